Source: an optimization exercise on an open RTL-to-GDS flow (aim: small area, a short achievable clock period and few clock cycles per item). Production flows keep margins and buffers that such runs may drop. The RTL was checked by simulation tests, not by an equivalence proof against the original design. Order is by start time. A run may have started before the one above it ended, and the first run may already hold edits. Not every run is shown, and edits may drop behaviour that the tests do not exercise.

--- design/flow/config.mk ---
export PLATFORM = sky130hd
export DESIGN_NAME = strict_priority_multi_fifo_core
export DESIGN_NICKNAME = strict_priority_multi_fifo_core
export VERILOG_FILES = /design/flow/design.v
export SDC_FILE = /design/flow/constraint.sdc
export NUM_CORES = 4
export LEC_CHECK = 0
export CAP_MARGIN = 20
export CORE_MARGIN = 2
export CORE_UTILIZATION = 40
export SETUP_SLACK_MARGIN = 0.2
export SLEW_MARGIN = 20
--- design/flow/constraint.sdc ---
create_clock -name core_clock -period 6.0 [get_ports {clk}]
set_input_delay 1.2000 -clock core_clock [delete_from_list [all_inputs] [get_ports {clk}]]
set_output_delay 1.2000 -clock core_clock [all_outputs]
set_load 0.01 [all_outputs]
--- design/flow/design.v ---
package spmf_pkg;
	localparam int LEVELS_DEF      = 5;
	localparam int LEVEL_DEPTH_DEF = 16;
	localparam int HANDLE_BITS_DEF = 16;
	localparam int PRIO_W     = 8;
	localparam int PAYLOAD_W  = 16;
	localparam int STATUS_W   = 3;
	localparam int OUT_PRIO_W = 3;
	localparam int S_TDATA_W  = 24;
	localparam int M_TDATA_W  = 24;
	localparam logic ACT_PUSH = 1'b0;
	localparam logic ACT_POP  = 1'b1;
	typedef enum logic [STATUS_W-1:0] {
		ST_PUSHED   = 3'd0,
		ST_BAD_PRIO = 3'd1,
		ST_FULL     = 3'd2,
		ST_POPPED   = 3'd3,
		ST_EMPTY    = 3'd4
	} status_t;
	typedef enum logic [1:0] {
		S_IDLE,
		S_EXEC,
		S_READ
	} state_t;
	typedef struct packed {
		logic take;      
		logic exec;      
		logic fin_pop;   
	} cmd_t;
	typedef struct packed {
		logic pop_hit;   
		logic out_free;  
	} sts_t;
endpackage
module spmf_ctrl (
	input  logic           clk,
	input  logic           arst_n,
	input  logic           in_valid,
	output logic           in_ready,
	input  spmf_pkg::sts_t sts,
	output spmf_pkg::cmd_t cmd
);
	spmf_pkg::state_t state_q;
	spmf_pkg::state_t state_d;
	always_ff @(posedge clk or negedge arst_n) begin
		if (!arst_n) begin
			state_q <= spmf_pkg::S_IDLE;
		end else begin
			state_q <= state_d;
		end
	end
	always_comb begin
		state_d     = state_q;
		in_ready    = 1'b0;
		cmd.take    = 1'b0;
		cmd.exec    = 1'b0;
		cmd.fin_pop = 1'b0;
		case (state_q)
			spmf_pkg::S_IDLE: begin
				in_ready = 1'b1;
				if (in_valid) begin
					cmd.take = 1'b1;
					state_d  = spmf_pkg::S_EXEC;
				end
			end
			spmf_pkg::S_EXEC: begin
				if (sts.out_free) begin
					cmd.exec = 1'b1;
					state_d  = sts.pop_hit ? spmf_pkg::S_READ : spmf_pkg::S_IDLE;
				end
			end
			spmf_pkg::S_READ: begin
				cmd.fin_pop = 1'b1;
				state_d     = spmf_pkg::S_IDLE;
			end
			default: begin
				state_d = spmf_pkg::S_IDLE;
			end
		endcase
	end
endmodule
module spmf_ram #(
	parameter int WIDTH = 16,
	parameter int DEPTH = 80
) (
	input  logic                     clk,
	input  logic                     we,
	input  logic [$clog2(DEPTH)-1:0] waddr,
	input  logic [WIDTH-1:0]         wdata,
	input  logic                     re,
	input  logic [$clog2(DEPTH)-1:0] raddr,
	output logic [WIDTH-1:0]         rdata
);
	logic [WIDTH-1:0] mem_q [DEPTH];
	logic [WIDTH-1:0] rdata_q;
	always_ff @(posedge clk) begin
		if (we) begin
			mem_q[waddr] <= wdata;
		end
		if (re) begin
			rdata_q <= mem_q[raddr];
		end
	end
	assign rdata = rdata_q;
endmodule
module spmf_dpath #(
	parameter int LEVELS      = spmf_pkg::LEVELS_DEF,
	parameter int LEVEL_DEPTH = spmf_pkg::LEVEL_DEPTH_DEF,
	parameter int HANDLE_BITS = spmf_pkg::HANDLE_BITS_DEF
) (
	input  logic                             clk,
	input  logic                             arst_n,
	input  spmf_pkg::cmd_t                   cmd,
	output spmf_pkg::sts_t                   sts,
	input  logic                             in_action,
	input  logic [spmf_pkg::PRIO_W-1:0]      in_prio,
	input  logic [spmf_pkg::PAYLOAD_W-1:0]   in_payload,
	output logic                             out_valid,
	input  logic                             out_ready,
	output spmf_pkg::status_t                out_status,
	output logic [spmf_pkg::OUT_PRIO_W-1:0]  out_prio,
	output logic [spmf_pkg::PAYLOAD_W-1:0]   out_payload
);
	localparam int LW    = $clog2(LEVELS);
	localparam int IW    = $clog2(LEVEL_DEPTH);
	localparam int CW    = $clog2(LEVEL_DEPTH + 1);
	localparam int DEPTH = LEVELS * LEVEL_DEPTH;
	localparam int AW    = $clog2(DEPTH);
	localparam int CB    = (HANDLE_BITS < spmf_pkg::PAYLOAD_W) ? HANDLE_BITS : spmf_pkg::PAYLOAD_W;
	logic                   act_q;
	logic [spmf_pkg::PRIO_W-1:0]      prio_q;
	logic [HANDLE_BITS-1:0] pay_q;
	logic [IW-1:0] head_q [LEVELS];
	logic [IW-1:0] tail_q [LEVELS];
	logic [CW-1:0] cnt_q  [LEVELS];
	logic                  out_valid_q;
	spmf_pkg::status_t               out_status_q;
	logic [spmf_pkg::OUT_PRIO_W-1:0] out_prio_q;
	logic [spmf_pkg::PAYLOAD_W-1:0]  out_pay_q;
	logic [LW-1:0]         pop_lv_q;
	logic                   is_pop;
	logic                   prio_ok;
	logic [spmf_pkg::PRIO_W-1:0]      prio_m1;
	logic [LW-1:0]          push_lv;
	logic                   lvl_full;
	logic                   push_ok;
	logic                   pop_found;
	logic [LW-1:0]          pop_lv;
	spmf_pkg::status_t                res_status;
	logic                   load_res;
	logic                   ram_we;
	logic                   ram_re;
	logic [AW-1:0]          ram_waddr;
	logic [AW-1:0]          ram_raddr;
	logic [HANDLE_BITS-1:0] ram_rdata;
	function automatic logic [IW-1:0] next_slot(input logic [IW-1:0] s);
		next_slot = (s == IW'(LEVEL_DEPTH - 1)) ? '0 : s + IW'(1);
	endfunction
	always_ff @(posedge clk) begin
		if (cmd.take) begin
			act_q  <= in_action;
			prio_q <= in_prio;
			pay_q  <= HANDLE_BITS'(in_payload[CB-1:0]);
		end
	end
	always_comb begin
		pop_found = 1'b0;
		pop_lv    = '0;
		for (int i = LEVELS - 1; i >= 0; i--) begin
			if (cnt_q[i] != '0) begin
				pop_found = 1'b1;
				pop_lv    = LW'(i);
			end
		end
	end
	assign is_pop   = (act_q == spmf_pkg::ACT_POP);
	assign prio_ok  = (prio_q >= spmf_pkg::PRIO_W'(1)) && (prio_q <= spmf_pkg::PRIO_W'(LEVELS));
	assign prio_m1  = prio_q - spmf_pkg::PRIO_W'(1);
	assign push_lv  = prio_m1[LW-1:0];
	assign lvl_full = (cnt_q[push_lv] == CW'(LEVEL_DEPTH));
	assign push_ok  = !is_pop && prio_ok && !lvl_full;
	always_comb begin
		if (is_pop) begin
			res_status = pop_found ? spmf_pkg::ST_POPPED : spmf_pkg::ST_EMPTY;
		end else if (!prio_ok) begin
			res_status = spmf_pkg::ST_BAD_PRIO;
		end else if (lvl_full) begin
			res_status = spmf_pkg::ST_FULL;
		end else begin
			res_status = spmf_pkg::ST_PUSHED;
		end
	end
	assign sts.pop_hit  = is_pop && pop_found;
	assign sts.out_free = !out_valid_q || out_ready;
	assign ram_we    = cmd.exec && push_ok;
	assign ram_re    = cmd.exec && sts.pop_hit;
	assign ram_waddr = AW'(AW'(push_lv) * AW'(LEVEL_DEPTH) + AW'(tail_q[push_lv]));
	assign ram_raddr = AW'(AW'(pop_lv) * AW'(LEVEL_DEPTH) + AW'(head_q[pop_lv]));
	spmf_ram #(
		.WIDTH (HANDLE_BITS),
		.DEPTH (DEPTH)
	) u_store (
		.clk   (clk),
		.we    (ram_we),
		.waddr (ram_waddr),
		.wdata (pay_q),
		.re    (ram_re),
		.raddr (ram_raddr),
		.rdata (ram_rdata)
	);
	always_ff @(posedge clk or negedge arst_n) begin
		if (!arst_n) begin
			for (int i = 0; i < LEVELS; i++) begin
				head_q[i] <= '0;
				tail_q[i] <= '0;
				cnt_q[i]  <= '0;
			end
		end else begin
			for (int i = 0; i < LEVELS; i++) begin
				if (ram_we && push_lv == LW'(i)) begin
					tail_q[i] <= next_slot(tail_q[i]);
					cnt_q[i]  <= cnt_q[i] + CW'(1);
				end
				if (ram_re && pop_lv == LW'(i)) begin
					head_q[i] <= next_slot(head_q[i]);
					cnt_q[i]  <= cnt_q[i] - CW'(1);
				end
			end
		end
	end
	assign load_res = cmd.exec && !sts.pop_hit;
	always_ff @(posedge clk or negedge arst_n) begin
		if (!arst_n) begin
			out_valid_q <= 1'b0;
		end else if (load_res || cmd.fin_pop) begin
			out_valid_q <= 1'b1;
		end else if (out_ready) begin
			out_valid_q <= 1'b0;
		end
	end
	always_ff @(posedge clk) begin
		if (cmd.exec) begin
			pop_lv_q <= pop_lv;
		end
		if (load_res) begin
			out_status_q <= res_status;
			out_prio_q   <= '0;
			out_pay_q    <= '0;
		end else if (cmd.fin_pop) begin
			out_status_q <= spmf_pkg::ST_POPPED;
			out_prio_q   <= spmf_pkg::OUT_PRIO_W'({1'b0, pop_lv_q} + (LW + 1)'(1));
			out_pay_q    <= spmf_pkg::PAYLOAD_W'(ram_rdata[CB-1:0]);
		end
	end
	assign out_valid   = out_valid_q;
	assign out_status  = out_status_q;
	assign out_prio    = out_prio_q;
	assign out_payload = out_pay_q;
endmodule
module strict_priority_multi_fifo_core #(
	parameter int LEVELS      = spmf_pkg::LEVELS_DEF,
	parameter int LEVEL_DEPTH = spmf_pkg::LEVEL_DEPTH_DEF,
	parameter int HANDLE_BITS = spmf_pkg::HANDLE_BITS_DEF
) (
	input  logic                           clk,
	input  logic                           arst_n,
	input  logic                           s_tvalid,
	output logic                           s_tready,
	input  logic [spmf_pkg::S_TDATA_W-1:0] s_tdata,
	input  logic [0:0]                     s_tuser,
	output logic                           m_tvalid,
	input  logic                           m_tready,
	output logic [spmf_pkg::M_TDATA_W-1:0] m_tdata,
	output logic [spmf_pkg::STATUS_W-1:0]  m_tuser
);
	localparam int M_PAD_W = spmf_pkg::M_TDATA_W - spmf_pkg::OUT_PRIO_W - spmf_pkg::PAYLOAD_W;
	spmf_pkg::cmd_t                  cmd;
	spmf_pkg::sts_t                  sts;
	spmf_pkg::status_t               out_status;
	logic [spmf_pkg::OUT_PRIO_W-1:0] out_prio;
	logic [spmf_pkg::PAYLOAD_W-1:0]  out_payload;
	spmf_ctrl u_ctrl (
		.clk      (clk),
		.arst_n   (arst_n),
		.in_valid (s_tvalid),
		.in_ready (s_tready),
		.sts      (sts),
		.cmd      (cmd)
	);
	spmf_dpath #(
		.LEVELS      (LEVELS),
		.LEVEL_DEPTH (LEVEL_DEPTH),
		.HANDLE_BITS (HANDLE_BITS)
	) u_dpath (
		.clk         (clk),
		.arst_n      (arst_n),
		.cmd         (cmd),
		.sts         (sts),
		.in_action   (s_tuser[0]),
		.in_prio     (s_tdata[spmf_pkg::PRIO_W-1:0]),
		.in_payload  (s_tdata[spmf_pkg::PRIO_W+spmf_pkg::PAYLOAD_W-1:spmf_pkg::PRIO_W]),
		.out_valid   (m_tvalid),
		.out_ready   (m_tready),
		.out_status  (out_status),
		.out_prio    (out_prio),
		.out_payload (out_payload)
	);
	assign m_tdata = {{M_PAD_W{1'b0}}, out_payload, out_prio};
	assign m_tuser = out_status;
endmodule
--- design/flow/run.sh ---
#!/bin/bash
# synth_recipe.tcl (not shown) runs the flow's synth.tcl, then flattens the netlist and writes it again
# the make line also repeats each setting of config.mk as NAME=value (left out here)
make -C /OpenROAD-flow-scripts/flow DESIGN_CONFIG=/design/flow/config.mk WORK_HOME=/design/flow/orfs CLKGATE_MAP_FILE= SYNTH_SCRIPT=/design/flow/synth_recipe.tcl finish
==> results.toml, run 1 <==
[placement]
dp_hpwl_um = 107000
port_buffers = 52
place_congestion = 0.928

[logic_synthesis]
synth_fa_ha_area_share_pct = 0.861
synth_cell_types = 82
synthMuxAreaShare_pct = 6.18
synthesis.instances = 3773
synthXorXnorAreaFrac_pct = 0.495
ys_top_cells_by_area = "edfxtp_1, nand2_1, mux4_2"
synth-simple-area-share_pct = 10.3
synth_compound_area_share_pct = 6.34
yosysWarnings = 6
synth_top_area_share_pct = 70.3
post_synth.cell_area_avg_um2 = 15.0
synth_comb_area_leader = "simple AND/OR/NAND/NOR gates"
async_flop_share_pct = 4.81
yosys.area.top_type = "edfxtp_1"
ys_top_cells_by_count = "edfxtp_1, nand2_1, nand3_1"
synth-seq-cells = 1414
yosysMostFrequentCell = "edfxtp_1"
synth_edf_count = 1327
ys.flop_type = "edfxtp_1"
ys_seq_area_share_pct = 74.0
synth_area_um2 = 56700

[sta]
hold_violations = 0
fin_crit_sh_pct = 96.9
worstMarginPinSlew_ps = 1260
setup-tns-final_ps = 0
period_needed_ps = 5820
max-slew-margin-rel_pct = 16.0
rsz0062_at_grt = "no"
setup_viol = 0
fmax_ghz = 0.172
finClkSkew_ps = 30.1
maxSlewViolCount = 0

[setup_path]
start_kind = "register"
crit_fanout = 16
crit_arrival_ps = 6440
end_kind = "register"
crit_required_ps = 6630
criticalPathCategory = "register to register"

[die]
die_x_um = 380
core-area_um2 = 141000
die_h_um = 380
ioPinCount = 58
rows = 138
dieArea_um2 = 145000
start_util_pct = 40.2

[route]
first_iter_violations = 4989
routed-via-count = 35260
drc = 0
routedWlPerCell_um = 28.5
routed_wl_um = 171000
ant_nets = 0
drt-pass1-iter-count = 5
viasPerCell = 5.86

[global_routing]
grt_pass1_vias = 33388
antenna_found_initial = 11
track_usage_pct = 23.3
grt_max_degree = 117
overflow = 0
grt_pass1_wl_um = 245000

[final_layout]
drive_gt1_share_pct = 14.4
area_growth_pct = 15.3
n_fill_cell = 12199
fin_nets = 4069

[cts]
path_clk_slew_ps = 60
tritoncts = "done"
root_buffer = "clkbuf_16"
post_cts_buffers = 0
post_cts_resized = 0
ctsHoldBuffers = 0
cts_num_sinks = 1414
insertion_delay_ps = 780
clk_path_buf_depth = 3
numCtsBuffers = 144
htreeDepth = 4

[outcome]
outcome = "timing/DRC/antenna clean"

[worst_hold_path]
holdCritPathClass = "register to register"

[job]
cap_violations = 0
## path summary, 6_finish.rpt
path	slack (ps)	endpoint	depth (start not counted)	start
hold reg to reg	450	u_dpath.out_prio_q[1]$_SDFFE_PP0P_	2	u_dpath.out_prio_q[1]$_SDFFE_PP0P_
setup reg to reg	180	u_dpath.u_store.rdata_q[0]$_DFFE_PP_	10	u_dpath.cnt_q[0][0]$_DFFE_PN0P_
hold / removal	450	u_dpath.out_prio_q[1]$_SDFFE_PP0P_	2	u_dpath.out_prio_q[1]$_SDFFE_PP0P_
min in group asynchronous	660	u_dpath.cnt_q[0][0]$_DFFE_PN0P_	2	arst_n
setup / recovery	180	u_dpath.u_store.rdata_q[0]$_DFFE_PP_	10	u_dpath.cnt_q[0][0]$_DFFE_PN0P_
max in group asynchronous	4760	u_dpath.cnt_q[2][4]$_DFFE_PN0P_	2	arst_n
## area by class of cell
| cell class | instances | area [µm²] | area share, % |
|---|---|---|---|
| multi-input combinational | 2122 | 13800 | 21.1 |
| tap | 1890 | 2360 | 3.62 |
| inverter | 23 | 86.3 | 0.132 |
| clock inverter | 66 | 609 | 0.932 |
| antenna | 3 | 7.51 | 0.0115 |
| clock buffer | 197 | 3980 | 6.09 |
| timing repair buffer | 299 | 2560 | 3.92 |
| sequential | 1414 | 41900 | 64.2 |
## logic make-up after synthesis
logic type	count (synthesis)
compound gates	494
mux	236
simple gates	1319
fa+ha+maj	36
flops	1414
buf+inv	241
xor+xnor	32
other cells	1
## through the flow
stage	hold slack [ps]	cells	utilization, %	area, µm²	setup WS [ps]
2_1_floorplan	440	3777	-	56700	2030
3_3_place_gp	444	5747	43.0	60700	156
3_5_place_dp	446	5748	43.1	60800	422
4_1_cts	455	6011	46.3	65300	397
5_1_grt	471	6012	46.3	65300	218
6_report	451	6014	46.3	65400	185
## sequential cells by signal, indices dropped and copies added (netlist names)
| register | cells |
|---|---|
| u_dpath.u_store.rdata_q | 16 |
| u_dpath.head_q | 20 |
| u_dpath.u_store.mem_q | 1280 |
| u_dpath.out_status_q | 3 |
| u_dpath.tail_q | 20 |
| u_dpath.pay_q | 16 |
| u_dpath.pop_lv_q | 3 |
| u_dpath.out_prio_q | 3 |
| u_dpath.act_q | 1 |
| u_ctrl.state_q | 2 |
| u_dpath.cnt_q | 25 |
| u_dpath.prio_q | 8 |
| u_dpath.out_valid_q | 1 |
| u_dpath.out_pay_q | 16 |
## critical path, cell delays in order, from the launching register on
cell and delay, ps:
dfrtp_1 430, nor4_1 720, nand2b_1 250, a311o_1 430
o32ai_4 1030, nand2_1 450, buf_4 340, a221oi_1 990
o22ai_1 550, and4_1 330, a21boi_1 120
## routing by layer
| layer | track usage [%] | up-vias | routed length, µm |
|---|---|---|---|
| met5 | 0 | - | 75 |
| met4 | 10.8 | 10 | 8390 |
| met3 | 4.68 | 381 | 16900 |
| met2 | 35.3 | 1875 | 77100 |
| met1 | 32.4 | 17979 | 68800 |
| li1 | - | 15015 | - |
## cells in the final DEF, fill, tap and decap left out, drive strengths merged, types with 22 or more instances in the layout
master            n
a311oi           48
clkbuf          197
a22oi            37
nand3           305
mux2i           125
clkdlybuf4s50    51
nor2            131
nand4            32
mux4             89
clkinv           53
xnor2            22
mux2             22
edfxtp         1327
o21ai            64
a211oi           70
a221oi           36
buf             248
nand2           714
a31oi            32
dfrtp            68
and3             68
a21oi            83
inv              25
ha               31
Testbench counts, summed over its fixed seeds: cycles 28,866, items 12,000.
Power of run 1 is not shown: the default activity estimate is doubtful for this run.
==> run 2: changes to the inputs <==
==> design/flow/design.v (replaced) <==
package spmf_pkg;
	localparam int LEVELS      = 5;
	localparam int LEVEL_DEPTH = 16;
	localparam int PAYLOAD_W   = 16;
	localparam logic [2:0] ST_PUSHED   = 3'd0;
	localparam logic [2:0] ST_BAD_PRIO = 3'd1;
	localparam logic [2:0] ST_FULL     = 3'd2;
	localparam logic [2:0] ST_POPPED   = 3'd3;
	localparam logic [2:0] ST_EMPTY    = 3'd4;
	localparam int RES_W = 22;
endpackage
module spmf_ctrl (
	input  logic        clk,
	input  logic        arst_n,
	input  logic        s_tvalid,
	output logic        s_tready,
	input  logic [23:0] s_tdata,
	input  logic        s_act,
	input  logic        exec,      
	input  logic        busy_nx,   
	output logic        cmd_v,
	output logic        cmd_pop,
	output logic [4:0]  cmd_lvl,   
	output logic [15:0] cmd_pay
);
	logic v_nx;
	logic [4:0] lvl;
	always_comb begin
		for (int l = 0; l < 5; l++) begin
			lvl[l] = (s_tdata[7:0] == 8'(l + 1));
		end
	end
	assign v_nx = (s_tvalid && s_tready) || (cmd_v && !exec);
	always_ff @(posedge clk or negedge arst_n) begin
		if (!arst_n) begin
			cmd_v    <= 1'b0;
			s_tready <= 1'b1;
		end else begin
			cmd_v    <= v_nx;
			s_tready <= !(v_nx && busy_nx);
		end
	end
	always_ff @(posedge clk) begin
		if (s_tready) begin
			cmd_pop <= s_act;
			cmd_lvl <= lvl;
			cmd_pay <= s_tdata[23:8];
		end
	end
endmodule
module spmf_ram (
	input  logic        clk,
	input  logic        arst_n,
	input  logic        push,
	input  logic        pop,
	input  logic [15:0] wdata,
	output logic        nonempty,
	output logic        full,
	output logic [15:0] rdata
);
	logic [15:0] mem_q [16];
	logic [4:0]  r_q;
	always_ff @(posedge clk) begin
		if (push) begin
			mem_q[0] <= wdata;
			for (int i = 1; i < 16; i++) begin
				mem_q[i] <= mem_q[i-1];
			end
		end
	end
	always_ff @(posedge clk or negedge arst_n) begin
		if (!arst_n) begin
			r_q <= 5'h1f;
		end else if (push) begin
			r_q <= r_q + 5'd1;
		end else if (pop) begin
			r_q <= r_q - 5'd1;
		end
	end
	assign nonempty = !r_q[4];
	assign full     = (r_q == 5'd15);
	always_comb begin
		rdata = '0;
		for (int i = 0; i < 16; i++) begin
			rdata = rdata | (mem_q[i] & {16{r_q[3:0] == 4'(i)}});
		end
	end
endmodule
module spmf_dpath (
	input  logic                        clk,
	input  logic                        arst_n,
	input  logic                        exec,
	input  logic                        cmd_pop,
	input  logic [4:0]                  cmd_lvl,
	input  logic [15:0]                 cmd_pay,
	output logic [spmf_pkg::RES_W-1:0]  res
);
	logic [4:0]  ne;
	logic [4:0]  fl;
	logic [15:0] rd [5];
	logic [4:0]  first;    
	logic [4:0]  push;
	logic [4:0]  pop;
	logic        found;
	logic        lvl_full;
	logic        bad;
	logic [15:0] pop_pay;
	logic [2:0]  pop_lvl;
	always_comb begin
		for (int l = 0; l < 5; l++) begin
			first[l] = ne[l];
			for (int k = 0; k < l; k++) begin
				if (ne[k]) first[l] = 1'b0;
			end
		end
	end
	assign found    = |ne;
	assign bad      = ~|cmd_lvl;
	assign lvl_full = |(cmd_lvl & fl);
	assign push     = (exec && !cmd_pop) ? (cmd_lvl & ~fl) : 5'd0;
	assign pop      = (exec && cmd_pop) ? first : 5'd0;
	for (genvar l = 0; l < 5; l++) begin : g_lvl
		spmf_ram u_lvl (
			.clk      (clk),
			.arst_n   (arst_n),
			.push     (push[l]),
			.pop      (pop[l]),
			.wdata    (cmd_pay),
			.nonempty (ne[l]),
			.full     (fl[l]),
			.rdata    (rd[l])
		);
	end
	always_comb begin
		pop_pay = '0;
		pop_lvl = '0;
		for (int l = 0; l < 5; l++) begin
			if (first[l]) begin
				pop_pay = pop_pay | rd[l];
				pop_lvl = pop_lvl | 3'(l + 1);
			end
		end
	end
	always_comb begin
		if (cmd_pop) begin
			if (found) res = {spmf_pkg::ST_POPPED, pop_lvl, pop_pay};
			else       res = {spmf_pkg::ST_EMPTY, 19'd0};
		end else if (bad) begin
			res = {spmf_pkg::ST_BAD_PRIO, 19'd0};
		end else if (lvl_full) begin
			res = {spmf_pkg::ST_FULL, 19'd0};
		end else begin
			res = {spmf_pkg::ST_PUSHED, 19'd0};
		end
	end
endmodule
module strict_priority_multi_fifo_core (
	input  logic        clk,
	input  logic        arst_n,
	input  logic        s_tvalid,
	output logic        s_tready,
	input  logic [23:0] s_tdata,
	input  logic [0:0]  s_tuser,
	output logic        m_tvalid,
	input  logic        m_tready,
	output logic [23:0] m_tdata,
	output logic [2:0]  m_tuser
);
	localparam int RW = spmf_pkg::RES_W;
	logic          cmd_v;
	logic          cmd_pop;
	logic [4:0]    cmd_lvl;
	logic [15:0]   cmd_pay;
	logic          exec;
	logic [RW-1:0] res;
	logic          out_v_q;
	logic [RW-1:0] out_q;
	logic          sk_v_q;
	logic [RW-1:0] sk_q;
	logic          out_load;
	logic          sk_v_nx;
	assign exec     = cmd_v && !sk_v_q;
	assign out_load = !out_v_q || m_tready;
	assign sk_v_nx  = out_load ? 1'b0 : (sk_v_q || exec);
	spmf_ctrl u_ctrl (
		.clk      (clk),
		.arst_n   (arst_n),
		.s_tvalid (s_tvalid),
		.s_tready (s_tready),
		.s_tdata  (s_tdata),
		.s_act    (s_tuser[0]),
		.exec     (exec),
		.busy_nx  (sk_v_nx),
		.cmd_v    (cmd_v),
		.cmd_pop  (cmd_pop),
		.cmd_lvl  (cmd_lvl),
		.cmd_pay  (cmd_pay)
	);
	spmf_dpath u_dpath (
		.clk     (clk),
		.arst_n  (arst_n),
		.exec    (exec),
		.cmd_pop (cmd_pop),
		.cmd_lvl (cmd_lvl),
		.cmd_pay (cmd_pay),
		.res     (res)
	);
	always_ff @(posedge clk or negedge arst_n) begin
		if (!arst_n) begin
			out_v_q <= 1'b0;
			sk_v_q  <= 1'b0;
		end else begin
			if (out_load) out_v_q <= sk_v_q || exec;
			sk_v_q <= sk_v_nx;
		end
	end
	always_ff @(posedge clk) begin
		if (exec) sk_q <= res;
		if (out_load) out_q <= sk_v_q ? sk_q : res;
	end
	assign m_tvalid = out_v_q;
	assign m_tdata  = {5'd0, out_q[15:0], out_q[18:16]};
	assign m_tuser  = out_q[21:19];
endmodule
==> results.toml, run 2 <==
[outcome]
outcome = "timing/DRC/antenna clean"

[final_layout]
top_register = "u_dpath.g_lvl.u_lvl.mem_q"
reg_top3 = "u_dpath.g_lvl.u_lvl.mem_q: 1280 flops, u_dpath.g_lvl.u_lvl.r_q: 25 flops"
fin_util_pct = 45.6
fin_nets = 3375
layout.cells.most_common = "edfxtp_1"
area_growth_pct = 13.2
largest_register_ffs = 1280
drive_gt1_share_pct = 14.2
most-common-layout-cells = "edfxtp_1, a22oi_1, clkbuf_16, nand2_1, mux2i_1"

[die]
die_h_um = 373
die_x_um = 373
ioPinCount = 58
core-area_um2 = 135000
dieArea_um2 = 139000
start_util_pct = 40.3
rows = 135

[sta]
fin_crit_sh_pct = 69.5
worstMarginPinSlew_ps = 1210
hold_violations = 0
fmax_ghz = 0.240
maxSlewViolCount = 0
finClkSkew_ps = 28.5
setup_viol = 0
rsz0062_at_grt = "no"
max-slew-margin-rel_pct = 19.0
period_needed_ps = 4170

[logic_synthesis]
async_flop_share_pct = 2.11
post_synth.cell_area_avg_um2 = 16.8
ys_top_cells_by_area = "edfxtp_1, a22oi_1, mux2i_1"
yosysWarnings = 6
synthesis.instances = 3245
ys.flop_type = "edfxtp_1"
synth_top_area_share_pct = 74.1
synth_area_um2 = 54500
ys_seq_area_share_pct = 75.5
synth_edf_count = 1346
yosysMostFrequentCell = "edfxtp_1"
synth-seq-cells = 1375
yosys.area.top_type = "edfxtp_1"
ys_top_cells_by_count = "edfxtp_1, a22oi_1, nand2_1"
synth_cell_types = 90

[global_routing]
grt_pass1_vias = 30720
track_usage_pct = 21.2
grt_pass1_wl_um = 219000
antenna_found_initial = 10
groute.layer.met2.usage_pct = 29.7
use_met1_pct = 31.6
busiest_layer = "met1"
grt_max_degree = 191
grtUsageMet3_pct = 5.73
overflow = 0

[cts]
cts_num_sinks = 1375
htreeDepth = 4
post_cts_resized = 0
path_clk_slew_ps = 60
tritoncts = "done"
numCtsBuffers = 142
ctsHoldBuffers = 0
post_cts_buffers = 0
root_buffer = "clkbuf_16"
insertion_delay_ps = 790
clk_path_buf_depth = 3

[setup_path]
rrSetupSlack_ps = 1830
end_kind = "register"
criticalPathCategory = "register to register"
r2r_start = "sk_v_q$_DFF_PN0_"
start_kind = "register"
crit_arrival_ps = 4570
crit_fanout = 77
crit_required_ps = 6400
reg2reg_to = "u_dpath.g_lvl[1].u_lvl.mem_q[11][12]$_DFFE_PP_"
ff2ff_path_depth = 7

[worst_hold_path]
holdCritPathClass = "register to register"
whs_path_depth = 0
whs_endpoint = "u_dpath.g_lvl[2].u_lvl.mem_q[7][15]$_DFFE_PP_"
worstHoldStart = "u_dpath.g_lvl[2].u_lvl.mem_q[6][15]$_DFFE_PP_"

[route]
routed-via-count = 32402
viasPerCell = 6.20
drt-pass1-iter-count = 6
drc = 0
routed_wl_um = 151000
routedWlPerCell_um = 29.0
ant_nets = 0
first_iter_violations = 5059

[placement]
dp_hpwl_um = 96600
port_buffers = 52
place_congestion = 0.881

[job]
cap_violations = 0
[run 2: cell types whose count changed after synthesis, sizes merged, moves of 39 or more]
cell / delta
a22oi: +134
mux2: +74
mux4: -62
a32oi: +42
a211oi: -43
a22o: +46
nand3: -232
dfrtp: -65
o22ai: +55
nor2b: +44
nand2: -591
a311oi: -39
and3: -51
[run 2: through the flow]
stage                     instances  instance area [µm²]  setup WS, ps  TNS (ps)  hold slack [ps]
after global placement         4962                56900          1960         0              421
final                          5226                61700          1830         0              431
after floorplan                3249                54600          -288    -18860              417
after detailed placement       4963                57000          1880         0              424
after CTS                      5219                61700          1870         0              427
after global routing           5220                61700          1570         0              440
[run 2: worst max-delay path, cell delays in order (launching register included)]
cell and delay, ps:
dfrtp_1 360, buf_4 240, nor2b_2 160, nor2b_1 760, nand3b_1 510, clkinvlp_4 200, buf_4 590, buf_4 860
[run 2: worst max-delay path by stage]
stage,to,from,slack (ps),cells after the start
floorplan,u_dpath.g_lvl[0].u_lvl.r_q[1]$_DFFE_PN1P_,u_dpath.g_lvl[0].u_lvl.r_q[1]$_DFFE_PN1P_,-290,8
global placement,u_dpath.g_lvl[1].u_lvl.mem_q[12][11]$_DFFE_PP_,sk_v_q$_DFF_PN0_,1960,7
detailed placement,u_dpath.g_lvl[1].u_lvl.mem_q[11][12]$_DFFE_PP_,sk_v_q$_DFF_PN0_,1880,7
CTS,u_dpath.g_lvl[1].u_lvl.mem_q[7][12]$_DFFE_PP_,sk_v_q$_DFF_PN0_,1870,7
global route,u_dpath.g_lvl[1].u_lvl.mem_q[3][12]$_DFFE_PP_,sk_v_q$_DFF_PN0_,1570,7
finish,u_dpath.g_lvl[1].u_lvl.mem_q[11][12]$_DFFE_PP_,sk_v_q$_DFF_PN0_,1830,7
[run 2: area by class of cell]
class                           instances  area [µm²]
Antenna cell                            7        17.5
Clock buffer                          165        3710
Clock inverter                         91        1020
Fill cell                           11632       73700
Inverter                               28         120
Multi-Input combinational cell       1639       12200
Sequential cell                      1375       41200
Tap cell                             1781        2230
Timing Repair Buffer                  140        1240
[run 2: cells by family after synthesis]
kind of cell	synth area share, %
adder cells (fa/ha/maj)	0.528
AND/OR/NAND/NOR	5.14
buffers and inverters	2.23
other	0.00688
AO/OA/AOI/OAI	11.1
flip-flops	75.5
multiplexers	5.17
XOR/XNOR	0.273
[run 2: routing by layer]
| layer | wire, µm | part of all wire, % |
|---|---|---|
| met2 | 64800 | 43 |
| met5 | 11 | 0.0073 |
| met3 | 16700 | 11 |
| met4 | 4520 | 3.0 |
| met1 | 65400 | 43 |
Testbench counts for the RTL of run 2, summed over its fixed seeds: cycles 12,016, items 12,000.
Power of run 2 is not shown: the default activity estimate is doubtful for this run.
==> run 3: changes to the inputs <==
--- a/design/flow/design.v
+++ b/design/flow/design.v
@@ -14,35 +14,17 @@
 	input  logic        arst_n,
-	input  logic        s_tvalid,
-	output logic        s_tready,
-	input  logic [23:0] s_tdata,
-	input  logic        s_act,
-	input  logic        exec,      
+	input  logic [7:0]  prio,
 	input  logic        busy_nx,   
-	output logic        cmd_v,
-	output logic        cmd_pop,
-	output logic [4:0]  cmd_lvl,   
-	output logic [15:0] cmd_pay
-);
-	logic v_nx;
-	logic [4:0] lvl;
+	output logic        ready,
+	output logic [4:0]  lvl        
+);
 	always_comb begin
 		for (int l = 0; l < 5; l++) begin
-			lvl[l] = (s_tdata[7:0] == 8'(l + 1));
-		end
-	end
-	assign v_nx = (s_tvalid && s_tready) || (cmd_v && !exec);
+			lvl[l] = (prio == 8'(l + 1));
+		end
+	end
 	always_ff @(posedge clk or negedge arst_n) begin
 		if (!arst_n) begin
-			cmd_v    <= 1'b0;
-			s_tready <= 1'b1;
+			ready <= 1'b1;
 		end else begin
-			cmd_v    <= v_nx;
-			s_tready <= !(v_nx && busy_nx);
-		end
-	end
-	always_ff @(posedge clk) begin
-		if (s_tready) begin
-			cmd_pop <= s_act;
-			cmd_lvl <= lvl;
-			cmd_pay <= s_tdata[23:8];
+			ready <= !busy_nx;
 		end
@@ -61,3 +43,4 @@
 	logic [15:0] mem_q [16];
-	logic [4:0]  r_q;
+	logic [15:0] ptr_q;
+	logic        ne_q;
 	always_ff @(posedge clk) begin
@@ -72,11 +55,14 @@
 		if (!arst_n) begin
-			r_q <= 5'h1f;
+			ptr_q <= '0;
+			ne_q  <= 1'b0;
 		end else if (push) begin
-			r_q <= r_q + 5'd1;
+			ptr_q <= {ptr_q[14:0], !ne_q};
+			ne_q  <= 1'b1;
 		end else if (pop) begin
-			r_q <= r_q - 5'd1;
-		end
-	end
-	assign nonempty = !r_q[4];
-	assign full     = (r_q == 5'd15);
+			ptr_q <= {1'b0, ptr_q[15:1]};
+			ne_q  <= !ptr_q[0];
+		end
+	end
+	assign nonempty = ne_q;
+	assign full     = ptr_q[15];
 	always_comb begin
@@ -84,3 +70,3 @@
 		for (int i = 0; i < 16; i++) begin
-			rdata = rdata | (mem_q[i] & {16{r_q[3:0] == 4'(i)}});
+			rdata = rdata | (mem_q[i] & {16{ptr_q[i]}});
 		end
@@ -169,6 +155,3 @@
 	localparam int RW = spmf_pkg::RES_W;
-	logic          cmd_v;
-	logic          cmd_pop;
-	logic [4:0]    cmd_lvl;
-	logic [15:0]   cmd_pay;
+	logic [4:0]    lvl;
 	logic          exec;
@@ -181,3 +164,3 @@
 	logic          sk_v_nx;
-	assign exec     = cmd_v && !sk_v_q;
+	assign exec     = s_tvalid && s_tready;
 	assign out_load = !out_v_q || m_tready;
@@ -185,14 +168,8 @@
 	spmf_ctrl u_ctrl (
-		.clk      (clk),
-		.arst_n   (arst_n),
-		.s_tvalid (s_tvalid),
-		.s_tready (s_tready),
-		.s_tdata  (s_tdata),
-		.s_act    (s_tuser[0]),
-		.exec     (exec),
-		.busy_nx  (sk_v_nx),
-		.cmd_v    (cmd_v),
-		.cmd_pop  (cmd_pop),
-		.cmd_lvl  (cmd_lvl),
-		.cmd_pay  (cmd_pay)
+		.clk     (clk),
+		.arst_n  (arst_n),
+		.prio    (s_tdata[7:0]),
+		.busy_nx (sk_v_nx),
+		.ready   (s_tready),
+		.lvl     (lvl)
 	);
@@ -202,5 +179,5 @@
 		.exec    (exec),
-		.cmd_pop (cmd_pop),
-		.cmd_lvl (cmd_lvl),
-		.cmd_pay (cmd_pay),
+		.cmd_pop (s_tuser[0]),
+		.cmd_lvl (lvl),
+		.cmd_pay (s_tdata[23:8]),
 		.res     (res)
--- a/design/flow/config.mk
+++ b/design/flow/config.mk
@@ -10,3 +10,3 @@
 export CORE_UTILIZATION = 40
-export SETUP_SLACK_MARGIN = 0.2
+export SETUP_SLACK_MARGIN = 3.2
 export SLEW_MARGIN = 20
==> results.toml, run 3 <==
[global_routing]
grt_pass1_vias = 30470
use_met1_pct = 30.9
overflow = 0
busiest_layer = "met2"
grt_pass1_wl_um = 214000
antenna_found_initial = 10
track_usage_pct = 22.3
grt_max_degree = 67
grtUsageMet3_pct = 4.66
groute.layer.met2.usage_pct = 34.5

[setup_path]
start_kind = "input port"
end_kind = "register"
critical_path.most_common_cell = "buf_12"
crit_arrival_ps = 3540
r2r_start = "u_dpath.g_lvl[4].u_lvl.ptr_q[11]$_DFFE_PN0P_"
reg2reg_to = "out_q[3]$_DFFE_PP_"
critPathSlowestCell = "or4_4"
crit_required_ps = 6490
crit_fanout = 5
path_cells = "buf_6 -> or4_4 -> nor3_4 -> buf_12 -> buf_12 -> nand2_8 -> or4_4 -> buf_12 -> inv_16 -> buf_12 -> buf_8 -> buf_12 -> buf_16"
criticalPathCategory = "input port to register"
max_stage_delay_ps = 580
rrSetupSlack_ps = 3210
ff2ff_path_depth = 6

[worst_hold_path]
whs_endpoint = "u_dpath.g_lvl[0].u_lvl.mem_q[12][15]$_DFFE_PP_"
whs_path_depth = 0
holdCritPathClass = "register to register"
worstHoldStart = "u_dpath.g_lvl[0].u_lvl.mem_q[11][15]$_DFFE_PP_"

[logic_synthesis]
synth_area_um2 = 51400
yosysMostFrequentCell = "edfxtp_1"
ys_top_cells_by_area = "edfxtp_1, dfrtp_1, a22oi_1"
post_synth.cell_area_avg_um2 = 18.3
synthesis.instances = 2806
ys_top_cells_by_count = "edfxtp_1, a22oi_1, a22o_1"
async_flop_share_pct = 6.23
synth_cell_types = 55
yosys.area.top_type = "edfxtp_1"
synth-seq-cells = 1412
synth_top_area_share_pct = 77.4
ys_seq_area_share_pct = 81.6
ys.flop_type = "edfxtp_1"
yosysWarnings = 6
synth_edf_count = 1324

[sta]
max-slew-margin-rel_pct = 22.5
fin_crit_sh_pct = 50.8
hold_violations = 0
setup-tns-final_ps = 0
maxSlewViolCount = 0
period_needed_ps = 3050
setup_ws_ps = 2950
setup_viol = 0
rsz0062_at_grt = "yes"
hold_slack_ps = 441
worstMarginPinSlew_ps = 1160
finClkSkew_ps = 23.7
fmax_ghz = 0.328

[final_layout]
most-common-layout-cells = "edfxtp_1, a22oi_1, clkbuf_16, a22o_1, a221oi_1"
largest_register_ffs = 1280
multi_input_comb_area_um2 = 9270
area_growth_pct = 28.1
n_fill_cell = 9786
reg_top3 = "u_dpath.g_lvl.u_lvl.mem_q: 1280 flops, u_dpath.g_lvl.u_lvl.ptr_q: 80 flops"
instances_no_fill = 5014
seq_area_um2 = 42000
top_register = "u_dpath.g_lvl.u_lvl.mem_q"
layout.cells.most_common = "edfxtp_1"
drive_gt1_share_pct = 22.8
fin_nets = 3256

[placement]
place_congestion = 0.835
dp_hpwl_um = 78500
port_buffers = 52
dp_cells = 4422
pre_cts_ws_ps = 1270

[die]
rows = 131
core-area_um2 = 128000
die_h_um = 362
dieArea_um2 = 131000
ioPinCount = 58
die_x_um = 362
start_util_pct = 40.3

[route]
drc = 0
routed_wl_um = 155000
viasPerCell = 6.33
first_iter_violations = 4781
routedWlPerCell_um = 30.8
drt-pass1-iter-count = 6
ant_nets = 0
routed-via-count = 31734

[cts]
path_clk_slew_ps = 60
ctsHoldBuffers = 0
tritoncts = "done"
cts_num_sinks = 1412
numCtsBuffers = 146
clk_path_buf_depth = 3
htreeDepth = 4
root_buffer = "clkbuf_16"
insertion_delay_ps = 770

[outcome]
outcome = "timing/DRC/antenna clean"

[job]
cap_violations = 0
-- run 3: changes by cell type in the layout (fill, tap and decap cells not counted), moves of 67 or more --
| cell | before | now |
|---|---|---|
| mux2_2 | 89 | 7 |
| dfrtp_1 | 3 | 70 |
| buf_16 | 1 | 93 |
| a22o_1 | 52 | 164 |
| buf_12 | 3 | 76 |
| a22oi_1 | 171 | 253 |
| a221oi_1 | 52 | 162 |
-- run 3: cell type report --
type	instances	area share [%]
Inverter	5	0.0532
Timing Repair inverter	28	0.738
Sequential cell	1412	63.8
Timing Repair Buffer	443	11.2
Antenna cell	8	0.0304
Tap cell	1662	3.16
Clock buffer	189	6.06
Multi-Input combinational cell	1191	14.1
Clock inverter	76	0.873
-- run 3: repair_timing --
action / 4_1_cts / 5_1_grt
cloned: 106 / 60
setup endpoints to repair: 1421 / 1357
setup buffers: 124 / 29
pin swaps: 15 / 17
gates resized for setup: 356 / 147
-- run 3: logic make-up (layout without fill, tap and decap cells) --
logic type | after synthesis | after routing | share of synthesized area, %
flops | 1412 | 1412 | 81.6
compound gates | 802 | 802 | 12.1
simple gates | 310 | 311 | 3.14
buf+inv | 208 | 741 | 1.62
mux | 73 | 73 | 1.44
other cells | 1 | 13 | 0.00730
-- run 3: critical path, delay by kind of cell --
| family | cells | cell delay (ps) |
|---|---|---|
| AND/OR/NAND/NOR | 4 | 1310 |
| buffers and inverters | 9 | 1000 |
-- run 3: worst max-delay path by stage --
| stage | startpoint | endpoint | slack, ps | depth (start not counted) |
|---|---|---|---|---|
| 2_1_floorplan | s_tdata[7] | u_dpath.g_lvl[0].u_lvl.mem_q[0][0]$_DFFE_PP_ | 2360 | 5 |
| 3_3_place_gp | s_tdata[7] | u_dpath.g_lvl[1].u_lvl.mem_q[9][8]$_DFFE_PP_ | 1400 | 7 |
| 3_5_place_dp | s_tdata[7] | u_dpath.g_lvl[1].u_lvl.mem_q[13][8]$_DFFE_PP_ | 1270 | 7 |
| 4_1_cts | s_tdata[5] | u_dpath.g_lvl[1].u_lvl.mem_q[14][9]$_DFFE_PP_ | 2960 | 13 |
| 5_1_grt | s_tdata[5] | u_dpath.g_lvl[1].u_lvl.mem_q[13][9]$_DFFE_PP_ | 2930 | 13 |
| 6_report | s_tdata[5] | u_dpath.g_lvl[1].u_lvl.mem_q[5][9]$_DFFE_PP_ | 2950 | 13 |
-- run 3: per-layer routing --
metal,part of all wire [%],routed length [µm]
met5,0.017,26
met4,3.9,6010
met3,11,16900
met2,46,71000
met1,39,60700
-- run 3: through the flow --
| stage | util, % | instance area [µm²] |
|---|---|---|
| 6_report | 51.6 | 65800 |
| 3_5_place_dp | 42.5 | 54100 |
| 3_3_place_gp | 42.4 | 54100 |
| 5_1_grt | 51.6 | 65800 |
| 2_1_floorplan | - | 51500 |
| 4_1_cts | 50.0 | 63700 |
Testbench counts for the RTL of run 3, summed over its fixed seeds: cycles 12,008, items 12,000.
Power of run 3 is not shown: the default activity estimate is doubtful for this run.
==> run 4: changes to the inputs <==
--- a/design/flow/config.mk
+++ b/design/flow/config.mk
@@ -9,4 +9,4 @@
 export CORE_MARGIN = 2
-export CORE_UTILIZATION = 40
-export SETUP_SLACK_MARGIN = 3.2
+export CORE_UTILIZATION = 55
+export SETUP_SLACK_MARGIN = 3.5
 export SLEW_MARGIN = 20
==> results.toml, run 4 <==
[setup_path]
rrSetupSlack_ps = 3310
crit_fanout = 8
critPathSlowestCell = "or4_4"
crit_arrival_ps = 3340
criticalPathCategory = "input port to register"
path_cells = "buf_6 -> or4_4 -> nor3_4 -> buf_6 -> nand2_4 -> or4_4 -> buf_12 -> buf_16 -> inv_16"
start_kind = "input port"
ff2ff_path_depth = 8
worstSetupStartpoint = "s_tdata[4]"
cp_top_family = "simple AND/OR/NAND/NOR gates"
max_stage_delay_ps = 580
crit_buf_inv = 5
r2r_start = "u_dpath.g_lvl[1].u_lvl.ptr_q[5]$_DFFE_PN0P_"
end_kind = "register"
reg2reg_to = "out_q[5]$_DFFE_PP_"
crit_required_ps = 6460

[logic_synthesis]
synth_cell_types = 55
synthesis.instances = 2806
synth_area_um2 = 51400
yosysWarnings = 6
ys_top_cells_by_count = "edfxtp_1, a22oi_1, a22o_1"
ys_seq_area_share_pct = 81.6
ys.flop_type = "edfxtp_1"
yosysMostFrequentCell = "edfxtp_1"
post_synth.cell_area_avg_um2 = 18.3
ys_top_cells_by_area = "edfxtp_1, dfrtp_1, a22oi_1"
yosys.area.top_type = "edfxtp_1"
async_flop_share_pct = 6.23
synth-seq-cells = 1412
synth_edf_count = 1324
synth_top_area_share_pct = 77.4

[sta]
fin_crit_sh_pct = 48.0
maxSlewViolCount = 0
setup-tns-final_ps = 0
max-slew-margin-rel_pct = 27.1
setup_viol = 0
worstMarginPinSlew_ps = 1090
fmax_ghz = 0.348
finClkSkew_ps = 39.4
rsz0062_at_grt = "yes"
period_needed_ps = 2880
hold_violations = 0

[final_layout]
fin_nets = 3330
drive_gt1_share_pct = 27.6
most-common-layout-cells = "edfxtp_1, a22oi_1, clkbuf_16, a22o_1, a221oi_1"
n_fill_cell = 5412
instances_no_fill = 4680
top_register = "u_dpath.g_lvl.u_lvl.mem_q"
largest_register_ffs = 1280
area_growth_pct = 30.9
layout.cells.most_common = "edfxtp_1"
reg_top3 = "u_dpath.g_lvl.u_lvl.mem_q: 1280 flops, u_dpath.g_lvl.u_lvl.ptr_q: 80 flops"

[placement]
dp_cells = 4036
port_buffers = 52
place_congestion = 0.887
dp_hpwl_um = 79900

[die]
ioPinCount = 58
dieArea_um2 = 95900
die_h_um = 310
start_util_pct = 55.3
core-area_um2 = 92900
rows = 112
die_x_um = 310

[route]
routed_wl_um = 157000
routedWlPerCell_um = 33.6
drc = 0
routed-via-count = 32415
drt-pass1-iter-count = 7
viasPerCell = 6.93
first_iter_violations = 5078
ant_nets = 0

[worst_hold_path]
whs_endpoint = "u_dpath.g_lvl[0].u_lvl.mem_q[7][1]$_DFFE_PP_"
whs_path_depth = 0
holdCritPathClass = "register to register"
worstHoldStart = "u_dpath.g_lvl[0].u_lvl.mem_q[6][1]$_DFFE_PP_"

[global_routing]
grt_max_degree = 52
overflow = 0
grt_pass1_wl_um = 214000
antenna_found_initial = 11
grt_pass1_vias = 30876
track_usage_pct = 31.2

[cts]
path_clk_slew_ps = 60
root_buffer = "clkbuf_16"
insertion_delay_ps = 770
clk_path_buf_depth = 3
tritoncts = "done"
htreeDepth = 4
cts_num_sinks = 1412
numCtsBuffers = 141
ctsHoldBuffers = 0

[job]
cap_violations = 0

[outcome]
outcome = "timing/DRC/antenna clean"
[run 4: cell counts after synthesis]
No cell type changed its count.
[run 4: final cells by class]
| cell class | count | area, µm² | area share, % |
|---|---|---|---|
| diodes | 9 | 22.5 | 0.0335 |
| clock buffers | 192 | 3970 | 5.90 |
| clock inverters | 67 | 729 | 1.08 |
| inverters | 5 | 35.0 | 0.0521 |
| multi-input cells | 1191 | 9840 | 14.6 |
| flip-flops and latches | 1412 | 42000 | 62.4 |
| well taps | 1254 | 1570 | 2.33 |
| repair buffers | 527 | 8710 | 13.0 |
| repair inverters | 23 | 388 | 0.577 |
[run 4: kinds of logic after synthesis]
family | count (synthesis) | synth area share (%)
compound gates | 802 | 12.1
buf+inv | 208 | 1.62
flops | 1412 | 81.6
mux | 73 | 1.44
other cells | 1 | 0.00730
simple gates | 310 | 3.14
[run 4: stage by stage]
| step | cell area, µm² | hold WS, ps | worst slack (ps) | utilization (%) |
|---|---|---|---|---|
| 3_5_place_dp | 53900 | 433 | 1440 | 58.0 |
| 3_3_place_gp | 53800 | 427 | 1490 | 57.9 |
| 6_report | 67300 | 434 | 3120 | 72.4 |
| 2_1_floorplan | 51500 | 422 | 2360 | - |
| 4_1_cts | 63800 | 440 | 3130 | 68.6 |
| 5_1_grt | 67200 | 452 | 3140 | 72.4 |
[run 4: timing repair]
action | CTS | global route
endpoints found under the hold margin | 0 | 0
setup buffers | 107 | 85
pin swaps | 30 | 78
gates resized for setup | 475 | 311
cloned | 110 | 74
endpoints found under the setup margin | 1425 | 1411
[run 4: worst max path at each step]
| stage | to | cells after the start |
|---|---|---|
| global placement | u_dpath.g_lvl[1].u_lvl.mem_q[11][0]$_DFFE_PP_ | 7 |
| floorplan | u_dpath.g_lvl[0].u_lvl.mem_q[0][0]$_DFFE_PP_ | 5 |
| finish | u_dpath.g_lvl[1].u_lvl.mem_q[4][13]$_DFFE_PP_ | 9 |
| global route | u_dpath.g_lvl[0].u_lvl.mem_q[14][13]$_DFFE_PP_ | 11 |
| CTS | u_dpath.g_lvl[1].u_lvl.mem_q[0][9]$_DFFE_PP_ | 9 |
| detailed placement | u_dpath.g_lvl[1].u_lvl.mem_q[7][0]$_DFFE_PP_ | 7 |
[run 4: routing by layer]
layer  global-route usage, %  wire, µm  vias up
met5                       0        17        -
met4                    12.9      6460        2
met3                    6.48     18100      399
met2                    47.7     72700     2444
met1                    44.2     60100    16692
li1                        -         -    12878
Power of run 4 is not shown: the default activity estimate is doubtful for this run.
==> run 5: changes to the inputs <==
--- a/design/flow/design.v
+++ b/design/flow/design.v
@@ -14,17 +14,35 @@
 	input  logic        arst_n,
-	input  logic [7:0]  prio,
+	input  logic        s_tvalid,
+	output logic        s_tready,
+	input  logic [23:0] s_tdata,
+	input  logic        s_act,
+	input  logic        exec,      
 	input  logic        busy_nx,   
-	output logic        ready,
-	output logic [4:0]  lvl        
-);
+	output logic        cmd_v,
+	output logic        cmd_pop,
+	output logic [4:0]  cmd_lvl,   
+	output logic [15:0] cmd_pay
+);
+	logic       v_nx;
+	logic [4:0] lvl;
 	always_comb begin
 		for (int l = 0; l < 5; l++) begin
-			lvl[l] = (prio == 8'(l + 1));
-		end
-	end
-	always_ff @(posedge clk or negedge arst_n) begin
-		if (!arst_n) begin
-			ready <= 1'b1;
-		end else begin
-			ready <= !busy_nx;
+			lvl[l] = (s_tdata[7:0] == 8'(l + 1));
+		end
+	end
+	assign v_nx = (s_tvalid && s_tready) || (cmd_v && !exec);
+	always_ff @(posedge clk or negedge arst_n) begin
+		if (!arst_n) begin
+			cmd_v    <= 1'b0;
+			s_tready <= 1'b1;
+		end else begin
+			cmd_v    <= v_nx;
+			s_tready <= !(v_nx && busy_nx);
+		end
+	end
+	always_ff @(posedge clk) begin
+		if (s_tready) begin
+			cmd_pop <= s_act;
+			cmd_lvl <= lvl;
+			cmd_pay <= s_tdata[23:8];
 		end
@@ -39,2 +57,3 @@
 	output logic        nonempty,
+	output logic        nonempty_nx,
 	output logic        full,
@@ -65,3 +84,4 @@
 	end
-	assign nonempty = ne_q;
+	assign nonempty    = ne_q;
+	assign nonempty_nx = push || (ne_q && !(pop && ptr_q[0]));
 	assign full     = ptr_q[15];
@@ -84,2 +104,6 @@
 	logic [4:0]  ne;
+	logic [4:0]  ne_nx;
+	logic [4:0]  first_nx;
+	logic [4:0]  first_q;
+	logic        found_q;
 	logic [4:0]  fl;
@@ -96,5 +120,5 @@
 		for (int l = 0; l < 5; l++) begin
-			first[l] = ne[l];
+			first_nx[l] = ne_nx[l];
 			for (int k = 0; k < l; k++) begin
-				if (ne[k]) first[l] = 1'b0;
+				if (ne_nx[k]) first_nx[l] = 1'b0;
 			end
@@ -102,3 +126,13 @@
 	end
-	assign found    = |ne;
+	always_ff @(posedge clk or negedge arst_n) begin
+		if (!arst_n) begin
+			first_q <= '0;
+			found_q <= 1'b0;
+		end else begin
+			first_q <= first_nx;
+			found_q <= |ne_nx;
+		end
+	end
+	assign first    = first_q;
+	assign found    = found_q;
 	assign bad      = ~|cmd_lvl;
@@ -115,2 +149,3 @@
 			.nonempty (ne[l]),
+			.nonempty_nx (ne_nx[l]),
 			.full     (fl[l]),
@@ -155,3 +190,6 @@
 	localparam int RW = spmf_pkg::RES_W;
-	logic [4:0]    lvl;
+	logic          cmd_v;
+	logic          cmd_pop;
+	logic [4:0]    cmd_lvl;
+	logic [15:0]   cmd_pay;
 	logic          exec;
@@ -164,3 +202,3 @@
 	logic          sk_v_nx;
-	assign exec     = s_tvalid && s_tready;
+	assign exec     = cmd_v && !sk_v_q;
 	assign out_load = !out_v_q || m_tready;
@@ -168,8 +206,14 @@
 	spmf_ctrl u_ctrl (
-		.clk     (clk),
-		.arst_n  (arst_n),
-		.prio    (s_tdata[7:0]),
-		.busy_nx (sk_v_nx),
-		.ready   (s_tready),
-		.lvl     (lvl)
+		.clk      (clk),
+		.arst_n   (arst_n),
+		.s_tvalid (s_tvalid),
+		.s_tready (s_tready),
+		.s_tdata  (s_tdata),
+		.s_act    (s_tuser[0]),
+		.exec     (exec),
+		.busy_nx  (sk_v_nx),
+		.cmd_v    (cmd_v),
+		.cmd_pop  (cmd_pop),
+		.cmd_lvl  (cmd_lvl),
+		.cmd_pay  (cmd_pay)
 	);
@@ -179,5 +223,5 @@
 		.exec    (exec),
-		.cmd_pop (s_tuser[0]),
-		.cmd_lvl (lvl),
-		.cmd_pay (s_tdata[23:8]),
+		.cmd_pop (cmd_pop),
+		.cmd_lvl (cmd_lvl),
+		.cmd_pay (cmd_pay),
 		.res     (res)
--- a/design/flow/config.mk
+++ b/design/flow/config.mk
@@ -10,3 +10,5 @@
 export CORE_UTILIZATION = 55
-export SETUP_SLACK_MARGIN = 3.5
+export CTS_CLUSTER_DIAMETER = 80
+export CTS_CLUSTER_SIZE = 24
+export SETUP_SLACK_MARGIN = 3.3
 export SLEW_MARGIN = 20
==> results.toml, run 5 <==
[outcome]
outcome = "timing/DRC/antenna clean"

[logic_synthesis]
synth_area_um2 = 52400
post_synth.cell_area_avg_um2 = 18.9
yosysWarnings = 6
yosys.area.top_type = "edfxtp_1"
synth_cell_types = 38
synth_top_area_share_pct = 77.2
synth-seq-cells = 1441
ys_seq_area_share_pct = 81.7
async_flop_share_pct = 6.59
ys_top_cells_by_count = "edfxtp_1, a22o_1, a221oi_1"
ys_top_cells_by_area = "edfxtp_1, a22o_1, a221oi_1"
ys.flop_type = "edfxtp_1"
yosysMostFrequentCell = "edfxtp_1"
synth_edf_count = 1346
synthesis.instances = 2766

[route]
routedWlPerCell_um = 32.1
ant_nets = 0
routed-via-count = 29064
drc = 0
routed_wl_um = 136000
first_iter_violations = 4145
drt-pass1-iter-count = 6
viasPerCell = 6.85

[cts]
ctsHoldBuffers = 0
clk_path_buf_depth = 3
insertion_delay_ps = 670
numCtsBuffers = 70
htreeDepth = 3
cts_num_sinks = 1441
path_clk_slew_ps = 100
root_buffer = "clkbuf_16"
tritoncts = "done"

[final_layout]
area_growth_pct = 11.8
top_register = "u_dpath.g_lvl.u_lvl.mem_q"
instances_no_fill = 4245
reg_top3 = "u_dpath.g_lvl.u_lvl.mem_q: 1280 flops, u_dpath.g_lvl.u_lvl.ptr_q: 80 flops"
n_fill_cell = 6775
layout.cells.most_common = "edfxtp_1"
multi_input_comb_area_um2 = 9020
largest_register_ffs = 1280
drive_gt1_share_pct = 15.9
seq_area_um2 = 42900
fin_nets = 2952
most-common-layout-cells = "edfxtp_1, a22o_1, a221oi_1, buf_4, nand2_1"

[sta]
rsz0062_at_grt = "yes"
worstMarginPinSlew_ps = 1040
setup_viol = 0
hold_violations = 0
fin_crit_sh_pct = 49.8
max-slew-margin-rel_pct = 30.7
hold_slack_ps = 450
period_needed_ps = 2990
fmax_ghz = 0.335
maxSlewViolCount = 0
finClkSkew_ps = 28.9
setup-tns-final_ps = 0

[global_routing]
grt_max_degree = 112
overflow = 0
antenna_found_initial = 13
grt_pass1_vias = 27768
track_usage_pct = 27.3
grt_pass1_wl_um = 195000

[die]
rows = 113
start_util_pct = 55.3
core-area_um2 = 94700
die_h_um = 313
dieArea_um2 = 97700
ioPinCount = 58
die_x_um = 313

[setup_path]
start_kind = "register"
crit_arrival_ps = 3420
crit_required_ps = 6430
end_kind = "register"
crit_fanout = 6
criticalPathCategory = "register to register"

[placement]
dp_cells = 3979
dp_hpwl_um = 78800
place_congestion = 0.861
port_buffers = 52

[job]
cap_violations = 0

[worst_hold_path]
holdCritPathClass = "register to register"
-- run 5: cell types whose count changed in the layout (fill, tap and decap cells not counted), moves of 63 or more --
| cell | previous run | this run |
|---|---|---|
| a221oi_1 | 161 | 243 |
| o21ai_0 | 25 | 88 |
| a22oi_1 | 247 | 45 |
| clkbuf_16 | 204 | 78 |
| buf_16 | 102 | 4 |
| a22o_1 | 164 | 308 |
-- run 5: layout make-up --
class / instances / share of cell area, %
clock inverter: 5 / 0.0577
inverter: 8 / 0.276
sequential: 1441 / 73.2
clock buffer: 119 / 3.41
timing repair buffer: 273 / 4.74
antenna: 5 / 0.0214
timing repair inverter: 9 / 0.135
multi-input combinational: 1120 / 15.4
tap: 1265 / 2.70
-- run 5: what timing repair did --
item,in CTS,in global routing
cloned,10,7
setup buffers,95,25
setup endpoints to repair,1417,321
pin swaps,46,43
resized for setup,254,50
-- run 5: worst max-delay path: stages, from the launching register on --
cell	delay, ps
dfrtp_2	440
buf_12	150
a22o_1	210
a221oi_2	200
nand4_1	320
a222oi_1	920
a21oi_1	220
mux2_4	310
-- run 5: cells by family after synthesis --
logic type	after synthesis	share of synthesized area (%)
simple gates	233	2.21
buf+inv	210	1.89
mux	84	1.65
other cells	1	0.00716
compound gates	797	12.5
flops	1441	81.7
-- run 5: layer usage --
metal,track usage [%],part of all wire [%],wire length [µm],up-vias
li1,-,-,-,11989
met1,40.9,42,57400,15224
met2,41.6,46,62500,1646
met3,5.27,9.4,12900,205
met4,7.24,2.7,3630,0
met5,0,0,0,-
-- run 5: final timing paths --
| check | from | endpoint | slack [ps] | depth (start not counted) |
|---|---|---|---|---|
| hold reg to reg | u_dpath.g_lvl[4].u_lvl.mem_q[14][4]$_DFFE_PP_ | u_dpath.g_lvl[4].u_lvl.mem_q[15][4]$_DFFE_PP_ | 450 | 0 |
| min in group asynchronous | arst_n | u_dpath.g_lvl[1].u_lvl.ptr_q[9]$_DFFE_PN0P_ | 610 | 1 |
| setup / recovery | u_dpath.g_lvl[2].u_lvl.ptr_q[0]$_DFFE_PN0P_ | out_q[9]$_DFFE_PP_ | 3010 | 7 |
| setup reg to reg | u_dpath.g_lvl[2].u_lvl.ptr_q[0]$_DFFE_PN0P_ | out_q[9]$_DFFE_PP_ | 3010 | 7 |
| max in group asynchronous | arst_n | u_dpath.g_lvl[2].u_lvl.ptr_q[15]$_DFFE_PN0P_ | 4010 | 2 |
| hold / removal | u_dpath.g_lvl[4].u_lvl.mem_q[14][4]$_DFFE_PP_ | u_dpath.g_lvl[4].u_lvl.mem_q[15][4]$_DFFE_PP_ | 450 | 0 |
-- run 5: per-stage QoR --
step | utilization [%] | setup WS [ps] | cell area, µm²
final | 61.8 | 3010 | 58500
after global routing | 61.8 | 2980 | 58500
after CTS | 61.2 | 3100 | 58000
after detailed placement | 57.3 | 2300 | 54300
after global placement | 57.3 | 2430 | 54300
after floorplan | - | 3440 | 52500
Testbench counts for the RTL of run 5, summed over its fixed seeds: cycles 12,016, items 12,000.
Power of run 5 is not shown: the default activity estimate is doubtful for this run.
==> run 6: changes to the inputs <==
--- a/design/flow/config.mk
+++ b/design/flow/config.mk
@@ -9,3 +9,3 @@
 export CORE_MARGIN = 2
-export CORE_UTILIZATION = 55
+export CORE_UTILIZATION = 65
 export CTS_CLUSTER_DIAMETER = 80
==> results.toml, run 6 <==
[outcome]
outcome = "timing/DRC/antenna clean"

[logic_synthesis]
synthXorXnorAreaFrac_pct = 0
yosysMostFrequentCell = "edfxtp_1"
synth_fa_ha_area_share_pct = 0
synth_comb_area_leader = "compound AO/OA/AOI/OAI gates"
synth_top_area_share_pct = 77.2
ys_top_cells_by_count = "edfxtp_1, a22o_1, a221oi_1"
ys.flop_type = "edfxtp_1"
yosys.area.top_type = "edfxtp_1"
synth_cell_types = 38
async_flop_share_pct = 6.59
synth_compound_area_share_pct = 12.5
synth-simple-area-share_pct = 2.21
synthMuxAreaShare_pct = 1.65
synthesis.instances = 2766
post_synth.cell_area_avg_um2 = 18.9
synth_edf_count = 1346
synth_area_um2 = 52400
yosysWarnings = 6
ys_top_cells_by_area = "edfxtp_1, a22o_1, a221oi_1"
ys_seq_area_share_pct = 81.7
synth-seq-cells = 1441

[setup_path]
cp_top_family = "compound AO/OA/AOI/OAI gates"
start_kind = "register"
criticalPathCategory = "register to register"
reg2reg_to = "out_q[14]$_DFFE_PP_"
crit_arrival_ps = 3350
ff2ff_path_depth = 7
max_stage_delay_ps = 880
crit_required_ps = 6420
end_kind = "register"
crit_fanout = 8
path_cells = "buf_12 -> a22o_1 -> a221oi_2 -> nand4_1 -> a222oi_1 -> a21oi_1 -> mux2_2"
crit_buf_inv = 1
critPathSlowestCell = "a222oi_1"
r2r_start = "u_dpath.g_lvl[0].u_lvl.ptr_q[12]$_DFFE_PN0P_"
rrSetupSlack_ps = 3070

[global_routing]
track_usage_pct = 32.4
grt_pass1_vias = 28041
antenna_found_initial = 15
grt_max_degree = 107
grt_pass1_wl_um = 193000
overflow = 0

[route]
drt-pass1-iter-count = 7
routed-via-count = 29714
routedWlPerCell_um = 33.5
drc = 0
ant_nets = 0
viasPerCell = 7.33
route.met2.wl_um = 62400
first_iter_violations = 4871
routed_wl_um = 136000
top_layer = "met5"
wl_met1_um = 54000
wl_met3_um = 15300

[cts]
path_clk_slew_ps = 100
tritoncts = "done"
clk_path_buf_depth = 3
numCtsBuffers = 70
htreeDepth = 3
root_buffer = "clkbuf_16"
ctsHoldBuffers = 0
insertion_delay_ps = 660
cts_num_sinks = 1441

[final_layout]
layout.cells.most_common = "edfxtp_1"
seq_area_um2 = 42900
most-common-layout-cells = "edfxtp_1, a22o_1, a221oi_1, buf_4, nand2_1"
reg_top3 = "u_dpath.g_lvl.u_lvl.mem_q: 1280 flops, u_dpath.g_lvl.u_lvl.ptr_q: 80 flops"
multi_input_comb_area_um2 = 9000
fin_nets = 2954
top_register = "u_dpath.g_lvl.u_lvl.mem_q"
area_growth_pct = 11.5
drive_gt1_share_pct = 15.6
n_fill_cell = 4845
largest_register_ffs = 1280
instances_no_fill = 4053

[placement]
port_buffers = 52
dp_cells = 3768
dp_hpwl_um = 76700
place_congestion = 0.882

[sta]
setup_viol = 0
hold_violations = 0
fin_crit_sh_pct = 48.8
max-slew-margin-rel_pct = 20.2
period_needed_ps = 2930
setup-tns-final_ps = 0
finClkSkew_ps = 29.1
maxSlewViolCount = 0
rsz0062_at_grt = "yes"
worstMarginPinSlew_ps = 1200
fmax_ghz = 0.341

[die]
core-area_um2 = 80200
start_util_pct = 65.3
ioPinCount = 58
die_h_um = 288
dieArea_um2 = 82800
rows = 104
die_x_um = 288

[job]
cap_violations = 0

[worst_hold_path]
holdCritPathClass = "register to register"
whs_path_depth = 0
worstHoldStart = "u_dpath.g_lvl[0].u_lvl.mem_q[1][13]$_DFFE_PP_"
whs_endpoint = "u_dpath.g_lvl[0].u_lvl.mem_q[2][13]$_DFFE_PP_"
-- run 6: changes by cell type in the layout (fill, tap and decap cells not counted), moves of 5 or more --
cell,before,now
dfrtp_1,35,40
buf_4,147,153
clkdlybuf4s15_1,0,10
dlygate4sd2_1,17,11
buf_12,17,29
dfrtp_2,54,47
diode_2,5,10
clkbuf_1,46,52
inv_6,9,14
buf_6,38,30
-- run 6: cells by family after synthesis --
logic type             count (synthesis)
AND/OR/NAND/NOR                      233
multiplexers                          84
flip-flops                          1441
other                                  1
buffers and inverters                210
AO/OA/AOI/OAI                        797
-- run 6: how the worst max path moves through the flow --
stage / startpoint / slack [ps] / cells after the start / endpoint
2_1_floorplan: sk_v_q$_DFF_PN0_ / 3440 / 5 / u_dpath.g_lvl[4].u_lvl.mem_q[0][0]$_DFFE_PP_
3_3_place_gp: u_ctrl.cmd_v$_DFF_PN0_ / 2450 / 5 / u_dpath.g_lvl[4].u_lvl.mem_q[0][5]$_DFFE_PP_
3_5_place_dp: u_ctrl.cmd_v$_DFF_PN0_ / 2320 / 5 / u_dpath.g_lvl[4].u_lvl.mem_q[1][5]$_DFFE_PP_
4_1_cts: u_dpath.g_lvl[0].u_lvl.ptr_q[10]$_DFFE_PN0P_ / 3170 / 7 / out_q[2]$_DFFE_PP_
5_1_grt: u_dpath.g_lvl[0].u_lvl.ptr_q[5]$_DFFE_PN0P_ / 3110 / 7 / out_q[2]$_DFFE_PP_
6_report: u_dpath.g_lvl[0].u_lvl.ptr_q[12]$_DFFE_PN0P_ / 3070 / 7 / out_q[14]$_DFFE_PP_
-- run 6: final cells by class --
cell class,instances,area share [%]
Sequential cell,1441,73.5
Multi-Input combinational cell,1120,15.4
Timing Repair Buffer,274,4.81
Clock buffer,125,3.46
Tap cell,1060,2.27
Inverter,8,0.276
Timing Repair inverter,10,0.150
Clock inverter,5,0.111
Antenna cell,10,0.0429
-- run 6: timing repair --
item	CTS	global route
pin swaps	37	61
gates resized for setup	179	94
gates cloned	14	1
setup endpoints to repair	1422	590
setup buffers	88	42
-- run 6: routing by layer --
metal | vias up | global-route usage (%)
met5 | - | 0
met4 | 4 | 10.5
met3 | 227 | 6.88
met2 | 2098 | 48.3
met1 | 15382 | 49.0
li1 | 12003 | -
-- run 6: worst reg2reg max path: stages, from the launching register on --
cell	delay [ps]
dfrtp_1	440
buf_12	180
a22o_1	210
a221oi_2	170
nand4_1	280
a222oi_1	880
a21oi_1	220
mux2_2	310
-- run 6: metrics by stage --
step	setup WS (ps)	cell area, µm²	util [%]	hold slack [ps]
2_1_floorplan	3440	52500	-	426
3_3_place_gp	2450	54000	67.4	429
3_5_place_dp	2320	54000	67.4	435
4_1_cts	3170	57600	71.8	443
5_1_grt	3110	58400	72.8	452
6_report	3070	58400	72.8	440
Power of run 6 is not shown: the default activity estimate is doubtful for this run.
==> run 7: changes to the inputs <==
--- a/design/flow/design.v
+++ b/design/flow/design.v
@@ -14,35 +14,17 @@
 	input  logic        arst_n,
-	input  logic        s_tvalid,
-	output logic        s_tready,
-	input  logic [23:0] s_tdata,
-	input  logic        s_act,
-	input  logic        exec,      
+	input  logic [7:0]  prio,
 	input  logic        busy_nx,   
-	output logic        cmd_v,
-	output logic        cmd_pop,
-	output logic [4:0]  cmd_lvl,   
-	output logic [15:0] cmd_pay
-);
-	logic       v_nx;
-	logic [4:0] lvl;
+	output logic        ready,
+	output logic [4:0]  lvl        
+);
 	always_comb begin
 		for (int l = 0; l < 5; l++) begin
-			lvl[l] = (s_tdata[7:0] == 8'(l + 1));
-		end
-	end
-	assign v_nx = (s_tvalid && s_tready) || (cmd_v && !exec);
-	always_ff @(posedge clk or negedge arst_n) begin
-		if (!arst_n) begin
-			cmd_v    <= 1'b0;
-			s_tready <= 1'b1;
-		end else begin
-			cmd_v    <= v_nx;
-			s_tready <= !(v_nx && busy_nx);
-		end
-	end
-	always_ff @(posedge clk) begin
-		if (s_tready) begin
-			cmd_pop <= s_act;
-			cmd_lvl <= lvl;
-			cmd_pay <= s_tdata[23:8];
+			lvl[l] = (prio == 8'(l + 1));
+		end
+	end
+	always_ff @(posedge clk or negedge arst_n) begin
+		if (!arst_n) begin
+			ready <= 1'b1;
+		end else begin
+			ready <= !busy_nx;
 		end
@@ -190,6 +172,3 @@
 	localparam int RW = spmf_pkg::RES_W;
-	logic          cmd_v;
-	logic          cmd_pop;
-	logic [4:0]    cmd_lvl;
-	logic [15:0]   cmd_pay;
+	logic [4:0]    lvl;
 	logic          exec;
@@ -202,3 +181,3 @@
 	logic          sk_v_nx;
-	assign exec     = cmd_v && !sk_v_q;
+	assign exec     = s_tvalid && s_tready;
 	assign out_load = !out_v_q || m_tready;
@@ -206,14 +185,8 @@
 	spmf_ctrl u_ctrl (
-		.clk      (clk),
-		.arst_n   (arst_n),
-		.s_tvalid (s_tvalid),
-		.s_tready (s_tready),
-		.s_tdata  (s_tdata),
-		.s_act    (s_tuser[0]),
-		.exec     (exec),
-		.busy_nx  (sk_v_nx),
-		.cmd_v    (cmd_v),
-		.cmd_pop  (cmd_pop),
-		.cmd_lvl  (cmd_lvl),
-		.cmd_pay  (cmd_pay)
+		.clk     (clk),
+		.arst_n  (arst_n),
+		.prio    (s_tdata[7:0]),
+		.busy_nx (sk_v_nx),
+		.ready   (s_tready),
+		.lvl     (lvl)
 	);
@@ -223,5 +196,5 @@
 		.exec    (exec),
-		.cmd_pop (cmd_pop),
-		.cmd_lvl (cmd_lvl),
-		.cmd_pay (cmd_pay),
+		.cmd_pop (s_tuser[0]),
+		.cmd_lvl (lvl),
+		.cmd_pay (s_tdata[23:8]),
 		.res     (res)
--- a/design/flow/config.mk
+++ b/design/flow/config.mk
@@ -12,3 +12,3 @@
 export CTS_CLUSTER_SIZE = 24
-export SETUP_SLACK_MARGIN = 3.3
+export SETUP_SLACK_MARGIN = 3.5
 export SLEW_MARGIN = 20
==> results.toml, run 7 <==
[outcome]
outcome = "timing/DRC/antenna clean"

[logic_synthesis]
ys_seq_area_share_pct = 80.8
ys_top_cells_by_count = "edfxtp_1, a221oi_1, a22o_1"
yosys.area.top_type = "edfxtp_1"
yosysMostFrequentCell = "edfxtp_1"
async_flop_share_pct = 6.63
synth-seq-cells = 1418
synth_area_um2 = 52100
synth_top_area_share_pct = 76.3
synth_edf_count = 1324
ys.flop_type = "edfxtp_1"
yosysWarnings = 6
synth_cell_types = 49
post_synth.cell_area_avg_um2 = 18.8
synthesis.instances = 2771
ys_top_cells_by_area = "edfxtp_1, a221oi_1, a22o_1"

[setup_path]
rrSetupSlack_ps = 3360
reg2reg_to = "out_q[9]$_DFFE_PP_"
start_kind = "register"
end_kind = "register"
worstSetupStartpoint = "u_dpath.g_lvl[0].u_lvl.ptr_q[14]$_DFFE_PN0P_"
r2r_start = "u_dpath.g_lvl[0].u_lvl.ptr_q[14]$_DFFE_PN0P_"
crit_arrival_ps = 3000
criticalPathCategory = "register to register"
ff2ff_path_depth = 6
crit_required_ps = 6360
crit_fanout = 9

[final_layout]
layout.cells.most_common = "edfxtp_1"
largest_register_ffs = 1280
drive_gt1_share_pct = 18.7
fin_nets = 3025
top_register = "u_dpath.g_lvl.u_lvl.mem_q"
n_fill_cell = 4492
area_growth_pct = 14.8
reg_top3 = "u_dpath.g_lvl.u_lvl.mem_q: 1280 flops, u_dpath.g_lvl.u_lvl.ptr_q: 80 flops"
most-common-layout-cells = "edfxtp_1, a22o_1, a221oi_1, buf_4, clkbuf_16"

[cts]
htreeDepth = 3
clk_path_buf_depth = 3
tritoncts = "done"
ctsHoldBuffers = 0
insertion_delay_ps = 670
cts_num_sinks = 1418
numCtsBuffers = 69
root_buffer = "clkbuf_16"
path_clk_slew_ps = 100

[worst_hold_path]
whs_path_depth = 0
worstHoldStart = "u_dpath.g_lvl[0].u_lvl.mem_q[13][10]$_DFFE_PP_"
whs_endpoint = "u_dpath.g_lvl[0].u_lvl.mem_q[14][10]$_DFFE_PP_"
holdCritPathClass = "register to register"

[route]
drc = 0
drt-pass1-iter-count = 9
viasPerCell = 7.42
ant_nets = 0
routed-via-count = 30417
routedWlPerCell_um = 34.5
first_iter_violations = 5105
routed_wl_um = 141000

[die]
core-area_um2 = 79100
start_util_pct = 65.8
dieArea_um2 = 82400
ioPinCount = 58
rows = 103
die_x_um = 287
die_h_um = 287

[sta]
worstMarginPinSlew_ps = 1150
setup_viol = 0
rsz0062_at_grt = "yes"
finClkSkew_ps = 31.0
fin_crit_sh_pct = 44.1
fmax_ghz = 0.378
period_needed_ps = 2640
setup-tns-final_ps = 0
hold_violations = 0
max-slew-margin-rel_pct = 23.0
maxSlewViolCount = 0

[global_routing]
grt_pass1_wl_um = 197000
antenna_found_initial = 15
overflow = 0
grt_pass1_vias = 28196
grt_max_degree = 67
track_usage_pct = 33.3

[job]
cap_violations = 0

[placement]
port_buffers = 52
dp_hpwl_um = 76400
place_congestion = 0.874
-- run 7: cell count changes in the layout (fill, tap and decap cells not counted), moves of 15 or more --
cell / before / now
buf_16: 3 / 48
nand2_1: 89 / 51
edfxtp_1: 1346 / 1324
a22oi_1: 49 / 16
nand3_1: 25 / 10
a221oi_1: 243 / 287
buf_2: 0 / 19
a21oi_1: 17 / 69
a22o_1: 308 / 325
o21ai_0: 88 / 38
nor2_1: 17 / 46
clkbuf_16: 74 / 98
buf_12: 29 / 47
-- run 7: cell families (layout without fill, tap and decap cells) --
family,Yosys count,in the layout,share of synthesized area [%]
flip-flops,1418,1418,80.8
AO/OA/AOI/OAI,836,836,13.2
AND/OR/NAND/NOR,223,226,2.26
buffers and inverters,221,489,2.29
multiplexers,72,72,1.40
other,1,6,0.00720
-- run 7: how the worst max path moves through the flow --
| stage | endpoint | cells after the start |
|---|---|---|
| after floorplan | u_dpath.g_lvl[1].u_lvl.mem_q[0][0]$_DFFE_PP_ | 4 |
| after global placement | u_dpath.g_lvl[1].u_lvl.mem_q[12][3]$_DFFE_PP_ | 6 |
| after detailed placement | u_dpath.g_lvl[1].u_lvl.mem_q[14][3]$_DFFE_PP_ | 6 |
| after CTS | m_tdata[12] | 1 |
| after global routing | sk_q[5]$_DFFE_PP_ | 7 |
| final | out_q[9]$_DFFE_PP_ | 6 |
-- run 7: cell type report --
class / count / area, µm² / area share, %
Clock buffer: 114 / 1960 / 3.28
Antenna cell: 1 / 2.50 / 0.00418
Timing Repair inverter: 6 / 96.3 / 0.161
Inverter: 9 / 83.8 / 0.140
Clock inverter: 7 / 92.6 / 0.155
Sequential cell: 1418 / 42200 / 70.5
Multi-Input combinational cell: 1139 / 9280 / 15.5
Tap cell: 1050 / 1310 / 2.20
Timing Repair Buffer: 353 / 4790 / 8.01
-- run 7: metal layers --
metal / vias to the layer above / wire length (µm) / global-route usage [%]
li1: 12239 / - / -
met1: 15607 / 54800 / 50.2
met2: 2269 / 63800 / 48.9
met3: 290 / 17900 / 7.45
met4: 12 / 4920 / 11.3
met5: - / 68 / 0
-- run 7: worst max-delay path: stages (launching register included) --
cell      delay, ps
dfrtp_4         600
buf_12          180
a22o_1          190
a221oi_1        210
nand4_1         400
a222oi_1        620
a31oi_1         160
-- run 7: repair_timing --
item / 4_1_cts / 5_1_grt
gates cloned: 42 / 33
setup buffers: 93 / 55
gates resized for setup: 254 / 143
pin swaps: 35 / 53
endpoints found under the setup margin: 1431 / 990
-- run 7: stage by stage --
stage               setup WS (ps)  hold WS (ps)  std cells  util (%)  cell area [µm²]
finish                       3360           452       4097      75.6            59800
CTS                          3430           440       4008      73.3            58000
floorplan                     226           426       2775         -            52200
global route                 3360           461       4096      75.6            59800
detailed placement           1620           433       3752      67.7            53600
global placement             1710           429       3751      67.7            53600
Testbench counts for the RTL of run 7, summed over its fixed seeds: cycles 12,008, items 12,000.
Power of run 7 is not shown: the default activity estimate is doubtful for this run.
==> run 8: changes to the inputs <==
--- a/design/flow/config.mk
+++ b/design/flow/config.mk
@@ -9,5 +9,5 @@
 export CORE_MARGIN = 2
-export CORE_UTILIZATION = 65
-export CTS_CLUSTER_DIAMETER = 80
-export CTS_CLUSTER_SIZE = 24
+export CORE_UTILIZATION = 68
+export CTS_CLUSTER_DIAMETER = 90
+export CTS_CLUSTER_SIZE = 28
 export SETUP_SLACK_MARGIN = 3.5
==> results.toml, run 8 <==
[final_layout]
drive_gt1_share_pct = 16.7
largest_register_ffs = 1280
fin_util_pct = 77.2
reg_top3 = "u_dpath.g_lvl.u_lvl.mem_q: 1280 flops, u_dpath.g_lvl.u_lvl.ptr_q: 80 flops"
most-common-layout-cells = "edfxtp_1, a22o_1, a221oi_1, buf_4, nand4_1"
layout.cells.most_common = "edfxtp_1"
fin_nets = 2976
n_fill_cell = 4165
instances_no_fill = 4025
area_growth_pct = 12.6
top_register = "u_dpath.g_lvl.u_lvl.mem_q"

[setup_path]
worstSetupStartpoint = "out_q[3]$_DFFE_PP_"
crit_fanout = 1
r2r_start = "u_dpath.g_lvl[1].u_lvl.ptr_q[0]$_DFFE_PN0P_"
max_stage_delay_ps = 520
cp.depth = 1
end_kind = "output port"
crit_required_ps = 4800
path_cells = "buf_2"
reg2reg_to = "sk_q[3]$_DFFE_PP_"
crit_path_end = "m_tdata[6]"
crit_arrival_ps = 1380
criticalPathCategory = "register to output port"
cp_top_family = "flip-flops"
crit_buf_inv = 1
rrSetupSlack_ps = 3440
critPathSlowestCell = "edfxtp_1"
ff2ff_path_depth = 7
start_kind = "register"

[logic_synthesis]
yosysWarnings = 6
ys.flop_type = "edfxtp_1"
async_flop_share_pct = 6.63
ys_top_cells_by_count = "edfxtp_1, a221oi_1, a22o_1"
post_synth.cell_area_avg_um2 = 18.8
ys_seq_area_share_pct = 80.8
synth_edf_count = 1324
yosys.area.top_type = "edfxtp_1"
ys_top_cells_by_area = "edfxtp_1, a221oi_1, a22o_1"
yosysMostFrequentCell = "edfxtp_1"
synth_cell_types = 49
synth-seq-cells = 1418
synth_top_area_share_pct = 76.3
synthesis.instances = 2771
synth_area_um2 = 52100

[sta]
fmax_ghz = 0.387
setup-tns-final_ps = 0
setup_viol = 0
period_needed_ps = 2580
finClkSkew_ps = 25.3
rsz0062_at_grt = "yes"
worstMarginPinSlew_ps = 991
fin_crit_sh_pct = 43.0
maxSlewViolCount = 0
hold_slack_ps = 417
max-slew-margin-rel_pct = 33.7
hold_violations = 0

[cts]
clk_path_buf_depth = 3
numCtsBuffers = 56
root_buffer = "clkbuf_16"
ctsHoldBuffers = 0
insertion_delay_ps = 670
cts_num_sinks = 1418
tritoncts = "done"
path_clk_slew_ps = 110
htreeDepth = 2

[placement]
port_buffers = 52
place_congestion = 0.857
dp_hpwl_um = 75000
dp_cells = 3718

[die]
dieArea_um2 = 78800
ioPinCount = 58
die_h_um = 281
rows = 101
core-area_um2 = 75900
die_x_um = 281
start_util_pct = 68.6

[global_routing]
grt_max_degree = 74
antenna_found_initial = 15
track_usage_pct = 34.1
grt_pass1_wl_um = 193000
grt_pass1_vias = 28354
overflow = 0

[route]
viasPerCell = 7.42
drt-pass1-iter-count = 10
routed-via-count = 29883
routed_wl_um = 135000
first_iter_violations = 4624
routedWlPerCell_um = 33.7
ant_nets = 0
drc = 0

[outcome]
outcome = "timing/DRC/antenna clean"

[job]
cap_violations = 0

[worst_hold_path]
holdCritPathClass = "input port to asynchronous set/reset pin"
==> run 8: cell families (layout without fill, tap and decap cells) <==
logic type / Yosys count / after routing / synth area share [%]
compound gates: 836 / 836 / 13.2
simple gates: 223 / 225 / 2.26
flops: 1418 / 1418 / 80.8
buf+inv: 221 / 436 / 2.29
other cells: 1 / 8 / 0.00720
mux: 72 / 72 / 1.40
==> run 8: worst min-delay path by stage <==
stage / to / slack, ps / depth (start not counted)
floorplan: u_dpath.g_lvl[0].u_lvl.mem_q[3][15]$_DFFE_PP_ / 430 / 0
global placement: u_dpath.g_lvl[1].u_lvl.mem_q[15][1]$_DFFE_PP_ / 430 / 0
detailed placement: u_dpath.g_lvl[0].u_lvl.mem_q[8][8]$_DFFE_PP_ / 430 / 0
CTS: u_dpath.g_lvl[2].u_lvl.ptr_q[11]$_DFFE_PN0P_ / 410 / 1
global route: u_dpath.g_lvl[2].u_lvl.ptr_q[15]$_DFFE_PN0P_ / 410 / 1
finish: u_dpath.g_lvl[2].u_lvl.ptr_q[15]$_DFFE_PN0P_ / 420 / 1
==> run 8: metal layers <==
metal  vias to the layer above  track usage [%]  share of wire [%]
met3                       290             8.06                 13
met1                     15313             49.8                 38
li1                      12140                -                  -
met5                         -                0              0.071
met2                      2128             51.3                 45
met4                        12             12.3                3.9
==> run 8: through the flow <==
step	instance area (µm²)	setup slack, ps
after global placement	53500	1660
after CTS	57600	3400
after floorplan	52200	226
after global routing	58600	3370
final	58600	3420
after detailed placement	53500	1550
==> run 8: cell type report <==
cell class	instances	area, µm²	area share (%)
timing repair inverter	9	115	0.196
tap	1030	1290	2.20
sequential	1418	42200	72.0
clock inverter	2	11.3	0.0192
multi-input combinational	1138	9130	15.6
clock buffer	101	1600	2.73
timing repair buffer	315	4190	7.14
inverter	9	83.8	0.143
antenna	3	7.51	0.0128
==> run 8: repair_timing <==
item,in CTS,in global routing
pin swaps,34,49
setup buffers,85,59
setup endpoints to repair,1431,1064
cloned,49,7
gates resized for setup,272,97
==> run 8: worst register-to-register path, cell delays in order (launching register included) <==
cell and delay (ps):
dfrtp_4 520, buf_12 160, a22o_1 240, a221oi_2 190, nand4_1 440, a222oi_1 500, buf_4 200, a21oi_2 60
Power of run 8 is not shown: the default activity estimate is doubtful for this run.
==> run 9: changes to the inputs <==
--- a/design/flow/config.mk
+++ b/design/flow/config.mk
@@ -10,4 +10,5 @@
 export CORE_UTILIZATION = 68
-export CTS_CLUSTER_DIAMETER = 90
-export CTS_CLUSTER_SIZE = 28
+export CTS_BUF_LIST = sky130_fd_sc_hd__clkbuf_8
+export CTS_CLUSTER_DIAMETER = 60
+export CTS_CLUSTER_SIZE = 16
 export SETUP_SLACK_MARGIN = 3.5
==> results.toml, run 9 <==
[sta]
hold_slack_ps = 326
maxSlewViolCount = 0
rsz0062_at_grt = "yes"
max-slew-margin-rel_pct = 27.7
setup_ws_ps = 3330
fmax_ghz = 0.374
finClkSkew_ps = 29.5
setup-tns-final_ps = 0
worstMarginPinSlew_ps = 1080
fin_crit_sh_pct = 44.5
hold_violations = 0
setup_viol = 0
period_needed_ps = 2670

[route]
ant_nets = 0
routed-via-count = 30020
drc = 0
first_iter_violations = 4614
routed_wl_um = 137000
routedWlPerCell_um = 33.4
drt-pass1-iter-count = 8
viasPerCell = 7.32

[logic_synthesis]
synth-seq-cells = 1418
async_flop_share_pct = 6.63
ys_top_cells_by_area = "edfxtp_1, a221oi_1, a22o_1"
synth_area_um2 = 52100
post_synth.cell_area_avg_um2 = 18.8
yosysMostFrequentCell = "edfxtp_1"
synth_edf_count = 1324
synth_top_area_share_pct = 76.3
ys_seq_area_share_pct = 80.8
yosys.area.top_type = "edfxtp_1"
ys_top_cells_by_count = "edfxtp_1, a221oi_1, a22o_1"
ys.flop_type = "edfxtp_1"
yosysWarnings = 6
synth_cell_types = 49
synthesis.instances = 2771

[cts]
path_clk_slew_ps = 100
clk_path_buf_depth = 3
htreeDepth = 3
insertion_delay_ps = 760
numCtsBuffers = 103
tritoncts = "done"
cts_num_sinks = 1418
root_buffer = "clkbuf_8"

[setup_path]
critPathSlowestCell = "edfxtp_1"
worstSetupStartpoint = "out_q[9]$_DFFE_PP_"
crit_fanout = 1
cp_top_family = "flip-flops"
rrSetupSlack_ps = 3340
end_kind = "output port"
path_cells = "buf_6"
crit_path_end = "m_tdata[12]"
start_kind = "register"
max_stage_delay_ps = 540
crit_buf_inv = 1
reg2reg_to = "sk_q[1]$_DFFE_PP_"
crit_arrival_ps = 1470
crit_required_ps = 4800
ff2ff_path_depth = 7
criticalPathCategory = "register to output port"
cp.depth = 1
r2r_start = "u_dpath.g_lvl[1].u_lvl.ptr_q[0]$_DFFE_PN0P_"

[placement]
place_congestion = 0.857
dp_hpwl_um = 75000
pre_cts_ws_ps = 1550
port_buffers = 52

[global_routing]
track_usage_pct = 33.9
grt_max_degree = 74
grt_pass1_wl_um = 191000
grt_pass1_vias = 28516
overflow = 0
antenna_found_initial = 15

[final_layout]
drive_gt1_share_pct = 18.7
fin_util_pct = 77.5
most-common-layout-cells = "edfxtp_1, a22o_1, a221oi_1, buf_4, clkbuf_8"
largest_register_ffs = 1280
reg_top3 = "u_dpath.g_lvl.u_lvl.mem_q: 1280 flops, u_dpath.g_lvl.u_lvl.ptr_q: 80 flops"
layout.cells.most_common = "edfxtp_1"
fin_nets = 3022
area_growth_pct = 13.0
top_register = "u_dpath.g_lvl.u_lvl.mem_q"

[outcome]
outcome = "timing/DRC/antenna clean"

[die]
die_x_um = 281
ioPinCount = 58
dieArea_um2 = 78800
core-area_um2 = 75900
die_h_um = 281
rows = 101
start_util_pct = 68.6

[job]
cap_violations = 0

[worst_hold_path]
holdCritPathClass = "input port to asynchronous set/reset pin"
run 9: cell count changes in the layout (fill, tap and decap cells not counted), moves of 19 or more:
cell and change:
a221oi_1 -20, a221oi_2 +20, clkbuf_1 -43, buf_16 -19
clkbuf_16 -48, clkbuf_8 +112, inv_1 +47
run 9: cells by family after synthesis:
kind of cell / share of synthesized area, %
mux: 1.40
compound gates: 13.2
flops: 80.8
buf+inv: 2.29
simple gates: 2.26
other cells: 0.00720
run 9: layer usage:
metal / track usage [%] / part of all wire [%] / up-vias / wire, µm
li1: - / - / 12223 / -
met1: 49.2 / 39 / 15395 / 53100
met2: 49.9 / 45 / 2069 / 61500
met3: 8.44 / 12 / 321 / 16500
met4: 14.3 / 4.1 / 12 / 5570
met5: 0 / 0.054 / - / 74
run 9: area by class of cell:
| cell class | count | area (µm²) |
|---|---|---|
| fillers | 4179 | 17100 |
| repair buffers | 312 | 3940 |
| diodes | 4 | 10.0 |
| repair inverters | 10 | 124 |
| well taps | 1030 | 1290 |
| clock inverters | 66 | 395 |
| multi-input cells | 1139 | 9220 |
| flip-flops and latches | 1418 | 42200 |
| clock buffers | 113 | 1560 |
| inverters | 9 | 93.8 |
run 9: stage by stage:
stage / std cells / area (µm²)
5_1_grt: 4098 / 58800
4_1_cts: 3991 / 57000
2_1_floorplan: 2775 / 52200
3_3_place_gp: 3718 / 53500
3_5_place_dp: 3718 / 53500
6_report: 4101 / 58800
run 9: worst min path at each step:
stage,to,cells past startpoint
floorplan,u_dpath.g_lvl[0].u_lvl.mem_q[3][15]$_DFFE_PP_,0
global placement,u_dpath.g_lvl[1].u_lvl.mem_q[15][1]$_DFFE_PP_,0
detailed placement,u_dpath.g_lvl[0].u_lvl.mem_q[8][8]$_DFFE_PP_,0
CTS,u_dpath.g_lvl[2].u_lvl.ptr_q[15]$_DFFE_PN0P_,1
global route,u_dpath.g_lvl[2].u_lvl.ptr_q[15]$_DFFE_PN0P_,1
finish,u_dpath.g_lvl[2].u_lvl.ptr_q[15]$_DFFE_PN0P_,1
run 9: what timing repair did:
item | CTS | global route
setup buffers | 66 | 79
setup endpoints to repair | 1426 | 787
pin swaps | 35 | 57
hold buffers | 0 | 0
cloned | 28 | 26
resized for setup | 228 | 121
Power of run 9 is not shown: the default activity estimate is doubtful for this run.
==> run 10: changes to the inputs <==
--- a/design/flow/config.mk
+++ b/design/flow/config.mk
@@ -9,6 +9,5 @@
 export CORE_MARGIN = 2
-export CORE_UTILIZATION = 68
-export CTS_BUF_LIST = sky130_fd_sc_hd__clkbuf_8
-export CTS_CLUSTER_DIAMETER = 60
-export CTS_CLUSTER_SIZE = 16
+export CORE_UTILIZATION = 72
+export CTS_CLUSTER_DIAMETER = 90
+export CTS_CLUSTER_SIZE = 28
 export SETUP_SLACK_MARGIN = 3.5
==> results.toml, run 10 <==
[global_routing]
grt_max_degree = 78
track_usage_pct = 35.8
grt_pass1_wl_um = 192000
antenna_found_initial = 11
overflow = 0
grt_pass1_vias = 28652

[setup_path]
max_stage_delay_ps = 530
crit_required_ps = 4800
crit_fanout = 1
criticalPathCategory = "register to output port"
cp_top_family = "flip-flops"
crit_buf_inv = 1
path_cells = "buf_2"
critPathSlowestCell = "edfxtp_1"
start_kind = "register"
end_kind = "output port"
crit_arrival_ps = 1410

[logic_synthesis]
yosysMostFrequentCell = "edfxtp_1"
synth_edf_count = 1324
ys_seq_area_share_pct = 80.8
synthXorXnorAreaFrac_pct = 0
synth-seq-cells = 1418
synth_fa_ha_area_share_pct = 0
yosysWarnings = 6
synth_top_area_share_pct = 76.3
synth-simple-area-share_pct = 2.26
synth_cell_types = 49
synthesis.instances = 2771
async_flop_share_pct = 6.63
ys_top_cells_by_count = "edfxtp_1, a221oi_1, a22o_1"
synthMuxAreaShare_pct = 1.40
yosys.area.top_type = "edfxtp_1"
synth_area_um2 = 52100
post_synth.cell_area_avg_um2 = 18.8
ys.flop_type = "edfxtp_1"
ys_top_cells_by_area = "edfxtp_1, a221oi_1, a22o_1"
synth_compound_area_share_pct = 13.2
synth_comb_area_leader = "compound AO/OA/AOI/OAI gates"

[placement]
place_area_um2 = 53600
dp_hpwl_um = 75900
dp_cells = 3655
place_congestion = 0.878
port_buffers = 52

[cts]
cts_num_sinks = 1418
path_clk_slew_ps = 120
numCtsBuffers = 56
tritoncts = "done"
htreeDepth = 2
insertion_delay_ps = 670
root_buffer = "clkbuf_16"
clk_path_buf_depth = 3
ctsHoldBuffers = 0

[final_layout]
fin_nets = 2969
most-common-layout-cells = "edfxtp_1, a22o_1, a221oi_1, buf_4, nand4_1"
drive_gt1_share_pct = 17.1
largest_register_ffs = 1280
area_growth_pct = 11.6
reg_top3 = "u_dpath.g_lvl.u_lvl.mem_q: 1280 flops, u_dpath.g_lvl.u_lvl.ptr_q: 80 flops"
finalInstanceArea_um2 = 58100
top_register = "u_dpath.g_lvl.u_lvl.mem_q"
layout.cells.most_common = "edfxtp_1"
multi_input_comb_area_um2 = 9340
n_fill_cell = 3489
seq_area_um2 = 42200
instances_no_fill = 3937

[route]
routedWlPerCell_um = 34.6
drt-pass1-iter-count = 9
drc = 0
ant_nets = 0
routed_wl_um = 136000
routed-via-count = 30306
first_iter_violations = 4781
viasPerCell = 7.70

[sta]
rsz0062_at_grt = "yes"
fmax_ghz = 0.384
setup-tns-final_ps = 0
finClkSkew_ps = 27.3
max-slew-margin-rel_pct = 29.7
setup_viol = 0
period_needed_ps = 2610
fin_crit_sh_pct = 43.4
maxSlewViolCount = 0
worstMarginPinSlew_ps = 1050
hold_violations = 0
hold_slack_ps = 443

[die]
die_x_um = 273
dieArea_um2 = 74500
rows = 98
core-area_um2 = 71600
die_h_um = 273
ioPinCount = 58
start_util_pct = 72.7

[worst_hold_path]
holdCritPathClass = "register to register"

[outcome]
outcome = "timing/DRC/antenna clean"

[job]
cap_violations = 0
run 10: worst paths after layout:
check	start	endpoint	slack, ps	depth (start not counted)
hold reg to reg	u_dpath.g_lvl[1].u_lvl.mem_q[1][3]$_DFFE_PP_	u_dpath.g_lvl[1].u_lvl.mem_q[2][3]$_DFFE_PP_	440	0
setup / recovery	out_q[13]$_DFFE_PP_	m_tdata[16]	3390	1
max in group asynchronous	arst_n	u_dpath.g_lvl[3].u_lvl.ptr_q[2]$_DFFE_PN0P_	4150	2
setup reg to reg	u_dpath.g_lvl[1].u_lvl.ptr_q[6]$_DFFE_PN0P_	sk_q[3]$_DFFE_PP_	3410	7
min in group asynchronous	arst_n	u_dpath.g_lvl[2].u_lvl.ptr_q[15]$_DFFE_PN0P_	490	1
hold / removal	u_dpath.g_lvl[1].u_lvl.mem_q[1][3]$_DFFE_PP_	u_dpath.g_lvl[1].u_lvl.mem_q[2][3]$_DFFE_PP_	440	0
run 10: logic make-up after synthesis:
logic type             Yosys count
AOI/OAI and AO/OA              836
DFF                           1418
and+or+nand+nor                223
other                            1
muxes                           72
buffers and inverters          221
run 10: worst register-to-register path, cell delays in order, from the launching register on:
cell      delay [ps]
dfrtp_2          420
buf_4            220
a22o_1           260
a221oi_2         190
nand4_1          490
a222oi_1         510
buf_4            190
a21oi_1           70
run 10: layout make-up:
| cell class | count | area share (%) |
|---|---|---|
| Antenna cell | 2 | 0.00861 |
| Clock buffer | 102 | 2.74 |
| Clock inverter | 1 | 0.0194 |
| Inverter | 9 | 0.148 |
| Multi-Input combinational cell | 1145 | 16.1 |
| Sequential cell | 1418 | 72.6 |
| Tap cell | 950 | 2.04 |
| Timing Repair Buffer | 296 | 6.05 |
| Timing Repair inverter | 14 | 0.353 |
run 10: routing by layer:
| layer | global-route usage, % | up-vias | wire (µm) |
|---|---|---|---|
| met2 | 54.7 | 2388 | 63600 |
| met1 | 51.0 | 15435 | 48800 |
| met5 | 0 | - | 48 |
| met4 | 13.0 | 8 | 5500 |
| met3 | 9.33 | 344 | 18300 |
| li1 | - | 12131 | - |
run 10: what timing repair did:
action | CTS | global route
hold endpoints to repair | 0 | 0
cloned | 42 | 13
setup buffers | 86 | 36
endpoints found under the setup margin | 1429 | 1036
pin swaps | 41 | 51
gates resized for setup | 256 | 112
run 10: stage by stage:
step	utilization, %	worst slack [ps]
after floorplan	-	226
after global placement	74.8	1620
after detailed placement	74.8	1500
after CTS	79.8	3400
after global routing	81.2	3370
final	81.2	3390
Power of run 10 is not shown: the default activity estimate is doubtful for this run.
==> run 11: changes to the inputs <==
--- a/design/flow/design.v
+++ b/design/flow/design.v
@@ -24,9 +24,11 @@
 	end
-	always_ff @(posedge clk or negedge arst_n) begin
-		if (!arst_n) begin
-			ready <= 1'b1;
-		end else begin
-			ready <= !busy_nx;
-		end
-	end
+	logic stall_q;
+	always_ff @(posedge clk or negedge arst_n) begin
+		if (!arst_n) begin
+			stall_q <= 1'b0;
+		end else begin
+			stall_q <= busy_nx;
+		end
+	end
+	assign ready = !stall_q;
 endmodule
--- a/design/flow/config.mk
+++ b/design/flow/config.mk
@@ -9,3 +9,3 @@
 export CORE_MARGIN = 2
-export CORE_UTILIZATION = 72
+export CORE_UTILIZATION = 70
 export CTS_CLUSTER_DIAMETER = 90
==> results.toml, run 11 <==
[outcome]
outcome = "timing/DRC/antenna clean"

[final_layout]
most-common-layout-cells = "edfxtp_1, a22o_1, a221oi_1, buf_4, clkbuf_16"
largest_register_ffs = 1280
multi_input_comb_area_um2 = 8940
drive_gt1_share_pct = 17.6
reg_top3 = "u_dpath.g_lvl.u_lvl.mem_q: 1280 flops, u_dpath.g_lvl.u_lvl.ptr_q: 80 flops"
area_growth_pct = 14.2
n_fill_cell = 3566
fin_nets = 3011
top_register = "u_dpath.g_lvl.u_lvl.mem_q"
seq_area_um2 = 42200
layout.cells.most_common = "edfxtp_1"

[worst_hold_path]
holdCritPathClass = "register to register"
whs_path_depth = 0
whs_endpoint = "u_dpath.g_lvl[0].u_lvl.mem_q[13][9]$_DFFE_PP_"
worstHoldStart = "u_dpath.g_lvl[0].u_lvl.mem_q[12][9]$_DFFE_PP_"

[die]
rows = 99
ioPinCount = 58
start_util_pct = 70.7
die_h_um = 276
dieArea_um2 = 76100
die_x_um = 276
core-area_um2 = 73100

[route]
viasPerCell = 7.63
drt-pass1-iter-count = 19
routed-via-count = 30438
route.met2.wl_um = 63500
wl_met3_um = 17700
routed_wl_um = 137000
routedWlPerCell_um = 34.4
top_layer = "met5"
wl_met1_um = 50500
ant_nets = 0
drc = 0
first_iter_violations = 5154

[cts]
insertion_delay_ps = 670
numCtsBuffers = 56
clk_path_buf_depth = 3
path_clk_slew_ps = 110
ctsHoldBuffers = 0
htreeDepth = 2
cts_num_sinks = 1417
tritoncts = "done"
root_buffer = "clkbuf_16"

[global_routing]
grt_pass1_vias = 27882
track_usage_pct = 34.4
overflow = 0
antenna_found_initial = 7
grt_max_degree = 62
grt_pass1_wl_um = 188000

[sta]
fmax_ghz = 0.378
setup_viol = 0
hold_violations = 0
worstMarginPinSlew_ps = 1120
fin_crit_sh_pct = 44.1
setup_ws_ps = 3350
period_needed_ps = 2650
maxSlewViolCount = 0
max-slew-margin-rel_pct = 25.3
setup-tns-final_ps = 0
rsz0062_at_grt = "yes"
finClkSkew_ps = 33.0

[placement]
dp_hpwl_um = 73600
place_congestion = 0.875
pre_cts_ws_ps = 1220
port_buffers = 52

[setup_path]
criticalPathCategory = "input port to register"
crit_fanout = 8
crit_required_ps = 6540
path_cells = "clkdlybuf4s15_2 -> nor2b_4 -> nand4_1 -> buf_4 -> nor4_4 -> buf_4 -> buf_12 -> buf_6 -> nand4b_1 -> or4b_1"
reg2reg_to = "u_dpath.found_q$_DFF_PN0_"
max_stage_delay_ps = 550
start_kind = "input port"
ff2ff_path_depth = 7
r2r_start = "u_ctrl.stall_q$_DFF_PN0_"
critical_path.most_common_cell = "buf_4"
rrSetupSlack_ps = 3420
critPathSlowestCell = "or4b_1"
end_kind = "register"
crit_arrival_ps = 3190
cp_top_family = "simple AND/OR/NAND/NOR gates"
crit_buf_inv = 5

[logic_synthesis]
yosysWarnings = 6
ys_top_cells_by_count = "edfxtp_1, a221oi_1, a22o_1"
synth-seq-cells = 1417
synth_top_area_share_pct = 76.9
ys_seq_area_share_pct = 81.4
async_flop_share_pct = 6.56
yosys.area.top_type = "edfxtp_1"
ys_top_cells_by_area = "edfxtp_1, a221oi_1, a22o_1"
yosysMostFrequentCell = "edfxtp_1"
post_synth.cell_area_avg_um2 = 18.8
synth_area_um2 = 51700
synth_edf_count = 1324
ys.flop_type = "edfxtp_1"
synth_cell_types = 50
synthesis.instances = 2754

[job]
cap_violations = 0
## run 11: cell families (layout without fill, tap and decap cells)
group                  Yosys count  in the layout  share of synthesized area [%]
DFF                           1417           1417                           81.4
AOI/OAI and AO/OA              836            836                           13.3
and+or+nand+nor                215            216                           2.22
buffers and inverters          215            484                           1.73
muxes                           70             70                           1.36
other                            1              9                        0.00725
## run 11: final cells by class
class / instances / area share (%)
Sequential cell: 1417 / 71.4
Multi-Input combinational cell: 1127 / 15.1
Timing Repair Buffer: 367 / 8.34
Clock buffer: 103 / 2.74
Tap cell: 959 / 2.03
Timing Repair inverter: 8 / 0.174
Inverter: 5 / 0.102
Antenna cell: 4 / 0.0169
Clock inverter: 1 / 0.0148
## run 11: layer usage
layer | vias to the layer above | GRT usage [%]
li1 | 12162 | -
met3 | 299 | 7.26
met5 | - | 0
met4 | 2 | 11.7
met2 | 2400 | 52.7
met1 | 15575 | 50.6
## run 11: worst register-to-register path, stage by stage (launching register included)
cell and delay (ps):
dfrtp_2 450, buf_12 140, buf_4 200, and3b_2 630, nand3_1 170, nand2_1 130, nand4b_1 200, or4b_1 550
## run 11: repair_timing
item / CTS / global route
cloned: 34 / 57
resized for setup: 242 / 113
endpoints found under the setup margin: 1428 / 1159
setup buffers: 65 / 85
pin swaps: 26 / 31
## run 11: through the flow
step           std cells  utilization (%)  hold slack, ps  cell area (µm²)
2_1_floorplan       2758                -             426            51800
3_3_place_gp        3642             73.1             428            53400
3_5_place_dp        3642             73.1             433            53400
4_1_cts             3845             77.6             442            56700
5_1_grt             3989             80.8             463            59100
6_report            3991             80.8             447            59100
## run 11: worst max-delay path by stage
| stage | startpoint | end | depth (start not counted) |
|---|---|---|---|
| 2_1_floorplan | s_tvalid | u_dpath.g_lvl[3].u_lvl.mem_q[0][0]$_DFFE_PP_ | 7 |
| 3_3_place_gp | s_tvalid | u_dpath.g_lvl[1].u_lvl.mem_q[6][8]$_DFFE_PP_ | 6 |
| 3_5_place_dp | s_tvalid | u_dpath.g_lvl[1].u_lvl.mem_q[1][13]$_DFFE_PP_ | 6 |
| 6_report | s_tvalid | u_dpath.found_q$_DFF_PN0_ | 10 |
| 4_1_cts | out_q[0]$_DFFE_PN_ | m_tdata[3] | 1 |
| 5_1_grt | u_ctrl.stall_q$_DFF_PN0_ | u_dpath.found_q$_DFF_PN0_ | 7 |
Testbench counts for the RTL of run 11, summed over its fixed seeds: cycles 12,008, items 12,000.
Power of run 11 is not shown: the default activity estimate is doubtful for this run.
==> run 12: changes to the inputs <==
--- a/design/flow/design.v
+++ b/design/flow/design.v
@@ -24,11 +24,9 @@
 	end
-	logic stall_q;
-	always_ff @(posedge clk or negedge arst_n) begin
-		if (!arst_n) begin
-			stall_q <= 1'b0;
-		end else begin
-			stall_q <= busy_nx;
-		end
-	end
-	assign ready = !stall_q;
+	always_ff @(posedge clk or negedge arst_n) begin
+		if (!arst_n) begin
+			ready <= 1'b1;
+		end else begin
+			ready <= !busy_nx;
+		end
+	end
 endmodule
--- a/design/flow/config.mk
+++ b/design/flow/config.mk
@@ -12,3 +12,3 @@
 export CTS_CLUSTER_SIZE = 28
-export SETUP_SLACK_MARGIN = 3.5
+export SETUP_SLACK_MARGIN = 3.6
 export SLEW_MARGIN = 20
==> results.toml, run 12 <==
[final_layout]
top_register = "u_dpath.g_lvl.u_lvl.mem_q"
fin_nets = 3243
area_growth_pct = 22.3
drive_gt1_share_pct = 25.4
layout.cells.most_common = "edfxtp_1"
multi_input_comb_area_um2 = 9690
seq_area_um2 = 42200
n_fill_cell = 3001
largest_register_ffs = 1280
reg_top3 = "u_dpath.g_lvl.u_lvl.mem_q: 1280 flops, u_dpath.g_lvl.u_lvl.ptr_q: 80 flops"
most-common-layout-cells = "edfxtp_1, a22o_1, a221oi_1, buf_4, buf_12"

[global_routing]
grt_pass1_vias = 30399
grt_max_degree = 76
antenna_found_initial = 20
overflow = 0
track_usage_pct = 38.0
grt_pass1_wl_um = 210000

[logic_synthesis]
synthXorXnorAreaFrac_pct = 0
yosysMostFrequentCell = "edfxtp_1"
synth_fa_ha_area_share_pct = 0
synth-simple-area-share_pct = 2.26
synth_area_um2 = 52100
synth_top_area_share_pct = 76.3
synth-seq-cells = 1418
synthMuxAreaShare_pct = 1.40
ys_top_cells_by_count = "edfxtp_1, a221oi_1, a22o_1"
ys_top_cells_by_area = "edfxtp_1, a221oi_1, a22o_1"
synth_edf_count = 1324
synth_cell_types = 49
yosysWarnings = 6
yosys.area.top_type = "edfxtp_1"
ys_seq_area_share_pct = 80.8
synth_comb_area_leader = "compound AO/OA/AOI/OAI gates"
async_flop_share_pct = 6.63
post_synth.cell_area_avg_um2 = 18.8
ys.flop_type = "edfxtp_1"
synth_compound_area_share_pct = 13.2
synthesis.instances = 2771

[sta]
setup_viol = 0
fin_crit_sh_pct = 47.6
fmax_ghz = 0.350
finClkSkew_ps = 36.2
worstMarginPinSlew_ps = 1240
rsz0062_at_grt = "yes"
setup-tns-final_ps = 0
maxSlewViolCount = 0
period_needed_ps = 2860
max-slew-margin-rel_pct = 17.3
hold_violations = 0

[die]
core-area_um2 = 74100
ioPinCount = 58
dieArea_um2 = 76600
die_h_um = 277
die_x_um = 277
rows = 100
start_util_pct = 70.3

[route]
ant_nets = 0
routed_wl_um = 159000
first_iter_violations = 5571
routedWlPerCell_um = 37.6
drc = 0
drt-pass1-iter-count = 8
routed-via-count = 33069
viasPerCell = 7.81

[setup_path]
ff2ff_path_depth = 6
crit_fanout = 7
r2r_start = "u_dpath.g_lvl[1].u_lvl.ptr_q[11]$_DFFE_PN0P_"
rrSetupSlack_ps = 3310
end_kind = "register"
crit_arrival_ps = 3250
crit_required_ps = 6390
reg2reg_to = "out_q[15]$_DFFE_PP_"
criticalPathCategory = "input port to register"
start_kind = "input port"

[worst_hold_path]
whs_endpoint = "u_dpath.g_lvl[0].u_lvl.mem_q[4][1]$_DFFE_PP_"
worstHoldStart = "u_dpath.g_lvl[0].u_lvl.mem_q[3][1]$_DFFE_PP_"
holdCritPathClass = "register to register"
whs_path_depth = 0

[cts]
ctsHoldBuffers = 0
clk_path_buf_depth = 3
path_clk_slew_ps = 110
numCtsBuffers = 56
tritoncts = "done"
root_buffer = "clkbuf_16"
htreeDepth = 2
insertion_delay_ps = 680
cts_num_sinks = 1418

[outcome]
outcome = "timing/DRC/antenna clean"

[placement]
place_congestion = 0.871
port_buffers = 52
dp_hpwl_um = 74600

[job]
cap_violations = 0
==> run 12: cell types whose count changed after synthesis, sizes merged, moves of 4 or more <==
cell / change
buf: +90
clkbuf: -88
a21oi: +42
o21ai: -42
nor2: +34
nand2: -29
inv: +4
==> run 12: worst max path at each step <==
stage | from | end | slack, ps | cells past startpoint
floorplan | s_tdata[1] | u_dpath.g_lvl[1].u_lvl.mem_q[0][0]$_DFFE_PP_ | 230 | 4
global placement | s_tdata[3] | u_dpath.g_lvl[1].u_lvl.mem_q[3][15]$_DFFE_PP_ | 1490 | 6
detailed placement | s_tdata[3] | u_dpath.g_lvl[1].u_lvl.mem_q[3][15]$_DFFE_PP_ | 1400 | 6
CTS | out_q[12]$_DFFE_PP_ | m_tdata[15] | 3380 | 1
global route | s_tdata[3] | u_dpath.g_lvl[2].u_lvl.mem_q[9][1]$_DFFE_PP_ | 3170 | 12
finish | s_tdata[3] | u_dpath.g_lvl[2].u_lvl.mem_q[15][7]$_DFFE_PP_ | 3140 | 12
==> run 12: worst max-delay path, cell delays in order <==
cell and delay [ps]:
buf_6 100, nor4_4 300, buf_4 210, nor3b_4 200
buf_6 150, buf_6 90, and4_4 320, buf_12 150
buf_6 110, buf_12 120, buf_12 140, clkbuf_16 160
==> run 12: area by class of cell <==
cell class	count	share of cell area, %
Timing Repair Buffer	554	13.1
Antenna cell	7	0.0275
Tap cell	969	1.90
Timing Repair inverter	31	0.825
Sequential cell	1418	66.3
Clock inverter	1	0.0177
Multi-Input combinational cell	1144	15.2
Clock buffer	103	2.51
Inverter	9	0.147
==> run 12: logic make-up (layout without fill, tap and decap cells) <==
logic type,after synthesis,count (layout)
mux,72,72
simple gates,223,231
compound gates,836,836
buf+inv,221,698
flops,1418,1418
other cells,1,12
==> run 12: stage by stage <==
stage / cells / util [%] / cell area [µm²] / worst slack [ps] / hold slack, ps
detailed placement: 3667 / 72.2 / 53500 / 1400 / 434
global placement: 3667 / 72.2 / 53500 / 1490 / 429
global route: 4231 / 86.0 / 63700 / 3170 / 466
CTS: 4067 / 81.6 / 60400 / 3380 / 451
finish: 4236 / 86.0 / 63700 / 3140 / 438
floorplan: 2775 / - / 52200 / 226 / 426
==> run 12: per-layer routing <==
metal | vias up | GRT usage (%) | routed length (µm)
met3 | 537 | 9.31 | 23500
met1 | 16687 | 53.6 | 53300
met4 | 22 | 15.7 | 8470
met5 | - | 0 | 180
li1 | 12711 | - | -
met2 | 3112 | 58.1 | 74000
==> run 12: repair_timing <==
action                                  4_1_cts  5_1_grt
endpoints found under the setup margin     1432     1264
setup buffers                               204       89
cloned                                       92       73
gates resized for setup                     428      237
pin swaps                                    59       76
Testbench counts for the RTL of run 12, summed over its fixed seeds: cycles 12,008, items 12,000.
Power of run 12 is not shown: the default activity estimate is doubtful for this run.

-- afterwards: timing with drivers on the ports --
In the flow no input, the clock included, has a driving cell. The finished layouts below were timed again as built, in two steps.
Step 1: set_driving_cell puts a clkbuf_16 on clk and a buf_2 on each other input, an assumption about the parent block.
Step 2 times the ports against the registers' clock, not the clock port: input delays grow and output delays shrink by t, the midpoint of the rising clock arrivals with the driver on.
Slacks: no drivers / after step 1 / after step 2; pairs: no drivers / after step 1.
run | shift t [ns] | slack for setup (ns) | pins driven straight from the clock port
run 1 | 0.843 | 0.185 / 0.185 / 0.185 | 1
run 2 | 0.859 | 1.829 / 1.829 / 1.829 | 1
run 3 | 0.831 | 2.950 / 2.987 / 2.156 | 1
run 4 | 0.822 | 3.123 / 3.166 / 2.344 | 1
run 5 | 0.724 | 3.011 / 3.011 / 3.011 | 1
run 6 | 0.721 | 3.072 / 3.072 / 3.072 | 1
run 7 | 0.723 | 3.357 / 3.354 / 2.749 | 1
run 8 | 0.734 | 3.418 / 3.344 / 2.783 | 1
run 9 | 0.816 | 3.329 / 3.261 / 2.678 | 1
run 10 | 0.729 | 3.394 / 3.324 / 2.716 | 1
run 11 | 0.731 | 3.353 / 3.313 / 2.676 | 1
run 12 | 0.734 | 3.142 / 3.175 / 2.440 | 1
After both steps every run listed still meets setup and hold. For run 3, which loses most, drivers alone change the setup slack by +0.037 ns; drivers and shift together by -0.794 ns.
